Background: an optimization exercise with open tools, aiming at small area, a short achievable clock period and few clock cycles per item. Do not read the settings as production practice.
The RTL was checked by simulation tests, not by an equivalence proof against the original design.
The runs stand in the order in which they began. Some may have run side by side, so a run need not build on the results above it, and the first need not be the original design.
Some runs may be left out. An edit can pass the tests and still lose a function that they never use.
No activity file was given, so power comes from the tool's default toggle rates.

==> flow/design.v <==
package bba_pkg;
   localparam int BLOCK_W        = 12;
   localparam int COUNT_W        = 13;
   localparam int STATUS_W       = 2;
   localparam int NUM_BLOCKS_DEF = 4096;
   localparam int WORD_BITS_DEF  = 32;
   localparam logic [COUNT_W-1:0] COUNT_RESET = 13'd4096;
   typedef enum logic {
      OP_ALLOC = 1'b0,
      OP_FREE  = 1'b1
   } opcode_type;
   typedef enum logic [STATUS_W-1:0] {
      ST_OK            = 2'd0,
      ST_OUT_OF_BLOCKS = 2'd1,
      ST_FREE_FREE     = 2'd2,
      ST_OUT_OF_RANGE  = 2'd3
   } status_type;
   typedef enum logic [2:0] {
      S_IDLE,
      S_SCAN,
      S_FREE_RD,
      S_FREE_CHK,
      S_RESP
   } state_type;
endpackage
module bba_bitmap #(
   parameter int NUM_WORDS = bba_pkg::NUM_BLOCKS_DEF / bba_pkg::WORD_BITS_DEF,
   parameter int WORD_BITS = bba_pkg::WORD_BITS_DEF
) (
   input  logic                         clock,
   input  logic                         reset,
   input  logic                         rd_en,
   input  logic [$clog2(NUM_WORDS)-1:0] rd_addr,
   output logic [WORD_BITS-1:0]         rd_data,
   input  logic                         wr_en,
   input  logic [$clog2(NUM_WORDS)-1:0] wr_addr,
   input  logic [WORD_BITS-1:0]         wr_data
);
   logic [WORD_BITS-1:0] mem_ff [NUM_WORDS];
   logic [NUM_WORDS-1:0] row_valid_ff;
   logic [WORD_BITS-1:0] rd_raw_ff;
   logic                 rd_valid_ff;
   always_ff @(posedge clock) begin
      if (wr_en) begin
         mem_ff[wr_addr] <= wr_data;
      end
      if (rd_en) begin
         rd_raw_ff <= mem_ff[rd_addr];
      end
   end
   always_ff @(posedge clock) begin
      if (reset) begin
         row_valid_ff <= '0;
         rd_valid_ff  <= 1'b0;
      end else begin
         if (rd_en) begin
            rd_valid_ff <= row_valid_ff[rd_addr];
         end
         if (wr_en) begin
            row_valid_ff[wr_addr] <= 1'b1;
         end
      end
   end
   assign rd_data = rd_valid_ff ? rd_raw_ff : '0;
endmodule
module bba_find_free #(
   parameter int WORD_BITS = bba_pkg::WORD_BITS_DEF,
   parameter int WADDR_W   = 7,
   parameter int CNT_W     = 13
) (
   input  logic [WORD_BITS-1:0]         word_data,
   input  logic [WADDR_W-1:0]           word_index,
   input  logic [CNT_W-1:0]             count,
   output logic                         found,
   output logic [$clog2(WORD_BITS)-1:0] bit_index
);
   localparam int BIT_W = $clog2(WORD_BITS);
   logic [CNT_W-1:0]     base;
   logic [CNT_W-1:0]     remaining;
   logic [WORD_BITS-1:0] in_range;
   logic [WORD_BITS-1:0] avail;
   assign base      = CNT_W'({word_index, BIT_W'(0)});
   assign remaining = count - base;
   always_comb begin
      for (int i = 0; i < WORD_BITS; i++) begin
         in_range[i] = CNT_W'(i) < remaining;
      end
   end
   assign avail = ~word_data & in_range;
   assign found = |avail;
   always_comb begin
      bit_index = '0;
      for (int i = WORD_BITS - 1; i >= 0; i--) begin
         if (avail[i]) begin
            bit_index = BIT_W'(i);
         end
      end
   end
endmodule
module block_bitmap_allocator #(
   parameter int NUM_BLOCKS = bba_pkg::NUM_BLOCKS_DEF,
   parameter int WORD_BITS  = bba_pkg::WORD_BITS_DEF
) (
   input  logic                          clock,
   input  logic                          reset,
   input  logic                          req_valid,
   output logic                          req_ready,
   input  logic                          req_opcode,
   input  logic [bba_pkg::BLOCK_W-1:0]   req_block_number,
   output logic                          rsp_valid,
   input  logic                          rsp_ready,
   output logic [bba_pkg::BLOCK_W-1:0]   rsp_allocated_block,
   output logic [bba_pkg::STATUS_W-1:0]  rsp_status,
   input  logic                          csr_wr_en,
   input  logic [bba_pkg::COUNT_W-1:0]   csr_wr_data
);
   localparam int NUM_WORDS = NUM_BLOCKS / WORD_BITS;
   localparam int BIT_W     = $clog2(WORD_BITS);
   localparam int BLK_W     = $clog2(NUM_BLOCKS);
   localparam int WADDR_W   = BLK_W - BIT_W;
   localparam int CW        = (bba_pkg::COUNT_W > BLK_W + 1) ? bba_pkg::COUNT_W : BLK_W + 1;
   bba_pkg::state_type  state_ff, state_in;
   bba_pkg::status_type status_ff, status_in;
   logic [bba_pkg::COUNT_W-1:0] blocks_in_use_ff;
   logic [CW-1:0]               count_ff, count_in;
   logic [WADDR_W:0]            words_ff, words_in;
   logic [WADDR_W:0]            scan_ptr_ff, scan_ptr_in;
   logic                        pend_ff, pend_in;
   logic [WADDR_W-1:0]          pend_word_ff, pend_word_in;
   logic [BLK_W-1:0]            blk_ff, blk_in;
   logic [bba_pkg::BLOCK_W-1:0] alloc_ff, alloc_in;
   logic [CW-1:0]        cfg_ext;
   logic [CW-1:0]        eff_count;
   logic [CW-1:0]        words_full;
   logic [CW-1:0]        req_blk_ext;
   logic                 req_free;
   logic                 req_out_of_range;
   logic                 issue_ok;
   logic                 found;
   logic [BIT_W-1:0]     hit_bit;
   logic                 scan_hit;
   logic                 scan_miss;
   logic [CW-1:0]        hit_ext;
   logic [BIT_W-1:0]     free_bit;
   logic [WADDR_W-1:0]   free_word;
   logic                 rd_en;
   logic [WADDR_W-1:0]   rd_addr;
   logic [WORD_BITS-1:0] rd_data;
   logic                 wr_en;
   logic [WADDR_W-1:0]   wr_addr;
   logic [WORD_BITS-1:0] wr_data;
   always_ff @(posedge clock) begin
      if (reset) begin
         blocks_in_use_ff <= bba_pkg::COUNT_RESET;
      end else if (csr_wr_en) begin
         blocks_in_use_ff <= csr_wr_data;
      end
   end
   assign cfg_ext   = CW'(blocks_in_use_ff);
   assign eff_count = (cfg_ext > CW'(NUM_BLOCKS)) ? CW'(NUM_BLOCKS) : cfg_ext;
   assign words_full = (eff_count + CW'(WORD_BITS - 1)) >> BIT_W;
   assign req_blk_ext      = CW'(req_block_number);
   assign req_free         = bba_pkg::opcode_type'(req_opcode) == bba_pkg::OP_FREE;
   assign req_out_of_range = req_blk_ext >= eff_count;
   bba_bitmap #(
      .NUM_WORDS (NUM_WORDS),
      .WORD_BITS (WORD_BITS)
   ) u_bitmap (
      .clock   (clock),
      .reset   (reset),
      .rd_en   (rd_en),
      .rd_addr (rd_addr),
      .rd_data (rd_data),
      .wr_en   (wr_en),
      .wr_addr (wr_addr),
      .wr_data (wr_data)
   );
   bba_find_free #(
      .WORD_BITS (WORD_BITS),
      .WADDR_W   (WADDR_W),
      .CNT_W     (CW)
   ) u_find_free (
      .word_data  (rd_data),
      .word_index (pend_word_ff),
      .count      (count_ff),
      .found      (found),
      .bit_index  (hit_bit)
   );
   assign issue_ok  = scan_ptr_ff < words_ff;
   assign scan_hit  = (state_ff == bba_pkg::S_SCAN) && pend_ff && found;
   assign scan_miss = (state_ff == bba_pkg::S_SCAN) && !pend_ff && !issue_ok;
   assign hit_ext   = CW'({pend_word_ff, hit_bit});
   assign free_bit  = blk_ff[BIT_W-1:0];
   assign free_word = blk_ff[BLK_W-1:BIT_W];
   always_comb begin
      state_in = state_ff;
      unique case (state_ff)
         bba_pkg::S_IDLE: begin
            if (req_valid) begin
               if (!req_free) begin
                  state_in = bba_pkg::S_SCAN;
               end else if (req_out_of_range) begin
                  state_in = bba_pkg::S_RESP;
               end else begin
                  state_in = bba_pkg::S_FREE_RD;
               end
            end
         end
         bba_pkg::S_SCAN: begin
            if (scan_hit || scan_miss) begin
               state_in = bba_pkg::S_RESP;
            end
         end
         bba_pkg::S_FREE_RD:  state_in = bba_pkg::S_FREE_CHK;
         bba_pkg::S_FREE_CHK: state_in = bba_pkg::S_RESP;
         bba_pkg::S_RESP: begin
            if (rsp_ready) begin
               state_in = bba_pkg::S_IDLE;
            end
         end
         default: state_in = bba_pkg::S_IDLE;
      endcase
   end
   always_comb begin
      count_in     = count_ff;
      words_in     = words_ff;
      scan_ptr_in  = scan_ptr_ff;
      pend_in      = pend_ff;
      pend_word_in = pend_word_ff;
      blk_in       = blk_ff;
      alloc_in     = alloc_ff;
      status_in    = status_ff;
      rd_en        = 1'b0;
      rd_addr      = scan_ptr_ff[WADDR_W-1:0];
      wr_en        = 1'b0;
      wr_addr      = pend_word_ff;
      wr_data      = rd_data | (WORD_BITS'(1) << hit_bit);
      unique case (state_ff)
         bba_pkg::S_IDLE: begin
            if (req_valid) begin
               count_in    = eff_count;
               words_in    = words_full[WADDR_W:0];
               scan_ptr_in = '0;
               pend_in     = 1'b0;
               blk_in      = req_blk_ext[BLK_W-1:0];
               alloc_in    = '0;
               status_in   = (req_free && req_out_of_range) ? bba_pkg::ST_OUT_OF_RANGE
                                                            : bba_pkg::ST_OK;
            end
         end
         bba_pkg::S_SCAN: begin
            if (issue_ok && !scan_hit) begin
               rd_en        = 1'b1;
               scan_ptr_in  = scan_ptr_ff + (WADDR_W+1)'(1);
               pend_in      = 1'b1;
               pend_word_in = scan_ptr_ff[WADDR_W-1:0];
            end else begin
               pend_in = 1'b0;
            end
            if (scan_hit) begin
               wr_en     = 1'b1;
               alloc_in  = hit_ext[bba_pkg::BLOCK_W-1:0];
               status_in = bba_pkg::ST_OK;
            end
            if (scan_miss) begin
               alloc_in  = '0;
               status_in = bba_pkg::ST_OUT_OF_BLOCKS;
            end
         end
         bba_pkg::S_FREE_RD: begin
            rd_en   = 1'b1;
            rd_addr = free_word;
         end
         bba_pkg::S_FREE_CHK: begin
            wr_addr = free_word;
            wr_data = rd_data & ~(WORD_BITS'(1) << free_bit);
            if (rd_data[free_bit]) begin
               wr_en     = 1'b1;
               status_in = bba_pkg::ST_OK;
            end else begin
               status_in = bba_pkg::ST_FREE_FREE;
            end
         end
         bba_pkg::S_RESP: begin
         end
         default: begin
         end
      endcase
   end
   always_ff @(posedge clock) begin
      if (reset) begin
         state_ff <= bba_pkg::S_IDLE;
         pend_ff  <= 1'b0;
      end else begin
         state_ff <= state_in;
         pend_ff  <= pend_in;
      end
   end
   always_ff @(posedge clock) begin
      count_ff     <= count_in;
      words_ff     <= words_in;
      scan_ptr_ff  <= scan_ptr_in;
      pend_word_ff <= pend_word_in;
      blk_ff       <= blk_in;
      alloc_ff     <= alloc_in;
      status_ff    <= status_in;
   end
   assign req_ready           = state_ff == bba_pkg::S_IDLE;
   assign rsp_valid           = state_ff == bba_pkg::S_RESP;
   assign rsp_allocated_block = alloc_ff;
   assign rsp_status          = status_ff;
endmodule
==> flow/run.sh <==
#!/bin/bash
# synth_recipe.tcl (not shown) runs the flow's synth.tcl, then flattens the netlist and writes it again
# the make line also repeats each setting of config.mk as NAME=value (left out here)
make -C /OpenROAD-flow-scripts/flow DESIGN_CONFIG=/design/flow/config.mk WORK_HOME=/design/flow/orfs CLKGATE_MAP_FILE= SYNTH_SCRIPT=/design/flow/synth_recipe.tcl finish
==> flow/config.mk <==
export PLATFORM = sky130hd
export DESIGN_NAME = block_bitmap_allocator
export DESIGN_NICKNAME = block_bitmap_allocator
export VERILOG_FILES = /design/flow/design.v
export SDC_FILE = /design/flow/constraint.sdc
export NUM_CORES = 4
export LEC_CHECK = 0
export CAP_MARGIN = 20
export CORE_MARGIN = 2
export CORE_UTILIZATION = 35
export PLACE_DENSITY = 0.5
export SLEW_MARGIN = 20
==> flow/constraint.sdc <==
create_clock -name core_clock -period 8.0 [get_ports {clock}]
set_input_delay 1.6000 -clock core_clock [delete_from_list [all_inputs] [get_ports {clock}]]
set_output_delay 1.6000 -clock core_clock [all_outputs]
set_load 0.01 [all_outputs]
==> results of run 1 <==
[metal layers]
| metal | up-vias | part of all wire |
|---|---|---|
| met5 | - | 0 |
| met4 | 0 | 0.034 |
| met3 | 641 | 0.069 |
| met2 | 3259 | 0.48 |
| met1 | 47519 | 0.42 |
| li1 | 36056 | - |
[flip-flops by register name (all words and copies together) (netlist names)]
register	count
u_bitmap.mem_ff	4096
pend_ff	1
u_bitmap.rd_valid_ff	1
u_bitmap.row_valid_ff	128
status_ff	2
blk_ff	12
u_bitmap.rd_raw_ff	32
state_ff	3
count_ff	13
alloc_ff	12
blocks_in_use_ff	13
pend_word_ff	7
words_ff	8
scan_ptr_ff	8
[cell type report]
| cell class | instances | area [um^2] | area share |
|---|---|---|---|
| tap | 6450 | 8070 | 0.0410 |
| clock buffer | 526 | 11600 | 0.0588 |
| multi-input combinational | 3557 | 40700 | 0.207 |
| sequential | 4336 | 129000 | 0.654 |
| inverter | 53 | 200 | 0.00102 |
| timing repair buffer | 451 | 4800 | 0.0244 |
| clock inverter | 290 | 2850 | 0.0145 |
| antenna | 17 | 42.5 | 0.000216 |
[power groups by stage]
stage / clock [mW] / sequential, mW / combinational [mW]
5_1_grt: 21.9 / 25.6 / 12.0
2_1_floorplan: 0 / 26.2 / 6.49
3_3_place_gp: 0 / 26.1 / 11.6
3_5_place_dp: 0 / 26.1 / 11.6
4_1_cts: 21.1 / 25.6 / 11.7
6_report: 20.7 / 25.6 / 11.5
[per-stage QoR]
step | worst slack (ns) | std cells | TNS [ns] | power (mW) | hold slack (ns)
after floorplan | -1.79 | 8483 | -5542.90 | 32.7 | 0.427
after global placement | 1.20 | 14806 | 0 | 37.7 | 0.439
after detailed placement | 1.05 | 14826 | 0 | 37.7 | 0.445
after CTS | 1.02 | 15642 | 0 | 58.4 | 0.461
after global routing | 1.20 | 15665 | 0 | 59.6 | 0.469
final | 1.43 | 15680 | 0 | 57.8 | 0.460
[kinds of logic after synthesis]
kind of cell,after synthesis
compound gates,1052
xor+xnor,20
fa+ha+maj,29
buf+inv,590
flops,4336
mux,1087
simple gates,1369
[cell usage after synthesis, drive strengths merged (23+ instances only)]
master   count  area (um^2)
a21oi       72          360
nor2       235          910
o2bb2ai    115         1010
nand3       50          265
a311oi     168         1470
dfxtp      146         2920
o311ai      34          298
nand2      704         2640
mux4      1059        23900
o21ai       47          239
clkbuf     359         1350
a31oi      105          657
ha          28          350
inv         53          199
o31ai       66          509
mux2i       23          230
and2       273         1710
a211oi     331         2480
buf        178          822
edfxtp    4190       126000
o211ai      25          193
[final timing paths]
path / startpoint / to
hold / removal: u_bitmap.row_valid_ff[28] / u_bitmap.row_valid_ff[28]
setup / recovery: pend_word_ff[5] / u_bitmap.mem_ff[95][13]
setup reg to reg: pend_word_ff[5] / u_bitmap.mem_ff[95][13]
hold reg to reg: u_bitmap.row_valid_ff[28] / u_bitmap.row_valid_ff[28]
[cells in the final DEF (no fill, tap or decap), types with 68 or more instances in the layout]
| cell | instances |
|---|---|
| a211oi_1 | 326 |
| a21oi_1 | 71 |
| a311oi_1 | 153 |
| a31oi_1 | 104 |
| and2_1 | 271 |
| buf_12 | 68 |
| buf_4 | 314 |
| clkbuf_1 | 72 |
| clkbuf_16 | 449 |
| clkinv_1 | 98 |
| clkinv_2 | 87 |
| dfxtp_1 | 146 |
| edfxtp_1 | 4190 |
| mux4_2 | 1059 |
| nand2_1 | 704 |
| nor2_1 | 106 |
| nor2_4 | 128 |
| o2bb2ai_1 | 115 |
[critical path, stage by stage, from the launching register on]
cell,delay (ns)
edfxtp_1,0.42
inv_1,0.23
ha_1,0.39
a21oi_1,0.35
nor2_1,0.12
nor3_1,0.24
nand2_1,0.26
and4_1,0.39
o21ai_2,0.29
nand3b_4,0.22
o31ai_4,0.13
o21ai_4,0.63
nand3b_2,0.92
buf_4,0.61
nor2_4,0.74
buf_4,0.29
==> reports/results.ini, run 1 <==
[pwr]
p_clk_frac=0.358
internal-power_mw=41.3
leakage_nw=60.8
power_density_mw_per_mm2=294
p_seq_frac=0.443
p_sw_mw=16.6
ir_drop_mv=0.229
comb_power_share=0.199
p_sw_frac=0.286

[cts]
ctsLongestPathBuffers=4
cts_hold_buf=0
cts_made_buffers=440
h-tree-depth=5
post_cts_buffers=0
root_buffer=clkbuf_16
clkLatencyLatePin_ns=1.02
cts.reportedPaths.clkPinSlew_ns=0.06
cts_resized=0
cts_tree=built
cts_sinks=4336

[worst_setup_path]
criticalPathCategory=reg -> reg
cp_data_arrival_time_ns=7.30
reg2reg_slack_ns=1.43
required_ns=8.73
endpoint_kind=register
reg2regPathDepth=15
critPathLaunchType=register
crit_fanout=22

[grt]
grt_pass1_wl_um=703000
gr-max-usage-layer=met2
antenna_found_initial=32
grtUsageMet3=0.0323
gr-usage-met2=0.328
grt_use_met1=0.276
first_global_vias=88413
grt_overflow=0
grt.total_usage=0.200
grt_max_degree=129

[synth]
synth.yosys.seq_area_share=0.757
synth_fa_ha_area_frac=0.00218
synth_comb_area_leader=multiplexers
post_synth_instance_area_mm2=0.170
synth_cells=8483
yosys_most_used_dff=edfxtp_1
synth-xor-area-share=0.00107
ys.warnings.count=3
synth.net_count=8543
synth_seq_cells=4336
synth_compound_area_frac=0.0468
muxShareOfSynthArea=0.142
post_synth.cell_area_avg_um2=20.0
synthArstFlopShare=0
synth_cell_types=84
synth-edff-count=4190
synth-simple-area-share=0.0370

[layout]
post-route-util=0.406
fill_cells=42802
drive_gt1_frac=0.255
design_area_mm2=0.197
syn_to_final_growth_pct=15.8
fin_nets=8899

[placement]
dpl-instance-area_mm2=0.182
routabilityCongestion=0.876
portBuffers=46
dp_hpwl_um=301000

[job]
drv_cap=0

[die]
core_mm2=0.485
die_w_um=701
floorplan.initialDensity=0.351
fp.dieArea_mm2=0.491
io_pins=47
num_rows=256
fp.dieH_um=701

[detailed_routing]
drt_iter0_markers=10098
drtAntennaViolNets=0
drt_pre_antenna_iters=6
drt-total-wl_um=503000
routedWlPerCell_um=32.1
vias=87475
viasPerCell=5.58
drc=0

[sta]
setup_violations=0
fmax_ghz=0.152
period_share=0.821
rsz0062_at_grt=no
fin_crit_ns=6.57
max_slew_margin=0.156
hold_violations=0
finalClockSkew_ns=0.0657
slew_violations=0
tightest_slew_ns=1.26

[min_path]
hold_depth=1
hp-class=reg -> reg

[run_status]
status=complete, no violations

Testbench counts, summed over its fixed seeds: cycles 518,076, items 24,000.
==> run 2: changes to the inputs <==
==> flow/design.v (replaced) <==
package bba_pkg;
   localparam int BLOCK_W        = 12;
   localparam int COUNT_W        = 13;
   localparam int STATUS_W       = 2;
   localparam int NUM_BLOCKS_DEF = 4096;
   localparam int WORD_BITS_DEF  = 32;
   localparam logic [COUNT_W-1:0] COUNT_RESET = 13'd4096;
   typedef enum logic {
      OP_ALLOC = 1'b0,
      OP_FREE  = 1'b1
   } opcode_type;
   typedef enum logic [STATUS_W-1:0] {
      ST_OK            = 2'd0,
      ST_OUT_OF_BLOCKS = 2'd1,
      ST_FREE_FREE     = 2'd2,
      ST_OUT_OF_RANGE  = 2'd3
   } status_type;
endpackage
module bba_bitmap #(
   parameter int NUM_WORDS = 128,
   parameter int WORD_BITS = 32,
   parameter int AW        = $clog2(NUM_WORDS)
) (
   input  logic                 clock,
   input  logic                 clear,
   input  logic [AW-1:0]        rd_addr,
   output logic [WORD_BITS-1:0] rd_data,
   input  logic                 wr_en,
   input  logic [AW-1:0]        wr_addr,
   input  logic [WORD_BITS-1:0] wr_data,
   output logic [NUM_WORDS-1:0] not_full
);
   logic [WORD_BITS-1:0] mem_ff [NUM_WORDS];
   logic [NUM_WORDS-1:0] nf_ff;
   logic [NUM_WORDS-1:0] wen;
   logic [WORD_BITS-1:0] wdat;
   logic                 wnf;
   always_comb begin
      for (int w = 0; w < NUM_WORDS; w++) begin
         wen[w] = clear || (wr_en && wr_addr == AW'(w));
      end
   end
   assign wdat = clear ? '0 : wr_data;
   assign wnf  = ~&wdat;
   always_ff @(posedge clock) begin
      for (int w = 0; w < NUM_WORDS; w++) begin
         if (wen[w]) begin
            mem_ff[w] <= wdat;
            nf_ff[w]  <= wnf;
         end
      end
   end
   logic [WORD_BITS-1:0] l1 [NUM_WORDS/4];
   logic [WORD_BITS-1:0] l2 [NUM_WORDS/16];
   logic [WORD_BITS-1:0] l3 [NUM_WORDS/64];
   always_comb begin
      for (int g = 0; g < NUM_WORDS/4; g++) begin
         case (rd_addr[1:0])
            2'd0:    l1[g] = mem_ff[4*g];
            2'd1:    l1[g] = mem_ff[4*g+1];
            2'd2:    l1[g] = mem_ff[4*g+2];
            default: l1[g] = mem_ff[4*g+3];
         endcase
      end
      for (int g = 0; g < NUM_WORDS/16; g++) begin
         case (rd_addr[3:2])
            2'd0:    l2[g] = l1[4*g];
            2'd1:    l2[g] = l1[4*g+1];
            2'd2:    l2[g] = l1[4*g+2];
            default: l2[g] = l1[4*g+3];
         endcase
      end
      for (int g = 0; g < NUM_WORDS/64; g++) begin
         case (rd_addr[5:4])
            2'd0:    l3[g] = l2[4*g];
            2'd1:    l3[g] = l2[4*g+1];
            2'd2:    l3[g] = l2[4*g+2];
            default: l3[g] = l2[4*g+3];
         endcase
      end
      rd_data = rd_addr[6] ? l3[1] : l3[0];
   end
   assign not_full = nf_ff;
endmodule
module bba_find_free #(
   parameter int W  = 32,
   parameter int IW = $clog2(W)
) (
   input  logic [W-1:0]  vec,
   output logic [W-1:0]  onehot,
   output logic [IW-1:0] index,
   output logic          any,
   output logic          multi
);
   logic [W-1:0] lvl [IW+1];
   logic [W-1:0] pre;
   logic [W-1:0] two;
   always_comb begin
      lvl[0] = vec;
      for (int s = 0; s < IW; s++) begin
         for (int i = 0; i < W; i++) begin
            if (i >= (1 << s)) lvl[s+1][i] = lvl[s][i] | lvl[s][i - (1 << s)];
            else               lvl[s+1][i] = lvl[s][i];
         end
      end
      pre[0] = 1'b0;
      for (int i = 1; i < W; i++) pre[i] = lvl[IW][i-1];
   end
   assign onehot = vec & ~pre;
   assign two    = vec & pre;
   assign any    = |vec;
   assign multi  = |two;
   always_comb begin
      index = '0;
      for (int i = 0; i < W; i++) begin
         index = index | (onehot[i] ? IW'(i) : IW'(0));
      end
   end
endmodule
module bba_lt #(
   parameter int W = 8
) (
   input  logic [W-1:0] a,
   input  logic [W-1:0] b,
   output logic         lt
);
   localparam int L = $clog2(W);
   localparam int P = 1 << L;
   logic [P-1:0] g [L+1];
   logic [P-1:0] e [L+1];
   always_comb begin
      for (int i = 0; i < P; i++) begin
         if (i < W) begin
            g[0][i] = ~a[i] & b[i];
            e[0][i] = ~(a[i] ^ b[i]);
         end else begin
            g[0][i] = 1'b0;
            e[0][i] = 1'b1;
         end
      end
      for (int s = 0; s < L; s++) begin
         for (int i = 0; i < P; i++) begin
            if (i < (P >> (s + 1))) begin
               g[s+1][i] = g[s][2*i+1] | (e[s][2*i+1] & g[s][2*i]);
               e[s+1][i] = e[s][2*i+1] & e[s][2*i];
            end else begin
               g[s+1][i] = 1'b0;
               e[s+1][i] = 1'b1;
            end
         end
      end
      lt = g[L][0];
   end
endmodule
module block_bitmap_allocator #(
   parameter int NUM_BLOCKS = bba_pkg::NUM_BLOCKS_DEF,
   parameter int WORD_BITS  = bba_pkg::WORD_BITS_DEF
) (
   input  logic                          clock,
   input  logic                          reset,
   input  logic                          req_valid,
   output logic                          req_ready,
   input  logic                          req_opcode,
   input  logic [bba_pkg::BLOCK_W-1:0]   req_block_number,
   output logic                          rsp_valid,
   input  logic                          rsp_ready,
   output logic [bba_pkg::BLOCK_W-1:0]   rsp_allocated_block,
   output logic [bba_pkg::STATUS_W-1:0]  rsp_status,
   input  logic                          csr_wr_en,
   input  logic [bba_pkg::COUNT_W-1:0]   csr_wr_data
);
   localparam int NW   = NUM_BLOCKS / WORD_BITS;    
   localparam int BW   = $clog2(WORD_BITS);         
   localparam int AW   = $clog2(NW);                
   localparam int BLKW = bba_pkg::BLOCK_W;          
   localparam int CNTW = bba_pkg::COUNT_W;          
   localparam int STW  = bba_pkg::STATUS_W;
   logic clear_ff;
   always_ff @(posedge clock) begin
      clear_ff <= reset;
   end
   logic                 csr_q;
   logic [CNTW-1:0]      cnt_ff;
   logic [CNTW-1:0]      eff;
   logic [AW:0]          nwords;
   logic [AW-1:0]        lastw;
   logic [CNTW-1:0]      eff_ff;
   logic [AW:0]          nw_ff;
   logic [AW-1:0]        lw_ff;
   logic [WORD_BITS-1:0] lastmask;
   always_ff @(posedge clock) begin
      csr_q <= csr_wr_en;
      if (csr_wr_en)     cnt_ff <= csr_wr_data;
      else if (clear_ff) cnt_ff <= bba_pkg::COUNT_RESET;
   end
   assign eff    = (cnt_ff[CNTW-1] && |cnt_ff[CNTW-2:0]) ? CNTW'(NUM_BLOCKS) : cnt_ff;
   assign nwords = eff[CNTW-1:BW] + (AW+1)'(|eff[BW-1:0]);
   assign lastw  = eff[CNTW-2:BW] - AW'(eff[BW-1:0] == '0);
   always_ff @(posedge clock) begin
      if (clear_ff) begin
         eff_ff <= CNTW'(NUM_BLOCKS);
         nw_ff  <= (AW+1)'(NW);
         lw_ff  <= AW'(NW - 1);
      end else begin
         eff_ff <= eff;
         nw_ff  <= nwords;
         lw_ff  <= lastw;
      end
   end
   always_ff @(posedge clock) begin
      for (int i = 0; i < WORD_BITS; i++) begin
         lastmask[i] <= clear_ff || (eff_ff[BW-1:0] == '0) || (BW'(i) < eff_ff[BW-1:0]);
      end
   end
   logic                 wr_v_ff;
   logic [AW-1:0]        wr_a_ff;
   logic [WORD_BITS-1:0] wr_d_ff;
   logic [AW-1:0]        rd_addr_ff;
   logic [AW-1:0]        rd_addr_in;
   logic [WORD_BITS-1:0] rd_raw;
   logic [WORD_BITS-1:0] rd_fwd;
   logic [NW-1:0]        not_full;
   bba_bitmap #(
      .NUM_WORDS (NW),
      .WORD_BITS (WORD_BITS)
   ) u_bitmap (
      .clock    (clock),
      .clear    (clear_ff),
      .rd_addr  (rd_addr_ff),
      .rd_data  (rd_raw),
      .wr_en    (wr_v_ff),
      .wr_addr  (wr_a_ff),
      .wr_data  (wr_d_ff),
      .not_full (not_full)
   );
   assign rd_fwd = (wr_v_ff && wr_a_ff == rd_addr_ff) ? wr_d_ff : rd_raw;
   logic            b_v_ff, a_v_ff;
   logic            b_op_ff, a_op_ff;
   logic [BLKW-1:0] b_x_ff, a_x_ff;
   logic                 c_v_ff;
   logic                 c_op_ff;
   logic [BLKW-1:0]      c_x_ff;
   logic                 c_oor_ff;
   logic [WORD_BITS-1:0] c_rw_ff;
   logic            r0_v_ff, r1_v_ff;
   logic [BLKW-1:0] r0_b_ff, r1_b_ff;
   logic [STW-1:0]  r0_s_ff, r1_s_ff;
   logic                 s0_v_ff, s1_v_ff, s2_v_ff;
   logic [AW-1:0]        s0_w_ff, s1_w_ff, s2_w_ff;
   logic [WORD_BITS-1:0] s0_d_ff, s1_d_ff, s2_d_ff;
   logic                 s0_l_ff, s1_l_ff, s2_l_ff;
   logic [AW:0]          lb_ff;
   logic                 exh_ff;
   logic                 pf_hold_ff;
   logic                 p1_v_ff;
   logic [AW:0]          p1_w_ff;
   logic                 p2_v_ff;
   logic                 p2_n_ff;
   logic [AW-1:0]        p2_w_ff;
   logic [AW:0]          p2_wp1_ff;
   logic [WORD_BITS-1:0] p2_d_ff;
   logic                 p2_l_ff;
   logic            accept;
   logic            c_fire;
   logic            a_take;
   logic            a_load;
   logic            alloc_wait;
   logic            port_a_ff;
   logic            rdp_ff;
   logic            a_v_in;
   logic            a_op_in;
   logic [BLKW-1:0] a_x_in;
   logic            stuck;
   logic            port_a_in;
   logic            kill;
   logic            p2_go;
   logic x_lt_eff;
   bba_lt #(.W(CNTW)) u_lt_eff (.a(CNTW'(a_x_ff)), .b(eff_ff), .lt(x_lt_eff));
   assign req_ready = !b_v_ff;
   assign accept    = req_valid && !b_v_ff;
   assign alloc_wait = c_op_ff == bba_pkg::OP_ALLOC && !s0_v_ff && !s1_v_ff && !exh_ff;
   assign c_fire     = c_v_ff && !r1_v_ff && !alloc_wait;
   assign a_take  = a_v_ff && (!c_v_ff || c_fire) &&
                    (a_op_ff == bba_pkg::OP_ALLOC || port_a_ff);
   assign a_load  = !a_v_ff || a_take;
   assign a_v_in  = a_load ? (b_v_ff || accept) : a_v_ff;
   assign a_op_in = a_load ? (b_v_ff ? b_op_ff : req_opcode) : a_op_ff;
   assign a_x_in  = a_load ? (b_v_ff ? b_x_ff : req_block_number) : a_x_ff;
   assign stuck   = a_v_ff && !a_take && c_v_ff && alloc_wait;
   assign port_a_in = a_v_in && a_op_in == bba_pkg::OP_FREE && !stuck;
   assign rd_addr_in = port_a_in ? a_x_in[BLKW-1:BW] : p1_w_ff[AW-1:0];
   always_ff @(posedge clock) begin
      if (reset) begin
         a_v_ff    <= 1'b0;
         b_v_ff    <= 1'b0;
         c_v_ff    <= 1'b0;
         port_a_ff <= 1'b0;
         rdp_ff    <= 1'b0;
      end else begin
         a_v_ff    <= a_v_in;
         if (a_load)      b_v_ff <= 1'b0;
         else if (accept) b_v_ff <= 1'b1;
         if (a_take)      c_v_ff <= 1'b1;
         else if (c_fire) c_v_ff <= 1'b0;
         port_a_ff <= port_a_in;
         rdp_ff    <= !port_a_in && p1_v_ff && !p2_go && !kill;
      end
   end
   always_ff @(posedge clock) begin
      a_op_ff    <= a_op_in;
      a_x_ff     <= a_x_in;
      rd_addr_ff <= rd_addr_in;
      if (!b_v_ff) begin
         b_op_ff <= req_opcode;
         b_x_ff  <= req_block_number;
      end
      if (a_take) begin
         c_op_ff  <= a_op_ff;
         c_x_ff   <= a_x_ff;
         c_oor_ff <= !x_lt_eff;
         c_rw_ff  <= rd_fwd;
      end
   end
   logic [AW-1:0]        xw;
   logic [BW-1:0]        xb;
   logic [WORD_BITS-1:0] xoh;
   logic [WORD_BITS-1:0] rwc;
   logic [WORD_BITS-1:0] nd;
   logic                 x_used;
   logic                 x_last;
   assign xw     = c_x_ff[BLKW-1:BW];
   assign xb     = c_x_ff[BW-1:0];
   assign xoh    = WORD_BITS'(1) << xb;
   assign rwc    = (wr_v_ff && wr_a_ff == xw) ? wr_d_ff : c_rw_ff;
   assign nd     = rwc & ~xoh;
   assign x_used = rwc[xb];
   assign x_last = xw == lw_ff;
   logic [AW-1:0]        src_w;
   logic [WORD_BITS-1:0] src_d;
   logic                 src_l;
   logic [WORD_BITS-1:0] avail;
   logic [WORD_BITS-1:0] a_oh;
   logic [BW-1:0]        a_idx;
   logic                 a_any;
   logic                 a_multi;
   assign src_w = s0_v_ff ? s0_w_ff : s1_w_ff;
   assign src_d = s0_v_ff ? s0_d_ff : s1_d_ff;
   assign src_l = s0_v_ff ? s0_l_ff : s1_l_ff;
   assign avail = ~src_d & (src_l ? lastmask : '1);
   bba_find_free #(
      .W (WORD_BITS)
   ) u_alloc_find (
      .vec    (avail),
      .onehot (a_oh),
      .index  (a_idx),
      .any    (a_any),
      .multi  (a_multi)
   );
   logic [NW-1:0] pf_vec;
   logic [NW-1:0] pf_oh;
   logic [AW-1:0] pf_idx;
   logic          pf_any;
   logic          pf_multi;
   for (genvar w = 0; w < NW; w++) begin : g_pf
      logic below;
      bba_lt #(.W(AW+1)) u_lt (.a((AW+1)'(w)), .b(lb_ff), .lt(below));
      assign pf_vec[w] = not_full[w] && !below;
   end
   bba_find_free #(
      .W (NW)
   ) u_pf_find (
      .vec    (pf_vec),
      .onehot (pf_oh),
      .index  (pf_idx),
      .any    (pf_any),
      .multi  (pf_multi)
   );
   logic                 n_ge1, n_ge2, n_3;
   logic [AW-1:0]        e0_w, e1_w, e2_w;
   logic [WORD_BITS-1:0] e0_d, e1_d;
   logic                 e0_l, e1_l;
   logic                 hit0, hit1, hit2;
   logic                 lt_s0, lt_s1, lt_s2;
   logic                 xlt0, xlt1, xlt2;
   logic                 ins0, ins1, ins2, ins3;
   logic                 x_lt_lb;
   bba_lt #(.W(AW)) u_lt_s0 (.a(s0_w_ff), .b(xw), .lt(lt_s0));
   bba_lt #(.W(AW)) u_lt_s1 (.a(s1_w_ff), .b(xw), .lt(lt_s1));
   bba_lt #(.W(AW)) u_lt_s2 (.a(s2_w_ff), .b(xw), .lt(lt_s2));
   bba_lt #(.W(AW+1)) u_lt_lb (.a((AW+1)'(xw)), .b(lb_ff), .lt(x_lt_lb));
   always_comb begin
      if (s0_v_ff) begin
         e0_w = s0_w_ff; e0_d = s0_d_ff; e0_l = s0_l_ff;
         e1_w = s1_w_ff; e1_d = s1_d_ff; e1_l = s1_l_ff;
         e2_w = s2_w_ff;
         xlt0 = lt_s0;
         xlt1 = s1_v_ff && lt_s1;
         xlt2 = s2_v_ff && lt_s2;
      end else begin
         e0_w = s1_w_ff; e0_d = s1_d_ff; e0_l = s1_l_ff;
         e1_w = s2_w_ff; e1_d = s2_d_ff; e1_l = s2_l_ff;
         e2_w = s2_w_ff;
         xlt0 = s1_v_ff && lt_s1;
         xlt1 = s2_v_ff && lt_s2;
         xlt2 = 1'b0;
      end
   end
   assign n_ge1 = s0_v_ff || s1_v_ff;
   assign n_ge2 = s0_v_ff ? s1_v_ff : s2_v_ff;
   assign n_3   = s0_v_ff && s1_v_ff && s2_v_ff;
   assign ins0  = !xlt0;
   assign ins1  = xlt0 && !xlt1;
   assign ins2  = xlt1 && !xlt2;
   assign ins3  = xlt2;
   assign hit0 = s0_v_ff && xw == s0_w_ff;
   assign hit1 = s1_v_ff && xw == s1_w_ff;
   assign hit2 = s2_v_ff && xw == s2_w_ff;
   logic                 s0_v_in, s1_v_in, s2_v_in;
   logic [AW-1:0]        s0_w_in, s1_w_in, s2_w_in;
   logic [WORD_BITS-1:0] s0_d_in, s1_d_in, s2_d_in;
   logic                 s0_l_in, s1_l_in, s2_l_in;
   logic [AW:0]          lb_in;
   logic                 exh_in;
   logic                 wr_load;
   logic [AW-1:0]        wr_a_in;
   logic [WORD_BITS-1:0] wr_d_in;
   logic [BLKW-1:0]      rs_b;
   logic [STW-1:0]       rs_s;
   logic                 p1_start;
   logic                 p2_done;
   always_comb begin
      s0_v_in = s0_v_ff; s0_w_in = s0_w_ff; s0_d_in = s0_d_ff; s0_l_in = s0_l_ff;
      s1_v_in = s1_v_ff; s1_w_in = s1_w_ff; s1_d_in = s1_d_ff; s1_l_in = s1_l_ff;
      s2_v_in = s2_v_ff; s2_w_in = s2_w_ff; s2_d_in = s2_d_ff; s2_l_in = s2_l_ff;
      lb_in   = lb_ff;
      exh_in  = exh_ff;
      kill    = 1'b0;
      wr_load = 1'b0;
      wr_a_in = src_w;
      wr_d_in = src_d | a_oh;
      rs_b    = '0;
      rs_s    = bba_pkg::ST_OK;
      if (c_fire) begin
         if (c_op_ff == bba_pkg::OP_ALLOC) begin
            if (!(s0_v_ff || s1_v_ff) || !a_any) begin
               rs_s = bba_pkg::ST_OUT_OF_BLOCKS;
            end else begin
               rs_b    = {src_w, a_idx};
               wr_load = 1'b1;
               s0_v_in = a_multi;
               s0_w_in = src_w;
               s0_d_in = src_d | a_oh;
               s0_l_in = src_l;
               if (!s0_v_ff) begin
                  s1_v_in = s2_v_ff; s1_w_in = s2_w_ff; s1_d_in = s2_d_ff; s1_l_in = s2_l_ff;
                  s2_v_in = 1'b0;
               end
            end
         end else if (c_oor_ff) begin
            rs_s = bba_pkg::ST_OUT_OF_RANGE;
         end else if (!x_used) begin
            rs_s = bba_pkg::ST_FREE_FREE;
         end else begin
            wr_load = 1'b1;
            wr_a_in = xw;
            wr_d_in = nd;
            if (hit0) begin
               s0_d_in = nd;
            end else if (hit1) begin
               s1_d_in = nd;
            end else if (hit2) begin
               s2_d_in = nd;
            end else if (x_lt_lb) begin
               s0_v_in = 1'b1;
               s1_v_in = n_ge1;
               s2_v_in = n_ge2;
               if (ins0) begin
                  s0_w_in = xw;   s0_d_in = nd;   s0_l_in = x_last;
                  s1_w_in = e0_w; s1_d_in = e0_d; s1_l_in = e0_l;
                  s2_w_in = e1_w; s2_d_in = e1_d; s2_l_in = e1_l;
               end else if (ins1) begin
                  s0_w_in = e0_w; s0_d_in = e0_d; s0_l_in = e0_l;
                  s1_w_in = xw;   s1_d_in = nd;   s1_l_in = x_last;
                  s2_w_in = e1_w; s2_d_in = e1_d; s2_l_in = e1_l;
               end else if (ins2) begin
                  s0_w_in = e0_w; s0_d_in = e0_d; s0_l_in = e0_l;
                  s1_w_in = e1_w; s1_d_in = e1_d; s1_l_in = e1_l;
                  s2_w_in = xw;   s2_d_in = nd;   s2_l_in = x_last;
               end
               if (n_3) begin
                  lb_in  = (AW+1)'(ins3 ? xw : e2_w);
                  exh_in = 1'b0;
                  kill   = 1'b1;
               end
            end else begin
               exh_in = 1'b0;
               kill   = 1'b1;
            end
         end
      end
      p2_done = p2_v_ff && !kill && (p2_n_ff || !s2_v_in);
      if (p2_v_ff && !kill && p2_n_ff) begin
         exh_in = 1'b1;
      end else if (p2_v_ff && !kill && !s2_v_in) begin
         lb_in = p2_wp1_ff;
         if (s1_v_in) begin
            s2_v_in = 1'b1; s2_w_in = p2_w_ff; s2_d_in = p2_d_ff; s2_l_in = p2_l_ff;
         end else if (s0_v_in) begin
            s1_v_in = 1'b1; s1_w_in = p2_w_ff; s1_d_in = p2_d_ff; s1_l_in = p2_l_ff;
         end else begin
            s0_v_in = 1'b1; s0_w_in = p2_w_ff; s0_d_in = p2_d_ff; s0_l_in = p2_l_ff;
         end
      end
   end
   assign p1_start = !exh_ff && !p1_v_ff && !p2_v_ff && !pf_hold_ff;
   assign p2_go    = p1_v_ff && rdp_ff && !p2_v_ff;
   always_ff @(posedge clock) begin
      if (clear_ff || csr_q) begin
         s0_v_ff    <= !csr_q;
         s0_w_ff    <= AW'(0);
         s0_d_ff    <= '0;
         s0_l_ff    <= 1'b0;
         s1_v_ff    <= !csr_q;
         s1_w_ff    <= AW'(1);
         s1_d_ff    <= '0;
         s1_l_ff    <= 1'b0;
         s2_v_ff    <= !csr_q;
         s2_w_ff    <= AW'(2);
         s2_d_ff    <= '0;
         s2_l_ff    <= 1'b0;
         lb_ff      <= csr_q ? '0 : (AW+1)'(3);
         exh_ff     <= 1'b0;
         pf_hold_ff <= 1'b1;
         p1_v_ff    <= 1'b0;
         p2_v_ff    <= 1'b0;
         wr_v_ff    <= 1'b0;
      end else begin
         s0_v_ff    <= s0_v_in;
         s0_w_ff    <= s0_w_in;
         s0_d_ff    <= s0_d_in;
         s0_l_ff    <= s0_l_in;
         s1_v_ff    <= s1_v_in;
         s1_w_ff    <= s1_w_in;
         s1_d_ff    <= s1_d_in;
         s1_l_ff    <= s1_l_in;
         s2_v_ff    <= s2_v_in;
         s2_w_ff    <= s2_w_in;
         s2_d_ff    <= s2_d_in;
         s2_l_ff    <= s2_l_in;
         lb_ff      <= lb_in;
         exh_ff     <= exh_in;
         pf_hold_ff <= kill;
         if (kill) begin
            p1_v_ff <= 1'b0;
            p2_v_ff <= 1'b0;
         end else begin
            if (p1_start)   p1_v_ff <= 1'b1;
            else if (p2_go) p1_v_ff <= 1'b0;
            if (p2_go)        p2_v_ff <= 1'b1;
            else if (p2_done) p2_v_ff <= 1'b0;
         end
         if (wr_load) wr_v_ff <= 1'b1;
      end
   end
   logic p1_lt_nw;
   bba_lt #(.W(AW+1)) u_lt_nw (.a(p1_w_ff), .b(nw_ff), .lt(p1_lt_nw));
   always_ff @(posedge clock) begin
      if (p1_start) begin
         p1_w_ff <= pf_any ? (AW+1)'(pf_idx) : (AW+1)'(NW);
      end
      if (p2_go) begin
         p2_n_ff   <= !p1_lt_nw;
         p2_w_ff   <= p1_w_ff[AW-1:0];
         p2_wp1_ff <= p1_w_ff + (AW+1)'(1);
         p2_d_ff <= rd_fwd;
         p2_l_ff   <= p1_w_ff[AW-1:0] == lw_ff;
      end
      if (wr_load) begin
         wr_a_ff <= wr_a_in;
         wr_d_ff <= wr_d_in;
      end
   end
   logic pop;
   assign pop = r0_v_ff && rsp_ready;
   always_ff @(posedge clock) begin
      if (reset) begin
         r0_v_ff <= 1'b0;
         r1_v_ff <= 1'b0;
      end else begin
         if (pop) begin
            r0_v_ff <= r1_v_ff || c_fire;
            r1_v_ff <= r1_v_ff && c_fire;
         end else begin
            r0_v_ff <= r0_v_ff || c_fire;
            r1_v_ff <= r1_v_ff || (r0_v_ff && c_fire);
         end
      end
   end
   always_ff @(posedge clock) begin
      if (pop) begin
         if (r1_v_ff) begin
            r0_b_ff <= r1_b_ff;
            r0_s_ff <= r1_s_ff;
         end else begin
            r0_b_ff <= rs_b;
            r0_s_ff <= rs_s;
         end
         r1_b_ff <= rs_b;
         r1_s_ff <= rs_s;
      end else begin
         if (!r0_v_ff) begin
            r0_b_ff <= rs_b;
            r0_s_ff <= rs_s;
         end
         if (!r1_v_ff) begin
            r1_b_ff <= rs_b;
            r1_s_ff <= rs_s;
         end
      end
   end
   assign rsp_valid           = r0_v_ff;
   assign rsp_allocated_block = r0_b_ff;
   assign rsp_status          = r0_s_ff;
endmodule
--- a/flow/config.mk
+++ b/flow/config.mk
@@ -6,7 +6,11 @@
 export NUM_CORES = 4
 export LEC_CHECK = 0
+export ABC_CLOCK_PERIOD_IN_PS = 3000
 export CAP_MARGIN = 20
 export CORE_MARGIN = 2
 export CORE_UTILIZATION = 35
+export CTS_CLUSTER_DIAMETER = 100
+export CTS_CLUSTER_SIZE = 20
 export PLACE_DENSITY = 0.5
+export SETUP_SLACK_MARGIN = 4.5
 export SLEW_MARGIN = 20
==> run 2 against run 1 <==
Net effect:
- critical path type unchanged
- clock power down 29%
- hold slack got worse by 0.015 ns
- combinational power shrank 6%
- first-iteration DRC count grew 49%
- sequential share of layout area down 4.0 points
- cell count increased by 16%
- die area up 12%
- maximum frequency increased by 56%
- via count up 26%
- critical path depth decreased by 2
==> reports/results.ini, run 2 <==
[detailed_routing]
drt_iter0_markers=15075  ; +49%
drt-total-wl_um=705000  ; +40%
routedWlPerCell_um=38.6  ; +20%
drc=0  ; unchanged
drtAntennaViolNets=0  ; unchanged
vias=110602  ; +26%
viasPerCell=6.06  ; +8.6%
drt_pre_antenna_iters=6  ; unchanged

[synth]
synth_cell_types=103  ; +23%
synth_seq_cells=4645  ; +7.1%
synth_common_cells=edfxtp_1 (4,398), mux4_2 (1,299), nand2_1 (622)
synth.yosys.seq_area_share=0.718  ; -0.0393
post_synth.cell_area_avg_um2=18.6  ; -7.1%
synth_cells=10251  ; +21%
yosysTopAreaCellShare=0.692  ; -0.0480
ys.warnings.count=19  ; +16
synth.net_count=10332  ; +21%
yosysMostFrequentCell=edfxtp_1
yosys_most_used_dff=edfxtp_1
synthArstFlopShare=0  ; unchanged
yosysTopAreaCell=edfxtp_1
synth-edff-count=4398  ; +5.0%
yosys-top-cells-area=edfxtp_1 (69%), mux4_2 (15%), dfxtp_1 (2.6%), nand2_1 (1.2%), o21ai_0 (1.1%)
post_synth_instance_area_mm2=0.191  ; +12%

[layout]
largest_reg_flops=4096  ; unchanged
final_common_cell=edfxtp_1
drive_gt1_frac=0.311  ; +0.0559
syn_to_final_growth_pct=17.1
top_regs=u_bitmap.mem_ff x4096, u_bitmap.nf_ff x128
post-route-util=0.411  ; +0.00490
layout_common_cells=edfxtp_1 (4,398), mux4_2 (1,299), buf_4 (572)
fin_nets=11021  ; +24%
max_flop_register=u_bitmap.mem_ff
instances_no_fill=18251  ; +16%

[cts]
ctsLongestPathBuffers=4  ; unchanged
cts_sinks=4645  ; +7.1%
root_buffer=clkbuf_16
cts_made_buffers=281  ; -36%
h-tree-depth=5  ; unchanged
cts.reportedPaths.clkPinSlew_ns=0.09  ; +0.03 ns
clkLatencyLatePin_ns=1.03  ; about the same
cts_tree=built
cts_hold_buf=0  ; unchanged

[worst_setup_path]
required_ns=8.88  ; +0.15 ns
criticalPathCategory=reg -> reg
endpoint_kind=register
reg2regPathDepth=13  ; -2
crit_fanout=7  ; -68%
r2r_start=c_x_ff[7]
reg2reg_slack_ns=3.79  ; +2.36 ns
critPathLaunchType=register
cp_data_arrival_time_ns=5.10  ; -2.20 ns
regToRegEndpoint=s2_d_ff[16]

[die]
die_w_um=743  ; +5.9%
fp.dieH_um=743  ; +5.9%
fp.dieArea_mm2=0.551  ; +12%
io_pins=47  ; unchanged
floorplan.initialDensity=0.351  ; about the same
core_mm2=0.544  ; +12%
num_rows=271  ; +5.9%

[sta]
setup_violations=0  ; unchanged
finalWorstSetupSlack_ns=3.79  ; +2.36 ns
fin_crit_ns=4.21  ; -2.36 ns
finalClockSkew_ns=0.0885  ; +0.0228 ns
max_slew_margin=0.189  ; +0.0333
hold_violations=0  ; unchanged
slew_violations=0  ; unchanged
fmax_ghz=0.237  ; +56%
tns_ns=0  ; unchanged
period_share=0.527  ; -0.295
tightest_slew_ns=1.22  ; -0.0415 ns
rsz0062_at_grt=yes

[min_path]
min_to=r1_s_ff[1]
hp-class=reg -> reg
hold_depth=2  ; +1
min_from=r1_s_ff[1]

[run_status]
status=complete, no violations

[placement]
routabilityCongestion=0.946  ; +8.1%
dp_slack_ns=2.28  ; +1.23 ns
dp_hpwl_um=399000  ; +33%
placed_cells=17339  ; +17%
portBuffers=46  ; unchanged

[pwr]
power_density_mw_per_mm2=242  ; -18%
leakage_nw=74.1  ; +22%
ir_drop_mv=0.168  ; -26%

[grt]
grt_overflow=0  ; unchanged
grt_max_degree=115  ; -11%
first_global_vias=108140  ; +22%
grt_pass1_wl_um=946000  ; +35%
antenna_found_initial=66  ; +110%
grt.total_usage=0.249  ; +0.0484

[job]
drv_cap=0  ; unchanged

## run 2: cell count changes in the layout (fill, tap and decap cells not counted), sizes merged, moves of 183 or more
cell,change
a211oi,-261
mux4,+240
clkbuf,-213
o21ai,+392
nor2,+219
edfxtp,+208
buf,+520
a21oi,+185
and2,-229
mux2i,+183
## run 2: through the flow
stage,area (um^2),hold slack [ns],total power [mW]
final,224000,0.445,54.2
after global routing,224000,0.457,55.7
after CTS,221000,0.446,54.3
after detailed placement,203000,0.433,38.2
after global placement,203000,0.431,38.1
after floorplan,191000,0.423,34.0
## run 2: worst max-delay path, cell delays in order, from the launching register on
cell and delay (ns):
edfxtp_1 0.43, buf_12 0.18, xnor2_4 0.16, and4_4 0.38, nand2_8 0.12, mux4_2 0.40
a211oi_4 0.05, or4_4 0.54, a211oi_4 0.33, buf_12 0.16, a41o_4 0.24, or4b_4 0.63
clkbuf_16 0.23, a311oi_1 0.23
## run 2: worst max path at each step
stage                   endpoint  cells past startpoint  slack, ns  startpoint
2_1_floorplan  u_bitmap.nf_ff[0]                      3       3.13    clear_ff
6_report             s2_d_ff[16]                     13       3.79   c_x_ff[7]
4_1_cts              s2_d_ff[22]                     14       3.83   c_x_ff[5]
3_3_place_gp          s1_d_ff[3]                     15       2.10     s1_l_ff
3_5_place_dp          s1_d_ff[9]                     13       2.28  wr_a_ff[1]
5_1_grt              s0_d_ff[31]                     19       3.72   c_x_ff[5]
## run 2: layout make-up
type	instances	area (um^2)
Clock inverter	43	632
Timing Repair Buffer	1015	13000
Sequential cell	4645	137000
Fill cell	48156	320000
Multi-Input combinational cell	4898	56200
Antenna cell	19	47.5
Tap cell	7234	9050
Clock buffer	298	7180
Inverter	99	389
## run 2: routing by layer
layer | global-route usage | part of all wire | up-vias
met3 | 0.0359 | 0.074 | 914
met4 | 0.0824 | 0.040 | 12
met5 | 0.00131 | 0.00023 | -
met1 | 0.356 | 0.42 | 60789
met2 | 0.392 | 0.46 | 5297
li1 | - | - | 43590
## run 2: power by group
| part | internal (mW) | switching [mW] | leakage (nW) | total (mW) |
|---|---|---|---|---|
| sequential | 28.1 | 0.433 | 46.5 | 28.5 |
| combinational | 4.44 | 6.41 | 23.8 | 10.8 |
| clock | 6.60 | 8.18 | 3.81 | 14.8 |
| total | 39.1 | 15.0 | 74.1 | 54.2 |
## run 2: cell families (layout without fill, tap and decap cells)
kind of cell               count (synthesis)  count (layout)  synth area share
xor gates and xnor gates                  40              40           0.00184
DFF                                     4645            4645             0.718
other                                      1              20         0.0000196
buffers and inverters                    721            1455            0.0149
muxes                                   1561            1561             0.167
adders and majority gates                 51              51           0.00333
AOI/OAI and AO/OA                       1473            1474            0.0516
and+or+nand+nor                         1759            1771            0.0433
## run 2: what timing repair did
item,in CTS,in global routing
gates resized for setup,992,270
pin swaps,134,81
setup buffers,297,120
cloned,115,17
hold endpoints to repair,0,0
setup endpoints to repair,617,687
Testbench counts for the RTL of run 2, summed over its fixed seeds: cycles 24,117, items 24,000.
==> run 3: changes to the inputs <==
--- a/flow/design.v
+++ b/flow/design.v
@@ -429,4 +429,8 @@
    logic                 p1_start;
    logic                 p2_done;
+   logic                 c_free;
+   logic                 a_shift;
+   assign c_free  = c_fire && c_op_ff == bba_pkg::OP_FREE;
+   assign a_shift = c_fire && c_op_ff == bba_pkg::OP_ALLOC && !s0_v_ff && s1_v_ff && a_any;
    always_comb begin
       s0_v_in = s0_v_ff; s0_w_in = s0_w_ff; s0_d_in = s0_d_ff; s0_l_in = s0_l_ff;
@@ -499,12 +503,12 @@
          end
       end
-      p2_done = p2_v_ff && !kill && (p2_n_ff || !s2_v_in);
-      if (p2_v_ff && !kill && p2_n_ff) begin
+      p2_done = p2_v_ff && !c_free && (p2_n_ff || a_shift || !s2_v_ff);
+      if (p2_v_ff && !c_free && p2_n_ff) begin
          exh_in = 1'b1;
-      end else if (p2_v_ff && !kill && !s2_v_in) begin
+      end else if (p2_done) begin
          lb_in = p2_wp1_ff;
-         if (s1_v_in) begin
+         if (a_shift ? s2_v_ff : s1_v_ff) begin
             s2_v_in = 1'b1; s2_w_in = p2_w_ff; s2_d_in = p2_d_ff; s2_l_in = p2_l_ff;
-         end else if (s0_v_in) begin
+         end else if (a_shift || s0_v_ff) begin
             s1_v_in = 1'b1; s1_w_in = p2_w_ff; s1_d_in = p2_d_ff; s1_l_in = p2_l_ff;
          end else begin
==> run 3 against run 2 <==
Net effect:
- still clean
- count of clock-buffer cells in the layout grew 2
- flip-flop and latch count did not move
- highest routed layer unchanged
- design area is 0.84% higher
- maximum frequency up 6.0%
==> reports/results.ini, run 3 <==
[synth]
synth_seq_cells=4645  ; unchanged
yosys-top-cells-area=edfxtp_1 (69%), mux4_2 (15%), dfxtp_1 (2.6%), o21ai_0 (1.1%), mux2i_1 (1.1%)
post_synth.cell_area_avg_um2=18.7  ; +0.34%
ys.warnings.count=19  ; unchanged
yosysMostFrequentCell=edfxtp_1
synth_common_cells=edfxtp_1 (4,398), mux4_2 (1,269), nand2_1 (480)
synth.net_count=10290  ; -0.41%
synth_cells=10209  ; -0.41%
yosys_most_used_dff=edfxtp_1
yosysTopAreaCell=edfxtp_1
synthArstFlopShare=0  ; unchanged
post_synth_instance_area_mm2=0.191  ; about the same
synth-edff-count=4398  ; unchanged
synth.yosys.seq_area_share=0.718  ; about the same
yosysTopAreaCellShare=0.692  ; about the same
synth_cell_types=121  ; +17%

[detailed_routing]
drt_pre_antenna_iters=8  ; +2
viasPerCell=6.06  ; about the same
drtAntennaViolNets=0  ; unchanged
drt_iter0_markers=15110  ; +0.23%
drt-total-wl_um=726000  ; +3.0%
vias=111532  ; +0.84%
routedWlPerCell_um=39.5  ; +2.2%
drc=0  ; unchanged

[pwr]
power_density_mw_per_mm2=240  ; -0.80%
ir_drop_mv=0.204  ; +21%
p_sw_mw=15.1  ; +0.47%
internal-power_mw=39.1  ; -0.14%
p_clk_frac=0.273  ; about the same
p_seq_frac=0.524  ; -0.003
p_sw_frac=0.279  ; +0.00121
comb_power_share=0.203  ; +0.003
leakage_nw=75.3  ; +1.6%

[worst_setup_path]
critPathLaunchType=register
endpoint_kind=register
path_cells=buf_12 > nand3_2 > o21ai_4 > nor2b_1 > nand2b_1 > o2bb2ai_2 > a2111oi_4 > nand4b_1 > or4b_1 > or4_4
crit_fanout=16  ; +9
required_ns=8.70  ; -0.18 ns
r2r_start=lb_ff[4]
worst-path-buf-inv=1  ; -2
criticalPathCategory=reg -> reg
cp_data_arrival_time_ns=4.68  ; -0.42 ns
cp_slowest_cell=or4b_1
reg2reg_slack_ns=4.02  ; +0.24 ns
cp-startpoint=lb_ff[4]
reg2regPathDepth=10  ; -3
regToRegEndpoint=p1_w_ff[5]
slowest_delay_ns=0.55  ; -0.08 ns
path_delay_family=simple AND/OR/NAND/NOR gates

[cts]
cts_tree=built
cts.reportedPaths.clkPinSlew_ns=0.09  ; about the same
clkLatencyLatePin_ns=1.01  ; -0.02 ns
cts_hold_buf=0  ; unchanged
root_buffer=clkbuf_16
ctsLongestPathBuffers=4  ; unchanged
cts_made_buffers=279  ; -0.71%
cts_sinks=4645  ; unchanged
h-tree-depth=5  ; unchanged

[die]
fp.dieH_um=742  ; about the same
die_w_um=742  ; about the same
io_pins=47  ; unchanged
floorplan.initialDensity=0.351  ; about the same
core_mm2=0.544  ; unchanged
fp.dieArea_mm2=0.551  ; about the same
num_rows=271  ; unchanged

[min_path]
min_from=r1_b_ff[2]
hold_depth=2  ; unchanged
hp-class=reg -> reg
min_to=r1_b_ff[2]

[sta]
rsz0062_at_grt=yes
period_share=0.497  ; -0.0298
fmax_ghz=0.252  ; +6.0%
setup_violations=0  ; unchanged
fin_hold_ws_ns=0.446  ; +0.00108 ns
finalClockSkew_ns=0.0754  ; -0.0131 ns
tightest_slew_ns=1.31  ; +0.0966 ns
slew_violations=0  ; unchanged
max_slew_margin=0.118  ; -0.0719
fin_crit_ns=3.98  ; -0.238 ns
hold_violations=0  ; unchanged
tns_ns=0  ; unchanged

[placement]
placed_cells=17239  ; -0.58%
routabilityCongestion=0.970  ; +2.5%
portBuffers=46  ; unchanged
dp_hpwl_um=421000  ; +5.5%

[layout]
syn_to_final_growth_pct=18.2
max_flop_register=u_bitmap.mem_ff
fin_nets=11096  ; +0.68%
final_common_cell=edfxtp_1
instances_no_fill=18393  ; +0.78%
top_regs=u_bitmap.mem_ff x4096, u_bitmap.nf_ff x128
multiInputGateArea_mm2=0.0567  ; +1.0%
fill_cells=47988  ; -0.35%
register_area_mm2=0.137  ; about the same
drive_gt1_frac=0.334  ; +0.0232
layout_common_cells=edfxtp_1 (4,398), mux4_2 (1,269), buf_4 (621)
largest_reg_flops=4096  ; unchanged

[job]
drv_cap=0  ; unchanged

[grt]
antenna_found_initial=50  ; -24%
grt_overflow=0  ; unchanged
first_global_vias=109070  ; +0.86%
grt_pass1_wl_um=966000  ; +2.1%
grt.total_usage=0.255  ; +0.00579
grt_max_degree=104  ; -9.6%

[run_status]
status=complete, no violations

## run 3: how the worst max path moves through the flow
stage               slack (ns)  cells after the start                 to
global placement          2.49                     12         p1_w_ff[3]
global route              3.94                     15         p1_w_ff[4]
CTS                       4.10                     11         p1_w_ff[5]
floorplan                 3.09                      3  u_bitmap.nf_ff[0]
detailed placement        2.48                     12           lb_ff[0]
finish                    4.02                     10         p1_w_ff[5]
## run 3: cells by family (layout without fill, tap and decap cells)
family	after synthesis	after routing	synth area share
muxes	1517	1517	0.163
buffers and inverters	778	1609	0.0165
and+or+nand+nor	1470	1508	0.0380
DFF	4645	4645	0.718
adders and majority gates	52	52	0.00338
xor gates and xnor gates	40	40	0.00188
AOI/OAI and AO/OA	1706	1707	0.0588
other	1	81	0.0000197
## run 3: power groups by stage
stage                     Combinational (mW)  Sequential [mW]  Clock [mW]
after detailed placement                8.95             29.0           0
after floorplan                         5.03             28.7           0
after global routing                    11.3             28.5        15.9
final                                   11.0             28.4        14.8
after CTS                               10.3             28.4        15.1
after global placement                  8.90             28.9           0
## run 3: layer usage
metal,track usage,part of all wire
met4,0.114,0.054
met1,0.340,0.40
met3,0.0340,0.072
met2,0.417,0.48
met5,0,0.000080
## run 3: area by class of cell
class | count | share of cell area
clock buffers | 300 | 0.0318
inverters | 137 | 0.00236
flip-flops and latches | 4645 | 0.608
clock inverters | 45 | 0.00286
repair buffers | 1127 | 0.0622
multi-input cells | 4825 | 0.252
diodes | 80 | 0.000888
well taps | 7234 | 0.0401
## run 3: through the flow
stage	util	area (um^2)	setup slack, ns	power, mW
final	0.415	225000	4.02	54.2
after global routing	0.414	225000	3.94	55.6
after CTS	0.404	220000	4.10	53.8
after detailed placement	0.372	202000	2.48	38.0
after global placement	0.371	202000	2.49	37.8
after floorplan	-	191000	3.09	33.8
## run 3: worst reg2reg max path, stage by stage (launching register included)
cell	delay, ns
dfxtp_2	0.42
buf_12	0.22
nand3_2	0.35
o21ai_4	0.37
nor2b_1	0.34
nand2b_1	0.17
o2bb2ai_2	0.18
a2111oi_4	0.39
nand4b_1	0.17
or4b_1	0.55
or4_4	0.53
## run 3: timing repair
action                                  4_1_cts  5_1_grt
cloned                                      101       48
endpoints found under the setup margin      992      728
gates resized for setup                    1026      523
pin swaps                                   256      223
setup buffers                               380      194
Testbench counts for the RTL of run 3, summed over its fixed seeds: cycles 24,117, items 24,000.
==> run 4: changes to the inputs <==
--- a/flow/config.mk
+++ b/flow/config.mk
@@ -7,10 +7,10 @@
 export LEC_CHECK = 0
 export ABC_CLOCK_PERIOD_IN_PS = 3000
-export CAP_MARGIN = 20
+export CAP_MARGIN = 35
 export CORE_MARGIN = 2
-export CORE_UTILIZATION = 35
+export CORE_UTILIZATION = 45
 export CTS_CLUSTER_DIAMETER = 100
 export CTS_CLUSTER_SIZE = 20
-export PLACE_DENSITY = 0.5
+export PLACE_DENSITY = 0.6
 export SETUP_SLACK_MARGIN = 4.5
-export SLEW_MARGIN = 20
+export SLEW_MARGIN = 35
==> run 4 against run 3 <==
Net effect:
- critical endpoint unchanged
- combinational power about the same
- sequential share of layout area decreased by 0.10 points
- via count increased by 1.3%
- synthesized cell count unchanged
- hold slack improved by 0.0025 ns
- utilization increased by 12 points
==> reports/results.ini, run 4 <==
[die]
fp.dieH_um=655  ; -12%
floorplan.initialDensity=0.451  ; +0.100
io_pins=47  ; unchanged
num_rows=239  ; -12%
die_w_um=655  ; -12%
core_mm2=0.423  ; -22%
fp.dieArea_mm2=0.429  ; -22%

[cts]
clkLatencyLatePin_ns=0.98  ; -0.03 ns
cts_sinks=4645  ; unchanged
cts_tree=built
cts.reportedPaths.clkPinSlew_ns=0.07  ; -0.02 ns
h-tree-depth=5  ; unchanged
root_buffer=clkbuf_16
ctsLongestPathBuffers=4  ; unchanged
cts_hold_buf=0  ; unchanged
cts_made_buffers=280  ; +0.36%

[sta]
finalWorstSetupSlack_ns=4.03  ; +0.00736 ns
rsz0062_at_grt=yes
max_slew_margin=0.268  ; +0.151
tns_ns=0  ; unchanged
slew_violations=0  ; unchanged
hold_violations=0  ; unchanged
period_share=0.496  ; -0.000920
fin_hold_ws_ns=0.448  ; +0.00251 ns
setup_violations=0  ; unchanged
finalClockSkew_ns=0.0710  ; -0.00444 ns
fin_crit_ns=3.97  ; -0.00736 ns
fmax_ghz=0.252  ; +0.19%
tightest_slew_ns=1.09  ; -0.226 ns

[pwr]
ir_drop_mv=0.208  ; +1.7%
leakage_nw=76.5  ; +1.6%
internal-power_mw=39.3  ; +0.53%
power_density_mw_per_mm2=240  ; -0.18%
p_seq_frac=0.524  ; about the same
p_total_mw=54.2  ; about the same
comb_power_share=0.204  ; about the same
p_sw_frac=0.275  ; -0.00391
p_sw_mw=14.9  ; -1.4%
p_clk_frac=0.273  ; about the same

[synth]
synth_seq_cells=4645  ; unchanged
yosys_most_used_dff=edfxtp_1
synth.net_count=10290  ; unchanged
synth-edff-count=4398  ; unchanged
ys.warnings.count=19  ; unchanged
post_synth_instance_area_mm2=0.191  ; unchanged
synthArstFlopShare=0  ; unchanged
synth_cell_types=121  ; unchanged
post_synth.cell_area_avg_um2=18.7  ; unchanged
yosysTopAreaCellShare=0.692  ; unchanged
yosysTopAreaCell=edfxtp_1
synth.yosys.seq_area_share=0.718  ; unchanged
synth_cells=10209  ; unchanged
synth_common_cells=edfxtp_1 (4,398), mux4_2 (1,269), nand2_1 (480)
yosysMostFrequentCell=edfxtp_1
yosys-top-cells-area=edfxtp_1 (69%), mux4_2 (15%), dfxtp_1 (2.6%), o21ai_0 (1.1%), mux2i_1 (1.1%)

[min_path]
hp-class=reg -> reg

[worst_setup_path]
cp_data_arrival_time_ns=4.62  ; -0.06 ns
crit_path_frequent_cell=buf_4
endpoint_kind=register
path_delay_family=simple AND/OR/NAND/NOR gates
required_ns=8.65  ; -0.05 ns
path_cells=buf_12 > buf_4 > a211oi_4 > buf_6 > o211ai_1 > nand4_1 > buf_4 > buf_4 > buf_4 > buf_4 > buf_4 > buf_4 > buf_4 > buf_4 > buf_4 > a21oi_1 > nand2_1 > nand3_1 > or3_1 > or4_4
slowest_delay_ns=0.48  ; -0.07 ns
crit_fanout=7  ; -9
cp_slowest_cell=or4_4
critPathLaunchType=register
worst-path-buf-inv=12  ; +11
criticalPathCategory=reg -> reg

[grt]
first_global_vias=108376  ; -0.64%
grt_overflow=0  ; unchanged
grt.total_usage=0.318  ; +0.0638
grt_max_degree=129  ; +24%
antenna_found_initial=47  ; -6.0%
grt_pass1_wl_um=932000  ; -3.6%

[layout]
fin_nets=11228  ; +1.2%
final_common_cell=edfxtp_1
drive_gt1_frac=0.346  ; +0.0124
fill_cells=33100  ; -31%
syn_to_final_growth_pct=18.4
top_regs=u_bitmap.mem_ff x4096, u_bitmap.nf_ff x128
max_flop_register=u_bitmap.mem_ff
layout_common_cells=edfxtp_1 (4,398), mux4_2 (1,269), buf_4 (717)
largest_reg_flops=4096  ; unchanged

[detailed_routing]
viasPerCell=6.68  ; +10%
drt_iter0_markers=16486  ; +9.1%
drt_pre_antenna_iters=6  ; -2
routedWlPerCell_um=41.2  ; +4.5%
drt-total-wl_um=698000  ; -3.9%
vias=112965  ; +1.3%
drtAntennaViolNets=0  ; unchanged
drc=0  ; unchanged

[job]
drv_cap=0  ; unchanged

[run_status]
status=complete, no violations

[placement]
dp_slack_ns=2.54  ; +0.0566 ns
routabilityCongestion=0.961  ; -0.93%
dp_hpwl_um=404000  ; -4.0%
portBuffers=46  ; unchanged

==> run 4: worst paths after layout <==
path	cells after the start	slack, ns	start	to
setup reg to reg	20	4.03	lb_ff[1]	p1_w_ff[5]
setup / recovery	20	4.03	lb_ff[1]	p1_w_ff[5]
hold / removal	2	0.45	r1_b_ff[4]	r1_b_ff[4]
hold reg to reg	2	0.45	r1_b_ff[4]	r1_b_ff[4]
==> run 4: worst reg2reg max path: stages (launching register included) <==
cell	delay, ns
dfxtp_2	0.33
buf_12	0.15
buf_4	0.17
a211oi_4	0.27
buf_6	0.21
o211ai_1	0.21
nand4_1	0.22
buf_4	0.13
buf_4	0.09
buf_4	0.09
buf_4	0.10
buf_4	0.09
buf_4	0.09
buf_4	0.09
buf_4	0.09
buf_4	0.09
a21oi_1	0.04
nand2_1	0.16
nand3_1	0.18
or3_1	0.42
or4_4	0.48
==> run 4: power by group through the flow <==
stage          sequential, mW  clock, mW  combinational, mW
3_3_place_gp             28.9          0               8.61
3_5_place_dp             29.0          0               8.71
4_1_cts                  28.4       15.0               10.3
5_1_grt                  28.5       15.7               11.3
6_report                 28.4       14.8               11.0
2_1_floorplan            28.7          0               5.03
==> run 4: per-stage QoR <==
step           instance area, um^2   util  instances
6_report                    226000  0.534      16923
5_1_grt                     226000  0.534      16905
4_1_cts                     221000  0.522      16619
3_5_place_dp                201000  0.474      15683
3_3_place_gp                200000  0.473      15665
2_1_floorplan               191000      -      10209
==> run 4: timing repair <==
action	4_1_cts	5_1_grt
setup buffers	459	219
hold endpoints to repair	0	0
cloned	124	35
pin swaps	346	277
setup endpoints to repair	543	324
gates resized for setup	1120	504
==> run 4: cells by family (layout without fill, tap and decap cells) <==
| logic type | count (synthesis) | after routing | share of synthesized area |
|---|---|---|---|
| other | 1 | 43 | 0.0000197 |
| xor gates and xnor gates | 40 | 40 | 0.00188 |
| and+or+nand+nor | 1470 | 1500 | 0.0380 |
| DFF | 4645 | 4645 | 0.718 |
| AOI/OAI and AO/OA | 1706 | 1707 | 0.0588 |
| buffers and inverters | 778 | 1756 | 0.0165 |
| muxes | 1517 | 1517 | 0.163 |
| adders and majority gates | 52 | 52 | 0.00338 |
==> run 4: area by class of cell <==
class                      instances  area, um^2  share of cell area
multi-input combinational       4817       57200               0.253
inverter                         137         579             0.00257
timing repair buffer            1266       15900              0.0703
antenna                           42         105            0.000465
sequential                      4645      137000               0.607
clock inverter                    43         586             0.00259
tap                             5663        7090              0.0314
clock buffer                     310        7330              0.0325
==> run 4: layer usage <==
metal	up-vias	share of wire	GRT usage
met5	-	0.00011	0
met4	14	0.060	0.156
met3	1355	0.090	0.0534
met2	6481	0.46	0.498
met1	60995	0.39	0.436
li1	44120	-	-

-- what the ideal ports hide --
No port has a modelled driver above. Below, the same layouts with a new extraction and two added sets of constraints.
Step 1 assumes that a clkbuf_16 drives the clock port and a buf_2 every other input.
Step 2 moves the port delays by t, midway between the first and last clock arrival at a register: inputs arrive t later, outputs are due t later. That takes back most of the time a late clock gives input paths.
Slacks: ideal ports / drivers / drivers and shift; pairs: ideal ports / drivers.
| run | t, ns | slack for setup (ns) | latest minus earliest clock arrival (ns) | pins driven straight from the clock port |
|---|---|---|---|---|
| run 1 | 1.115 | 1.429 / 1.429 / 1.429 | 0.077 / 0.077 | 1 |
| run 2 | 1.106 | 3.786 / 3.786 / 3.786 | 0.099 / 0.099 | 1 |
| run 3 | 1.098 | 4.024 / 4.024 / 4.024 | 0.080 / 0.080 | 1 |
| run 4 | 1.078 | 4.031 / 4.031 / 4.031 | 0.091 / 0.091 | 1 |
After both steps every run listed still meets setup and hold.
